What follows belongs to an exercise in optimizing a design on an open flow for small area; a production flow would make more cautious choices. At most, simulation tests tie the RTL to the original design; equivalence was not proved. Order is by start time. A run may have started before the one above it ended, and the first run may already hold edits. Some runs may be left out. An edit can pass the tests and still lose a function that they never use. Only the layout flow was run in run 1; the RTL was not checked for function there. Power is estimated from default activity; no workload was simulated.

==> design/flow/design.v <==
package fir_pkg;
  localparam int C_W_DEFAULT   = 16;
  localparam int C_NUM_DEFAULT = 33;
  typedef logic signed [C_W_DEFAULT-1:0] coeff_t;
  typedef enum logic [1:0] {
    IDLE,
    LOAD,
    ARMED,
    DRAIN
  } cbc_state_t;
  function automatic integer idx_width(input integer n);
    idx_width = (n > 1) ? $clog2(n) : 1;
  endfunction
endpackage
module fir_coeff_bank #(
  parameter int C_W   = 16,
  parameter int C_NUM = 33,
  parameter int IDX_W = 6
) (
  input  logic               clock,
  input  logic               reset,
  input  logic               we,
  input  logic               wr_bank,
  input  logic [IDX_W-1:0]   wr_idx,
  input  logic [C_W-1:0]     wr_data,
  input  logic               rd_bank,
  output logic [C_NUM*C_W-1:0] coeff_flat
);
  logic [C_NUM*C_W-1:0] bank0_q, bank0_d;
  logic [C_NUM*C_W-1:0] bank1_q, bank1_d;
  logic [C_NUM*C_W-1:0] flat_q;
  logic [C_NUM*C_W-1:0] flat_d;
  always_comb begin
    bank0_d = bank0_q;
    bank1_d = bank1_q;
    for (int i = 0; i < C_NUM; i++) begin
      if (we && (wr_idx == IDX_W'(i))) begin
        if (wr_bank) bank1_d[i*C_W +: C_W] = wr_data;
        else         bank0_d[i*C_W +: C_W] = wr_data;
      end
    end
  end
  assign flat_d = rd_bank ? bank1_q : bank0_q;
  always_ff @(posedge clock) begin
    if (reset) begin
      bank0_q <= '0;
      bank1_q <= '0;
      flat_q  <= '0;
    end else begin
      bank0_q <= bank0_d;
      bank1_q <= bank1_d;
      flat_q  <= flat_d;
    end
  end
  assign coeff_flat = flat_q;
endmodule
module fir_coeff_bank_ctrl #(
  parameter int C_W   = fir_pkg::C_W_DEFAULT,
  parameter int C_NUM = fir_pkg::C_NUM_DEFAULT,
  parameter int IDX_W = fir_pkg::idx_width(C_NUM)
) (
  input  logic                 clock,
  input  logic                 reset,
  input  logic                 cfg_valid,
  output logic                 cfg_ready,
  input  logic [C_W-1:0]       cfg_data,
  input  logic                 cfg_last,
  input  logic                 commit_req,
  input  logic                 sample_strobe,
  output logic [C_NUM*C_W-1:0] coeff_flat,
  output logic                 bank_sel,
  output logic                 armed,
  output logic                 swap_done,
  output logic                 err_len
);
  fir_pkg::cbc_state_t state_q, state_d;
  logic [IDX_W-1:0] index_q, index_d;
  logic             bank_sel_q, bank_sel_d;
  logic             commit_pend_q, commit_pend_d;
  logic             armed_q, armed_d;
  logic             err_len_q, err_len_d;
  logic             swap_stage_q, swap_stage_d;
  logic             swap_done_q, swap_done_d;
  logic             cfg_ready_q, cfg_ready_d;
  logic             xfer;
  logic             wr_en;
  logic [IDX_W-1:0] cur_idx;
  logic             at_final;
  assign xfer     = cfg_valid && cfg_ready_q;
  assign cur_idx  = (state_q == fir_pkg::LOAD) ? index_q : '0;
  assign at_final = (cur_idx == IDX_W'(C_NUM - 1));
  always_comb begin
    state_d       = state_q;
    index_d       = index_q;
    bank_sel_d    = bank_sel_q;
    commit_pend_d = commit_pend_q;
    armed_d       = armed_q;
    err_len_d     = 1'b0;
    swap_stage_d  = 1'b0;
    wr_en         = 1'b0;
    case (state_q)
      fir_pkg::IDLE, fir_pkg::LOAD: begin
        if ((state_q == fir_pkg::LOAD) && commit_req) commit_pend_d = 1'b1;
        if (xfer) begin
          wr_en   = 1'b1;
          index_d = '0;
          if (at_final && cfg_last) begin
            state_d = fir_pkg::ARMED;
            armed_d = 1'b1;
          end else if (at_final) begin
            state_d   = fir_pkg::DRAIN;
            err_len_d = 1'b1;
          end else if (cfg_last) begin
            state_d   = fir_pkg::IDLE;
            err_len_d = 1'b1;
          end else begin
            state_d = fir_pkg::LOAD;
            index_d = cur_idx + 1'b1;
          end
        end
      end
      fir_pkg::ARMED: begin
        if (commit_req) commit_pend_d = 1'b1;
        if (sample_strobe && (commit_pend_q || commit_req)) begin
          bank_sel_d    = ~bank_sel_q;
          commit_pend_d = 1'b0;
          armed_d       = 1'b0;
          swap_stage_d  = 1'b1;
          state_d       = fir_pkg::IDLE;
        end
      end
      fir_pkg::DRAIN: begin
        if (xfer && cfg_last) state_d = fir_pkg::IDLE;
      end
      default: state_d = fir_pkg::IDLE;
    endcase
    if (err_len_d) commit_pend_d = 1'b0;
    cfg_ready_d = (state_d != fir_pkg::ARMED);
    swap_done_d = swap_stage_q;
  end
  always_ff @(posedge clock) begin
    if (reset) begin
      state_q       <= fir_pkg::IDLE;
      index_q       <= '0;
      bank_sel_q    <= 1'b0;
      commit_pend_q <= 1'b0;
      armed_q       <= 1'b0;
      err_len_q     <= 1'b0;
      swap_stage_q  <= 1'b0;
      swap_done_q   <= 1'b0;
      cfg_ready_q   <= 1'b0;
    end else begin
      state_q       <= state_d;
      index_q       <= index_d;
      bank_sel_q    <= bank_sel_d;
      commit_pend_q <= commit_pend_d;
      armed_q       <= armed_d;
      err_len_q     <= err_len_d;
      swap_stage_q  <= swap_stage_d;
      swap_done_q   <= swap_done_d;
      cfg_ready_q   <= cfg_ready_d;
    end
  end
  fir_coeff_bank #(
    .C_W   (C_W),
    .C_NUM (C_NUM),
    .IDX_W (IDX_W)
  ) u_bank (
    .clock      (clock),
    .reset      (reset),
    .we         (wr_en),
    .wr_bank    (~bank_sel_q),
    .wr_idx     (cur_idx),
    .wr_data    (cfg_data),
    .rd_bank    (bank_sel_q),
    .coeff_flat (coeff_flat)
  );
  assign cfg_ready = cfg_ready_q;
  assign bank_sel  = bank_sel_q;
  assign armed     = armed_q;
  assign swap_done = swap_done_q;
  assign err_len   = err_len_q;
endmodule
==> design/flow/run.sh <==
#!/bin/bash
# synth_recipe.tcl (not shown) runs the flow's synth.tcl, then flattens the netlist and writes it again
# the make line also repeats each setting of config.mk as NAME=value (left out here)
make -C /OpenROAD-flow-scripts/flow DESIGN_CONFIG=/design/flow/config.mk WORK_HOME=/design/flow/orfs CLKGATE_MAP_FILE= SYNTH_SCRIPT=/design/flow/synth_recipe.tcl finish
==> design/flow/config.mk <==
export PLATFORM = sky130hd
export DESIGN_NAME = fir_coeff_bank_ctrl
export DESIGN_NICKNAME = fir_coeff_bank_ctrl
export VERILOG_FILES = /design/flow/design.v
export SDC_FILE = /design/flow/constraint.sdc
export NUM_CORES = 4
export LEC_CHECK = 0
export CAP_MARGIN = 20
export CORE_MARGIN = 2
export CORE_UTILIZATION = 40
export SLEW_MARGIN = 20
==> design/flow/constraint.sdc <==
create_clock -name core_clock -period 5.0 [get_ports {clock}]
set_input_delay 1.0000 -clock core_clock [delete_from_list [all_inputs] [get_ports {clock}]]
set_output_delay 1.0000 -clock core_clock [all_outputs]
set_load 0.01 [all_outputs]
==> results of run 1 <==
## stage by stage
stage / hold slack (ns) / cells / power, uW
after global placement: 0.4405 / 8008 / 14080
after floorplan: 0.4138 / 5933 / 13740
final: 0.4516 / 8323 / 26830
after CTS: 0.4534 / 8318 / 27110
after detailed placement: 0.4458 / 8008 / 14090
after global routing: 0.4624 / 8319 / 27680
## placed cells by master (no fill, tap or decap), types with 31 or more instances in the layout
| master | Yosys | layout |
|---|---|---|
| clkinv_2 | 0 | 31 |
| buf_4 | 10 | 77 |
| nor2_1 | 569 | 569 |
| nand2_1 | 915 | 915 |
| nand4_1 | 35 | 35 |
| clkdlybuf4s50_1 | 0 | 537 |
| a21oi_1 | 460 | 460 |
| dfxtp_1 | 1599 | 1598 |
| clkbuf_16 | 0 | 171 |
| nand2b_1 | 595 | 579 |
| clkbuf_8 | 0 | 40 |
| mux2i_1 | 1137 | 1137 |
## layer usage
layer | up-vias | track usage
met2 | 1030 | 0.3458
met3 | 274 | 0.04215
met4 | 4 | 0.08349
met5 | - | 0
met1 | 19984 | 0.2987
li1 | 20103 | -
## registers in the layout, summed over array words and instances, names as in the netlist
name and cells:
bank_sel_q 1, swap_done_q 1, index_q 6, swap_stage_q 1, u_bank.bank0_q 528, u_bank.bank1_q 528, err_len_q 1, state_q 2
armed_q 1, commit_pend_q 1, cfg_ready_q 1, u_bank.flat_q 528
## worst min-delay path: cells and delay by family (launching register included)
| kind | cells | cell delay (ns) |
|---|---|---|
| compound gates | 1 | 0.05 |
| simple gates | 1 | 0.05 |
| flops | 1 | 0.31 |
## power by group through the flow
stage	sequential (uW)	combinational [uW]	clock, uW
finish	12800	1010	13000
global placement	13100	1010	0
CTS	12800	1010	13300
detailed placement	13100	1010	0
floorplan	13100	678	0
global route	12800	1060	13800
## final timing paths
| kind | endpoint | slack [ns] | cells past startpoint | from |
|---|---|---|---|---|
| setup / recovery | u_bank.bank1_q[158] | 1.30 | 9 | state_q[1] |
| hold / removal | u_bank.bank0_q[361] | 0.45 | 2 | u_bank.bank0_q[361] |
| setup reg to reg | u_bank.bank1_q[158] | 1.30 | 9 | state_q[1] |
| hold reg to reg | u_bank.bank0_q[361] | 0.45 | 2 | u_bank.bank0_q[361] |
## kinds of logic (layout without fill, tap and decap cells)
family | count (synthesis) | after routing | synth area share
flip-flops | 1599 | 1599 | 0.5467
other | 0 | 5 | 0
AO/OA/AOI/OAI | 482 | 482 | 0.04201
XOR/XNOR | 1 | 1 | 0.0001496
AND/OR/NAND/NOR | 2217 | 2217 | 0.1805
buffers and inverters | 490 | 958 | 0.03487
multiplexers | 1137 | 1137 | 0.1944
adder cells (fa/ha/maj) | 7 | 7 | 0.001496
## cell type report
class | count | share of cell area
clock buffers | 241 | 0.06942
clock inverters | 69 | 0.01301
flip-flops and latches | 1599 | 0.4497
inverters | 9 | 0.0004745
multi-input cells | 3844 | 0.3463
well taps | 1917 | 0.03369
diodes | 5 | 0.0001758
repair buffers | 639 | 0.08721
==> out/metrics.yaml, run 1 <==
crit_path_start_kind: "flip-flop"
syn_area_sq_mm: 0.05856
m1WireLength_um: 78300
status: "finished clean"
hold_viol: 0
dr_total_vias: 41395
max-slew-margin-rel: 0.2653
grt_pass1_vias: 40358
drt_pass1_iterations: 5
worstSetupPathType: "reg2reg"
cp.required_ns: 5.71
synth_cell_types: 49
clock_sinks: 1599
met2RoutedLength_um: 76420
powerDensity_mw_per_mm2: 376.9
layout_setup_ws_ns: 1.302
drive_gt1_frac: 0.07374
first_iter_violations: 2999
clock_power_share: 0.486
critPathBufInv: 2
drc_errors: 0
async_reset_ff_frac: 0
n_fill_cell: 13299
met3_length_um: 8857
final_nets: 6289
insertion_delay_ns: 0.82
finalCritPeriodShare: 0.7397
sw_frac_of_total: 0.2252
design_area_sq_mm: 0.07119
start_util: 0.4023
cp_slowest_cell: "nor4_4"
max_freq_mhz: 270.4
ioPinCount: 555
pre_cts_ws_ns: 1.289
path_cells: "inv_1, ha_1, nand2_1, inv_1, ha_1, nand4b_1, nor4_4, nand2_1, a21oi_1"
cp_max_fo: 16
ys_warn_count: 2
p_leak_uw: 0.02757
place_congestion: 0.7748
p_seq_frac: 0.477
wl_per_cell_um: 20.39
ir_drop_uv: 283.4
cpLargestDelayFamily: "simple AND/OR/NAND/NOR gates"
io_buffers: 554
synth_commonest_cells: "dfxtp_1 (1599), mux2i_1 (1137), nand2_1 (915)"
ys_ff_latch: 1599
synthFlopType: "dfxtp_1"
core-area_sq_mm: 0.1456
synthCells: 5933
synth_top_area_cell: "dfxtp_1"
worst_slew_pin_slew_ns: 1.102
placed_cell_area_sq_mm: 0.06530
ant_nets: 0
end_kind: "flip-flop"
die_w_um: 386.6
areaGrowthSynthToFinish_pct: 21.57
rsz0062_at_grt: "no"
ys_top_cells_by_area: "dfxtp_1 (55%), mux2i_1 (19%), nand2b_1 (6.4%)"
grt_pass1_wl_um: 253800
worst_hold_path_type: "reg2reg"
cts_tree: "done"
combPwrFrac: 0.037
finClkSkew_ns: 0.04058
setup_viol: 0
maxUsedRoutingLayer: "met5"
cts_setup_buffers: 0
dieArea_sq_mm: 0.1495
cts_root_buf: "clkbuf_16"
hold_buffers: 0
setup_tns_ns: 0
routed_wl_um: 169700
ys_seq_area_frac: 0.5467
numCtsBuffers: 167
antenna_found_initial: 11
seq_area_sq_mm: 0.03201
yosysMostFrequentCell: "dfxtp_1"
final_util: 0.4891
multiInputGateArea_sq_mm: 0.02465
post_cts_resized: 0
period_minus_slack_ns: 3.698
clk_path_buf_depth: 3
synth_edf_count: 0
syn_nets: 5962
track_usage: 0.2201
power.switching_uw: 6041
finalMaxSlewViolations: 0
synth_area_per_cell_sq_um: 9.870
yosys.area.top_type_share: 0.5467
cp.arrival_ns: 4.41
die_h_um: 386.6
row_count: 140
htree_num_levels: 4
path_clk_slew_ns: 0.06
max_stage_delay_ns: 1.06
grt-ovfl-total: 0
maxCapViolations: 0
grt_max_degree: 240
dpl.hpwl_um: 106000
avgViaCountPerCell: 4.974
p_int_uw: 20790
==> run 2, diff against run 1 <==
--- a/design/flow/design.v
+++ b/design/flow/design.v
@@ -16,41 +16,24 @@
   parameter int C_W   = 16,
-  parameter int C_NUM = 33,
-  parameter int IDX_W = 6
+  parameter int C_NUM = 33
 ) (
-  input  logic               clock,
-  input  logic               reset,
-  input  logic               we,
-  input  logic               wr_bank,
-  input  logic [IDX_W-1:0]   wr_idx,
-  input  logic [C_W-1:0]     wr_data,
-  input  logic               rd_bank,
+  input  logic                 clock,
+  input  logic                 reset,
+  input  logic                 shift,    
+  input  logic                 keep,     
+  input  logic [C_W-1:0]       wr_data,
+  input  logic                 load,     
+  input  logic                 hold,     
   output logic [C_NUM*C_W-1:0] coeff_flat
 );
-  logic [C_NUM*C_W-1:0] bank0_q, bank0_d;
-  logic [C_NUM*C_W-1:0] bank1_q, bank1_d;
-  logic [C_NUM*C_W-1:0] flat_q;
-  logic [C_NUM*C_W-1:0] flat_d;
-  always_comb begin
-    bank0_d = bank0_q;
-    bank1_d = bank1_q;
-    for (int i = 0; i < C_NUM; i++) begin
-      if (we && (wr_idx == IDX_W'(i))) begin
-        if (wr_bank) bank1_d[i*C_W +: C_W] = wr_data;
-        else         bank0_d[i*C_W +: C_W] = wr_data;
-      end
-    end
+  localparam int N = C_NUM * C_W;
+  logic [N-1:0] shadow_q;
+  logic [N-1:0] active_q;
+  logic         ld, hd;
+  assign ld = load & ~reset;
+  assign hd = hold & ~reset;
+  always_ff @(posedge clock) begin
+    shadow_q <= ({N{shift}} & {wr_data, shadow_q[N-1:C_W]}) | ({N{keep}} & shadow_q);
+    active_q <= ({N{ld}} & shadow_q) | ({N{hd}} & active_q);
   end
-  assign flat_d = rd_bank ? bank1_q : bank0_q;
-  always_ff @(posedge clock) begin
-    if (reset) begin
-      bank0_q <= '0;
-      bank1_q <= '0;
-      flat_q  <= '0;
-    end else begin
-      bank0_q <= bank0_d;
-      bank1_q <= bank1_d;
-      flat_q  <= flat_d;
-    end
-  end
-  assign coeff_flat = flat_q;
+  assign coeff_flat = active_q;
 endmodule
@@ -84,4 +67,5 @@
   logic             cfg_ready_q, cfg_ready_d;
+  logic             cfg_busy_q;
+  logic             swap_idle_q;
   logic             xfer;
-  logic             wr_en;
   logic [IDX_W-1:0] cur_idx;
@@ -99,3 +83,2 @@
     swap_stage_d  = 1'b0;
-    wr_en         = 1'b0;
     case (state_q)
@@ -104,3 +87,2 @@
         if (xfer) begin
-          wr_en   = 1'b1;
           index_d = '0;
@@ -151,2 +133,4 @@
       cfg_ready_q   <= 1'b0;
+      cfg_busy_q    <= 1'b1;
+      swap_idle_q   <= 1'b1;
     end else begin
@@ -161,2 +145,4 @@
       cfg_ready_q   <= cfg_ready_d;
+      cfg_busy_q    <= ~cfg_ready_d;
+      swap_idle_q   <= ~swap_stage_d;
     end
@@ -165,4 +151,3 @@
     .C_W   (C_W),
-    .C_NUM (C_NUM),
-    .IDX_W (IDX_W)
+    .C_NUM (C_NUM)
   ) u_bank (
@@ -170,7 +155,7 @@
     .reset      (reset),
-    .we         (wr_en),
-    .wr_bank    (~bank_sel_q),
-    .wr_idx     (cur_idx),
+    .shift      (xfer),
+    .keep       (~cfg_valid | cfg_busy_q),
     .wr_data    (cfg_data),
-    .rd_bank    (bank_sel_q),
+    .load       (swap_stage_q),
+    .hold       (swap_idle_q),
     .coeff_flat (coeff_flat)
==> out/metrics.yaml, run 2 <==
maxCapViolations: 0  # unchanged
areaGrowthSynthToFinish_pct: 31.04
grt_use_met3: 0.05951  # +0.01736
routed_wl_um: 93660  # -45%
crit_path_start_kind: "flip-flop"
ys_top_cells_by_area: "dfxtp_1 (67%), a22o_1 (29%), buf_2 (2.4%)"
period_minus_slack_ns: 2.914  # -0.7847 ns
reg.largest.list: "u_bank.active_q: 528 flops, u_bank.shadow_q: 528 flops, index_q: 6 flops"
total_power_uw: 19350  # -28%
async_reset_ff_frac: 0  # unchanged
avgViaCountPerCell: 5.542  # +11%
yosys.area.top_type_share: 0.6655  # +0.1189
ff2ff_setup_slack_ns: 2.09  # +0.78 ns
cts_tree: "done"
drt_pass1_iterations: 5  # unchanged
min_to: "u_bank.active_q[7]"
post_cts_resized: 0  # unchanged
finClkSkew_ns: 0.02111  # -0.01947 ns
finalCritPeriodShare: 0.5827  # -0.1569
r2r-end: "index_q[2]"
hold_buffers: 0  # unchanged
grt_pass1_wl_um: 139400  # -45%
drive_gt1_frac: 0.07162  # -0.002119
ys_warn_count: 2  # unchanged
min_from: "u_bank.shadow_q[7]"
synth_edf_count: 0  # unchanged
synth_commonest_cells: "dfxtp_1 (1073), a22o_1 (1056), buf_2 (152)"
p_leak_uw: 0.01626  # -41%
setup_viol: 0  # unchanged
status: "finished clean"
path_clk_slew_ns: 0.07  # about the same
max_freq_mhz: 343.2  # +27%
end_kind: "flip-flop"
cts_setup_buffers: 0  # unchanged
dr_total_vias: 22444  # -46%
hold_viol: 0  # unchanged
most-common-layout-cells: "dfxtp_1 (1073), a22o_1 (1056), clkdlybuf4s50_1 (554)"
synth_area_per_cell_sq_um: 13.23  # +34%
ioPinCount: 555  # unchanged
first_iter_violations: 1685  # -44%
ir_drop_uv: 278.8  # -1.6%
layout_setup_ws_ns: 2.086  # +0.7847 ns
cp.required_ns: 5.54  # -0.17 ns
hold_depth: 1  # -1
syn_nets: 2464  # -59%
insertion_delay_ns: 0.65  # -0.17 ns
grt-ovfl-total: 0  # unchanged
reg2reg_depth: 10  # +1
place_congestion: 0.8389  # +8.3%
clock_sinks: 1073  # -33%
final_nets: 2924  # -54%
synthCells: 2439  # -59%
cts_root_buf: "clkbuf_16"
busiest_layer: "met2"
synth_cell_types: 41  # -16%
ys_ff_latch: 1073  # -33%
finalMaxSlewViolations: 0  # unchanged
io_buffers: 554  # unchanged
htree_num_levels: 3  # -1
worst_hold_path_type: "reg2reg"
wl_per_cell_um: 23.13  # +13%
track_usage: 0.2152  # -0.004854
synthFlopType: "dfxtp_1"
core-area_sq_mm: 0.08016  # -45%
worst_slew_pin_slew_ns: 0.9525  # -0.1496 ns
grt_max_degree: 132  # -45%
antenna_found_initial: 3  # -8
ys_seq_area_frac: 0.6655  # +0.1189
seq_area_sq_mm: 0.02148  # -33%
worstReg2RegStart: "state_q[0]"
powerDensity_mw_per_mm2: 457.4  # +21%
start_util: 0.4027  # about the same
clk_path_buf_depth: 3  # unchanged
worstSetupPathType: "reg2reg"
rsz0062_at_grt: "no"
max-slew-margin-rel: 0.3650  # +0.09976
cp_max_fo: 6  # -10
die_h_um: 288.1  # -25%
syn_area_sq_mm: 0.03228  # -45%
die_w_um: 288.1  # -25%
synth_top_area_cell: "dfxtp_1"
setup_tns_ns: 0  # unchanged
dieArea_sq_mm: 0.08298  # -44%
hold-worst-slack_ns: 0.4688  # +0.01722 ns
yosysMostFrequentCell: "dfxtp_1"
ant_nets: 0  # unchanged
drc_errors: 0  # unchanged
cp.arrival_ns: 3.45  # -0.96 ns
multiInputGateArea_sq_mm: 0.009698  # -61%
design_area_sq_mm: 0.04230  # -41%
n_fill_cell: 6785  # -49%
grt_pass1_vias: 21662  # -46%
row_count: 104  # -26%
grt_util_met2: 0.3475  # +0.001629
dpl.hpwl_um: 61390  # -42%
layout_commonest_cell: "dfxtp_1"
pre_cts_ws_ns: 1.648  # +0.3589 ns
placed_cell_area_sq_mm: 0.03854  # -41%
globalRouteMet1Util: 0.2795  # -0.01921
numCtsBuffers: 107  # -36%
[run 2: cell count changes in the layout (fill, tap and decap cells not counted), sizes merged, moves of 35 or more]
cell	change
nor2	-562
dfxtp	-526
nand2	-935
a21oi	-456
mux2i	-1137
buf	-66
nand4	-35
a22o	+1056
clkbuf	-84
nand2b	-593
[run 2: cell families (layout without fill, tap and decap cells)]
family / Yosys count / count (layout) / share of synthesized area
compound gates: 1079 / 1079 / 0.2912
xor+xnor: 3 / 3 / 0.0008142
fa+ha+maj: 3 / 3 / 0.001163
buf+inv: 245 / 794 / 0.03477
flops: 1073 / 1073 / 0.6655
other cells: 0 / 2 / 0
simple gates: 36 / 36 / 0.006474
[run 2: layout make-up]
class                      count  share of cell area
sequential                  1073              0.5079
multi-input combinational   1121              0.2293
timing repair buffer         590              0.1422
clock buffer                 157             0.07393
tap                         1060             0.03136
clock inverter                41             0.01467
inverter                       6           0.0005325
antenna                        2           0.0001183
[run 2: worst max-delay path, stage by stage (launching register included)]
cell       delay [ns]
dfxtp_1          0.42
and2b_1          0.26
and2_1           0.18
inv_1            0.06
ha_1             0.21
and4bb_1         0.24
and2_2           0.20
ha_1             0.23
nor3_1           0.35
o2111ai_1        0.28
o311ai_1         0.37
[run 2: how the worst max path moves through the flow]
stage	startpoint	end	slack (ns)	cells past startpoint
floorplan	state_q[1]	index_q[2]	2.75	10
global placement	reset	u_bank.active_q[175]	1.77	4
detailed placement	reset	u_bank.active_q[223]	1.65	4
CTS	state_q[0]	index_q[2]	2.17	10
global route	state_q[0]	index_q[2]	1.83	10
finish	state_q[0]	index_q[2]	2.09	10
[run 2: report_power, final]
group,internal (uW),switching (uW)
sequential,9260,730
combinational,548,432
clock,5060,3320
[run 2: stage by stage]
stage	std cells	util
after floorplan	2439	-
after global placement	3850	0.4808
after global routing	4049	0.5276
after CTS	4048	0.5276
after detailed placement	3850	0.4808
final	4050	0.5277
[run 2: layer usage]
metal  wire length, um  share of wire
met5                29        0.00031
met4              2389          0.026
met3              6363          0.068
met2             44770           0.48
met1             40110           0.43
==> run 3, diff against run 2 <==
==> design/flow/flow/run.sh (new file) <==
#!/bin/bash
# Standard ORFS layout with two changes: port buffers use the smallest buffer,
# and CTS uses small clock buffers without dummy loads.
set -e
cp standard.sh standard_sh_copy.log
cp config.mk config_mk_copy.log
cat >> config.mk <<'EOF'
export BUFFER_PORTS_ARGS = -buffer_cell sky130_fd_sc_hd__buf_1
export CTS_ARGS = -sink_clustering_enable -repair_clock_nets -dont_use_dummy_load -buf_list {sky130_fd_sc_hd__clkbuf_4 sky130_fd_sc_hd__clkbuf_8}
EOF
bash standard.sh > standard.log 2>&1
==> design/flow/standard.sh (new file) <==
#!/bin/bash
# synth_recipe.tcl (not shown) runs the flow's synth.tcl, then flattens the netlist and writes it again
# the make line also repeats each setting of config.mk as NAME=value (left out here)
make -C /OpenROAD-flow-scripts/flow DESIGN_CONFIG=/design/flow/config.mk WORK_HOME=/design/flow/orfs CLKGATE_MAP_FILE= SYNTH_SCRIPT=/design/flow/synth_recipe.tcl "${@:-finish}"
--- a/design/flow/config.mk
+++ b/design/flow/config.mk
@@ -11 +11,3 @@
 export SLEW_MARGIN = 20
+export BUFFER_PORTS_ARGS = -buffer_cell sky130_fd_sc_hd__buf_1
+export CTS_ARGS = -sink_clustering_enable -repair_clock_nets -dont_use_dummy_load -buf_list {sky130_fd_sc_hd__clkbuf_4 sky130_fd_sc_hd__clkbuf_8}
removed: design/flow/run.sh
==> out/metrics.yaml, run 3 <==
grt_pass1_wl_um: 134700  # -3.4%
ys_top_cells_by_area: "dfxtp_1 (67%), a22o_1 (29%), buf_2 (2.4%)"
core-area_sq_mm: 0.08016  # unchanged
synth_commonest_cells: "dfxtp_1 (1073), a22o_1 (1056), buf_2 (152)"
insertion_delay_ns: 0.81  # +0.16 ns
synthFlopType: "dfxtp_1"
ir_drop_uv: 245.0  # -12%
ys_ff_latch: 1073  # unchanged
maxCapViolations: 0  # unchanged
routed_wl_um: 90240  # -3.7%
syn_nets: 2464  # unchanged
dr_total_vias: 22520  # +0.34%
hold-worst-slack_ns: 0.4402  # -0.02866 ns
ant_nets: 0  # unchanged
htree_num_levels: 4  # +1
synthCells: 2439  # unchanged
drc_errors: 0  # unchanged
ioPinCount: 555  # unchanged
io_buffers: 554  # unchanged
wl_per_cell_um: 22.49  # -2.7%
end_kind: "flip-flop"
syn_area_sq_mm: 0.03228  # unchanged
status: "finished clean"
finalMaxSlewViolations: 0  # unchanged
die_w_um: 288.1  # unchanged
synth_area_per_cell_sq_um: 13.23  # unchanged
synth_top_area_cell: "dfxtp_1"
finClkSkew_ns: 0.1045  # +0.08334 ns
cts_setup_buffers: 0  # unchanged
cts_root_buf: "clkbuf_8"
place_congestion: 0.8242  # -1.8%
placed_cell_area_sq_mm: 0.03499  # -9.2%
ys_warn_count: 2  # unchanged
areaGrowthSynthToFinish_pct: 15.74
setup_tns_ns: 0  # unchanged
cp.arrival_ns: 3.43  # -0.02 ns
worst_slew_pin_slew_ns: 1.020  # +0.06709 ns
async_reset_ff_frac: 0  # unchanged
max_freq_mhz: 362.1  # +5.5%
most-common-layout-cells: "dfxtp_1 (1073), a22o_1 (1056), buf_1 (554)"
layout_setup_ws_ns: 2.239  # +0.1523 ns
numCtsBuffers: 169  # +58%
crit_path_start_kind: "flip-flop"
die_h_um: 288.1  # unchanged
ys_seq_area_frac: 0.6655  # unchanged
yosys.area.top_type_share: 0.6655  # unchanged
synth_edf_count: 0  # unchanged
finalCritPeriodShare: 0.5523  # -0.03045
reg.largest.list: "u_bank.active_q: 528 flops, u_bank.shadow_q: 528 flops, index_q: 6 flops"
hold_viol: 0  # unchanged
row_count: 104  # unchanged
cp_max_fo: 6  # unchanged
track_usage: 0.2069  # -0.008270
yosysMostFrequentCell: "dfxtp_1"
p_leak_uw: 0.01436  # -12%
layout_commonest_cell: "dfxtp_1"
final_nets: 2976  # +1.8%
powerDensity_mw_per_mm2: 451.7  # -1.3%
first_iter_violations: 1647  # -2.3%
synth_cell_types: 41  # unchanged
drt_pass1_iterations: 5  # unchanged
antenna_found_initial: 5  # +2
post_cts_resized: 0  # unchanged
cts_tree: "done"
cp.required_ns: 5.66  # +0.12 ns
grt_pass1_vias: 21640  # -0.10%
clk_path_buf_depth: 3  # unchanged
rsz0062_at_grt: "no"
hold_buffers: 0  # unchanged
clock_sinks: 1073  # unchanged
setup_viol: 0  # unchanged
pre_cts_ws_ns: 2.036  # +0.3884 ns
design_area_sq_mm: 0.03736  # -12%
worstSetupPathType: "reg2reg"
grt-ovfl-total: 0  # unchanged
avgViaCountPerCell: 5.613  # +1.3%
grt_max_degree: 232  # +76%
period_minus_slack_ns: 2.761  # -0.1523 ns
start_util: 0.4027  # unchanged
worst_hold_path_type: "in2reg"
drive_gt1_frac: 0.06782  # -0.003800
dieArea_sq_mm: 0.08298  # unchanged
max-slew-margin-rel: 0.3203  # -0.04473
dpl.hpwl_um: 57650  # -6.1%
path_clk_slew_ns: 0.06  # about the same
==> run 3: changes by cell type in the layout (fill, tap and decap cells not counted), moves of 14 or more <==
cell	previous run	this run
clkbuf_1	25	0
clkbuf_8	24	169
clkbuf_16	108	0
buf_1	0	554
clkdlybuf4s50_1	554	0
clkinv_2	17	0
bufinv_16	14	0
==> run 3: path summary, 6_finish.rpt <==
path	start	to	slack (ns)	depth (start not counted)
max reg2reg	state_q[0]	index_q[2]	2.24	10
max	state_q[0]	index_q[2]	2.24	10
min reg2reg	u_bank.shadow_q[432]	u_bank.active_q[432]	0.45	1
min	cfg_data[15]	u_bank.shadow_q[527]	0.44	2
==> run 3: final cells by class <==
class / instances / area [sq um]
clock buffer: 169 / 2326
sequential: 1073 / 21480
fill: 7357 / 42800
tap: 1060 / 1326
inverter: 6 / 22.52
timing repair buffer: 580 / 2495
antenna: 3 / 7.507
multi-input combinational: 1121 / 9698
==> run 3: worst max-delay path, stage by stage, from the launching register on <==
cell and delay (ns):
dfxtp_1 0.42, and2b_1 0.26, and2_1 0.18, inv_1 0.05, ha_1 0.18, and4bb_1 0.23
and2_2 0.19, ha_1 0.23, nor3_1 0.33, o2111ai_1 0.28, o311ai_1 0.31
==> run 3: cell families after synthesis <==
logic type      count (synthesis)  synth area share
buf+inv                       245           0.03477
flops                        1073            0.6655
xor+xnor                        3         0.0008142
compound gates               1079            0.2912
fa+ha+maj                       3          0.001163
simple gates                   36          0.006474
==> run 3: layer usage <==
layer	global-route usage	part of all wire	wire [um]	vias up
li1	-	-	-	10387
met2	0.3184	0.47	41960	760
met4	0.08122	0.031	2765	4
met5	0	0.00031	28	-
met3	0.06593	0.075	6785	148
met1	0.2699	0.43	38700	11221
==> run 3: through the flow <==
stage,cells,power [uW],util
floorplan,2439,10650,-
global placement,3839,11070,0.4366
detailed placement,3839,11110,0.4366
CTS,4008,17040,0.4656
global route,4012,17590,0.4660
finish,4012,16870,0.4660
==> run 3: report_power, final <==
part           internal [uW]  switching (uW)  leakage (uW)
Clock                   2970            2950       0.00122
Combinational            535             430       0.00446
Sequential              9260             726       0.00869
Total                  12800            4110        0.0144
==> run 4, diff against run 3 <==
==> design/flow/flow/run.sh (replaced) <==
#!/bin/bash
# Standard ORFS layout (standard.sh, standard synthesis unchanged) with
# two changes: port buffers use the smallest buffer, and CTS builds larger
# sink clusters from clkbuf_8 without dummy loads.
set -e
cat >> config.mk <<'EOF'
export BUFFER_PORTS_ARGS = -buffer_cell sky130_fd_sc_hd__buf_1
export CTS_ARGS = -sink_clustering_enable -repair_clock_nets -dont_use_dummy_load -buf_list {sky130_fd_sc_hd__clkbuf_8} -sink_clustering_size 18 -sink_clustering_max_diameter 60
EOF
bash standard.sh > standard.log 2>&1
--- a/design/flow/config.mk
+++ b/design/flow/config.mk
@@ -12,2 +12,2 @@
 export BUFFER_PORTS_ARGS = -buffer_cell sky130_fd_sc_hd__buf_1
-export CTS_ARGS = -sink_clustering_enable -repair_clock_nets -dont_use_dummy_load -buf_list {sky130_fd_sc_hd__clkbuf_4 sky130_fd_sc_hd__clkbuf_8}
+export CTS_ARGS = -sink_clustering_enable -repair_clock_nets -dont_use_dummy_load -buf_list {sky130_fd_sc_hd__clkbuf_8} -sink_clustering_size 18 -sink_clustering_max_diameter 60
==> out/metrics.yaml, run 4 <==
drc_errors: 0  # unchanged
reg.largest.list: "u_bank.active_q: 528 flops, u_bank.shadow_q: 528 flops, index_q: 6 flops"
worst_slew_pin_slew_ns: 1.020  # +0.0005999 ns
max_freq_mhz: 350.7  # -3.2%
reg2reg_depth: 10  # unchanged
synth_top_area_cell: "dfxtp_1"
dieArea_sq_mm: 0.08298  # unchanged
synth-compound-area-share: 0.2912  # unchanged
start_util: 0.4027  # unchanged
synthMuxAreaShare: 0  # unchanged
yosys.area.top_type_share: 0.6655  # unchanged
drive_gt1_frac: 0.03881  # -0.02901
setup_viol: 0  # unchanged
drt_pass1_iterations: 5  # unchanged
ys_warn_count: 2  # unchanged
htree_num_levels: 3  # -1
row_count: 104  # unchanged
syn_nets: 2464  # unchanged
areaGrowthSynthToFinish_pct: 11.94
avgViaCountPerCell: 5.638  # +0.45%
cts_tree: "done"
final_nets: 2887  # -3.0%
r2r-end: "index_q[2]"
first_iter_violations: 1834  # +11%
cts_setup_buffers: 0  # unchanged
async_reset_ff_frac: 0  # unchanged
wl_per_cell_um: 22.70  # +0.94%
clk_path_buf_depth: 3  # unchanged
grt_pass1_wl_um: 132700  # -1.5%
worstReg2RegStart: "state_q[1]"
synth_commonest_cells: "dfxtp_1 (1073), a22o_1 (1056), buf_2 (152)"
ys_top_cells_by_area: "dfxtp_1 (67%), a22o_1 (29%), buf_2 (2.4%)"
hold_buffers: 0  # unchanged
worstSetupPathType: "reg2reg"
io_buffers: 554  # unchanged
grt_max_degree: 232  # unchanged
end_kind: "flip-flop"
finalMaxSlewViolations: 0  # unchanged
ys_seq_area_frac: 0.6655  # unchanged
cp_max_fo: 6  # unchanged
place_congestion: 0.8242  # unchanged
grt_use_met3: 0.04635  # -0.01957
busiest_layer: "met2"
dpl.hpwl_um: 57650  # unchanged
synthFlopType: "dfxtp_1"
grt_pass1_vias: 20855  # -3.6%
yosysMostFrequentCell: "dfxtp_1"
yosys.area_share.simple: 0.006474  # unchanged
cp.arrival_ns: 3.36  # -0.07 ns
rsz0062_at_grt: "no"
core-area_sq_mm: 0.08016  # unchanged
most-common-layout-cells: "dfxtp_1 (1073), a22o_1 (1056), buf_1 (554)"
clock_sinks: 1073  # unchanged
syn_area_sq_mm: 0.03228  # unchanged
insertion_delay_ns: 0.69  # -0.12 ns
synth_area_per_cell_sq_um: 13.23  # unchanged
post_cts_resized: 0  # unchanged
cts_root_buf: "clkbuf_8"
routed_wl_um: 89060  # -1.3%
antenna_found_initial: 4  # -1
synth_cell_types: 41  # unchanged
cp.required_ns: 5.51  # -0.15 ns
dr_total_vias: 22119  # -1.8%
track_usage: 0.2026  # -0.004299
period_minus_slack_ns: 2.852  # +0.09028 ns
synthCells: 2439  # unchanged
ff2ff_setup_slack_ns: 2.15  # -0.09 ns
crit_path_start_kind: "flip-flop"
min_from: "u_bank.shadow_q[136]"
status: "finished clean"
die_w_um: 288.1  # unchanged
setup_tns_ns: 0  # unchanged
synth-xor-area-share: 0.0008141  # unchanged
maxCapViolations: 0  # unchanged
grt_util_met2: 0.3208  # +0.002344
ir_drop_uv: 247.0  # +0.83%
ys_ff_latch: 1073  # unchanged
synth_comb_area_leader: "compound AO/OA/AOI/OAI gates"
finalCritPeriodShare: 0.5703  # +0.01806
ant_nets: 0  # unchanged
globalRouteMet1Util: 0.2742  # +0.004292
ioPinCount: 555  # unchanged
synth_edf_count: 0  # unchanged
layout_commonest_cell: "dfxtp_1"
final_util: 0.4508  # -0.01528
grt-ovfl-total: 0  # unchanged
synthAdderAreaFrac: 0.001163  # unchanged
hold_viol: 0  # unchanged
finClkSkew_ns: 0.09789  # -0.006558 ns
die_h_um: 288.1  # unchanged
max-slew-margin-rel: 0.3199  # -0.0004000
min_to: "u_bank.active_q[136]"
powerDensity_mw_per_mm2: 414.4  # -8.3%
path_clk_slew_ns: 0.11  # +0.05 ns
worst_hold_path_type: "reg2reg"
hold_depth: 1  # -1
p_leak_uw: 0.01372  # -4.5%
numCtsBuffers: 80  # -53%
n_fill_cell: 7429  # +0.98%
## run 4: cell counts after synthesis
No cell type changed its count.
## run 4: metrics by stage
stage,setup WS (ns),instances,hold WS [ns],area (sq um),total power (uW)
floorplan,2.752,2439,0.4426,32280,10650
global placement,2.103,3839,0.4569,34990,11070
detailed placement,2.036,3839,0.4565,34990,11110
CTS,2.146,3919,0.4150,36100,15100
global route,1.913,3923,0.4395,36130,15590
finish,2.148,3923,0.4315,36130,14970
## run 4: how the worst max path moves through the flow
stage	slack, ns	depth (start not counted)	startpoint	end
6_report	2.15	10	state_q[1]	index_q[2]
5_1_grt	1.91	10	state_q[0]	index_q[2]
4_1_cts	2.15	10	state_q[1]	index_q[2]
3_5_place_dp	2.04	4	reset	u_bank.active_q[77]
3_3_place_gp	2.10	4	cfg_valid	u_bank.shadow_q[439]
2_1_floorplan	2.75	10	state_q[1]	index_q[2]
## run 4: final cells by class
class / count / area [sq um] / share of cell area
diodes: 3 / 7.507 / 0.0002078
clock buffers: 80 / 1101 / 0.03047
inverters: 6 / 22.52 / 0.0006233
multi-input cells: 1121 / 9698 / 0.2684
flip-flops and latches: 1073 / 21480 / 0.5945
well taps: 1060 / 1326 / 0.03671
repair buffers: 580 / 2495 / 0.06905
## run 4: critical path, cell delays in order (launching register included)
cell,delay (ns)
dfxtp_1,0.37
and2b_1,0.32
and2_1,0.18
inv_1,0.05
ha_1,0.18
and4bb_1,0.23
and2_2,0.19
ha_1,0.23
nor3_1,0.33
o2111ai_1,0.27
o311ai_1,0.31
## run 4: cells by family (layout without fill, tap and decap cells)
group	Yosys count	count (layout)
flops	1073	1073
xor+xnor	3	3
fa+ha+maj	3	3
simple gates	36	36
compound gates	1079	1079
buf+inv	245	666
other cells	0	3
## run 4: power by group
part           switching, uW  internal (uW)  leakage [uW]  total (uW)
registers                726           9240       0.00869        9970
logic                    428            534       0.00446         962
clock network           2600           1440      0.000575        4040
total                   3750          11200        0.0137       15000
## run 4: metal layers
| metal | vias to the layer above | routed length, um |
|---|---|---|
| met5 | - | 27 |
| met4 | 4 | 2591 |
| met3 | 143 | 5779 |
| met2 | 662 | 41950 |
| met1 | 11105 | 38710 |
| li1 | 10205 | - |
==> run 5, diff against run 4 <==
--- a/design/flow/flow/run.sh
+++ b/design/flow/flow/run.sh
@@ -7,3 +7,3 @@
 export BUFFER_PORTS_ARGS = -buffer_cell sky130_fd_sc_hd__buf_1
-export CTS_ARGS = -sink_clustering_enable -repair_clock_nets -dont_use_dummy_load -buf_list {sky130_fd_sc_hd__clkbuf_8} -sink_clustering_size 18 -sink_clustering_max_diameter 60
+export CTS_ARGS = -sink_clustering_enable -repair_clock_nets -dont_use_dummy_load -buf_list {sky130_fd_sc_hd__clkbuf_8} -sink_clustering_size 20 -sink_clustering_max_diameter 60
 EOF
==> design/flow/config.mk (replaced) <==
export PLATFORM = sky130hd
export DESIGN_NAME = fir_coeff_bank_ctrl
export DESIGN_NICKNAME = fir_coeff_bank_ctrl
export VERILOG_FILES = /design/flow/design.v
export SDC_FILE = /design/flow/constraint.sdc
export NUM_CORES = 4
export LEC_CHECK = 0
export CAP_MARGIN = 20
export CORE_MARGIN = 2
export CORE_UTILIZATION = 80
export SLEW_MARGIN = 20
export BUFFER_PORTS_ARGS = -buffer_cell sky130_fd_sc_hd__buf_1
export CTS_ARGS = -sink_clustering_enable -repair_clock_nets -dont_use_dummy_load -buf_list {sky130_fd_sc_hd__clkbuf_8} -sink_clustering_size 20 -sink_clustering_max_diameter 60
==> out/metrics.yaml, run 5 <==
ys_top_cells_by_area: "dfxtp_1 (67%), a22o_1 (29%), buf_2 (2.4%)"
cp.depth: 10  # unchanged
clk_path_buf_depth: 3  # unchanged
finalCritPeriodShare: 0.5723  # +0.001910
ir_drop_uv: 317.9  # +29%
cts_root_buf: "clkbuf_8"
worst_slew_pin_slew_ns: 1.021  # +0.0008127 ns
hold_buffers: 0  # unchanged
synthAdderAreaFrac: 0.001163  # unchanged
yosys.area.top_type_share: 0.6655  # unchanged
cpMostUsedCell: "ha_1"
ys_ff_latch: 1073  # unchanged
areaGrowthSynthToFinish_pct: 8.874
clock_sinks: 1073  # unchanged
end_kind: "flip-flop"
period_minus_slack_ns: 2.861  # +0.009550 ns
wl_per_cell_um: 25.94  # +14%
ioPinCount: 555  # unchanged
worstReg2RegStart: "state_q[1]"
numCtsBuffers: 59  # -26%
post_cts_resized: 0  # unchanged
io_buffers: 554  # unchanged
finClkSkew_ns: 0.03441  # -0.06348 ns
n_fill_cell: 1896  # -74%
synthCells: 2439  # unchanged
yosysMostFrequentCell: "dfxtp_1"
cp_slowest_cell: "dfxtp_1"
max_stage_delay_ns: 0.38  # about the same
cp.arrival_ns: 3.47  # +0.11 ns
critPathBufInv: 1  # unchanged
status: "finished clean"
reg2reg_depth: 10  # unchanged
reg.largest.list: "u_bank.active_q: 528 flops, u_bank.shadow_q: 528 flops, index_q: 6 flops"
grt_max_degree: 204  # -12%
powerDensity_mw_per_mm2: 410.9  # -0.83%
setup_viol: 0  # unchanged
p_leak_uw: 0.01356  # -1.2%
cts_setup_buffers: 0  # unchanged
antenna_found_initial: 3  # -1
grt_pass1_wl_um: 130200  # -1.8%
place_congestion: 0.8885  # +7.8%
drc_errors: 0  # unchanged
dieArea_sq_mm: 0.04197  # -49%
track_usage: 0.3975  # +0.1949
synth_edf_count: 0  # unchanged
synth-xor-area-share: 0.0008141  # unchanged
synth_cell_types: 41  # unchanged
seq_area_sq_mm: 0.02148  # unchanged
crit_path_start_kind: "flip-flop"
hold_viol: 0  # unchanged
synth_area_per_cell_sq_um: 13.23  # unchanged
ff2ff_setup_slack_ns: 2.14  # about the same
max_freq_mhz: 349.5  # -0.33%
synth-compound-area-share: 0.2912  # unchanged
grt_pass1_vias: 21781  # +4.4%
die_h_um: 204.9  # -29%
drive_gt1_frac: 0.03136  # -0.007451
first_iter_violations: 2654  # +45%
synthMuxAreaShare: 0  # unchanged
finalNonFillerCells: 3366  # -14%
synth_comb_area_leader: "compound AO/OA/AOI/OAI gates"
core-area_sq_mm: 0.03982  # -50%
min_from: "cfg_data[5]"
routed_wl_um: 87310  # -2.0%
cpLargestDelayFamily: "simple AND/OR/NAND/NOR gates"
worstSetupStartpoint: "state_q[1]"
finalMaxSlewViolations: 0  # unchanged
worst_hold_path_type: "in2reg"
row_count: 73  # -30%
maxCapViolations: 0  # unchanged
cp_max_fo: 6  # unchanged
ys_seq_area_frac: 0.6655  # unchanged
path_clk_slew_ns: 0.12  # about the same
avgViaCountPerCell: 6.992  # +24%
rsz0062_at_grt: "no"
worstSetupPathType: "reg2reg"
ant_nets: 0  # unchanged
synthFlopType: "dfxtp_1"
most-common-layout-cells: "dfxtp_1 (1073), a22o_1 (1056), buf_1 (554)"
cts_tree: "done"
layout_commonest_cell: "dfxtp_1"
syn_nets: 2464  # unchanged
drt_pass1_iterations: 6  # +1
endpoint: "index_q[2]"
async_reset_ff_frac: 0  # unchanged
insertion_delay_ns: 0.71  # +0.02 ns
dr_total_vias: 23534  # +6.4%
syn_area_sq_mm: 0.03228  # unchanged
cp.required_ns: 5.61  # +0.10 ns
grt-ovfl-total: 0  # unchanged
final_nets: 2865  # -0.76%
placed_cells: 3303  # -14%
synth_commonest_cells: "dfxtp_1 (1073), a22o_1 (1056), buf_2 (152)"
yosys.area_share.simple: 0.006474  # unchanged
max-slew-margin-rel: 0.3194  # -0.0005420
die_w_um: 204.9  # -29%
dpl.hpwl_um: 56520  # -1.9%
setup_tns_ns: 0  # unchanged
synth_top_area_cell: "dfxtp_1"
ys_warn_count: 2  # unchanged
multiInputGateArea_sq_mm: 0.009698  # unchanged
r2r-end: "index_q[2]"
htree_num_levels: 2  # -1
path_cells: "and2b_1, and2_1, inv_1, ha_1, and4bb_1, and2_2, ha_1, nor3_1, o2111ai_1, o311ai_1"
start_util: 0.8105  # +0.4078
-- run 5: cell types whose count changed in the layout (fill, tap and decap cells not counted) --
| cell | delta |
|---|---|
| clkbuf_8 | -21 |
| buf_4 | +1 |
| buf_12 | -2 |
-- run 5: layout make-up --
class	count	area share
antenna	3	0.0002136
clock buffer	59	0.02311
inverter	6	0.0006409
multi-input combinational	1121	0.2760
sequential	1073	0.6113
tap	525	0.01869
timing repair buffer	579	0.07007
-- run 5: through the flow --
step | worst slack (ns) | utilization | power, uW | instance area [sq um] | hold slack (ns)
global placement | 2.028 | 0.8611 | 10960 | 34290 | 0.4540
floorplan | 2.752 | - | 10650 | 32280 | 0.4426
CTS | 2.206 | 0.8815 | 14370 | 35100 | 0.4557
detailed placement | 1.989 | 0.8611 | 11070 | 34290 | 0.4615
finish | 2.139 | 0.8824 | 14440 | 35140 | 0.4849
global route | 1.983 | 0.8824 | 14860 | 35140 | 0.5019
-- run 5: where the power goes --
group          internal (uW)  switching [uW]  leakage (uW)  total, uW
logic                    537             441       0.00445        978
registers               9240             729       0.00869       9970
clock network           1060            2420      0.000424       3490
-- run 5: cells by family after synthesis --
logic type	Yosys count
flip-flops	1073
AO/OA/AOI/OAI	1079
adder cells (fa/ha/maj)	3
XOR/XNOR	3
AND/OR/NAND/NOR	36
buffers and inverters	245
-- run 5: layer usage --
| metal | vias to the layer above | global-route usage | wire length (um) |
|---|---|---|---|
| met5 | - | 0 | 0 |
| li1 | 10177 | - | - |
| met2 | 1394 | 0.6040 | 39810 |
| met1 | 11674 | 0.5278 | 33640 |
| met4 | 0 | 0.2217 | 5110 |
| met3 | 289 | 0.09338 | 8744 |
-- run 5: worst reg2reg max path: cells and delay by family, from the launching register on --
| kind | cells | cell delay (ns) |
|---|---|---|
| AOI/OAI and AO/OA | 2 | 0.64 |
| adders and majority gates | 2 | 0.43 |
| buffers and inverters | 1 | 0.06 |
| DFF | 1 | 0.38 |
| and+or+nand+nor | 5 | 1.25 |
-- run 5: worst min-delay path by stage --
stage / to / slack, ns / cells after the start
3_3_place_gp: u_bank.active_q[2] / 0.45 / 1
5_1_grt: u_bank.shadow_q[517] / 0.50 / 2
3_5_place_dp: u_bank.active_q[24] / 0.46 / 1
6_report: u_bank.shadow_q[517] / 0.48 / 2
4_1_cts: u_bank.shadow_q[517] / 0.46 / 2
2_1_floorplan: u_bank.active_q[0] / 0.44 / 1
==> run 6, diff against run 5 <==
--- a/design/flow/design.v
+++ b/design/flow/design.v
@@ -58,10 +58,10 @@
 );
-  fir_pkg::cbc_state_t state_q, state_d;
   logic [IDX_W-1:0] index_q, index_d;
+  logic             drain_q, drain_d;
+  logic             armed_q, armed_d;
   logic             bank_sel_q, bank_sel_d;
   logic             commit_pend_q, commit_pend_d;
-  logic             armed_q, armed_d;
   logic             err_len_q, err_len_d;
   logic             swap_stage_q, swap_stage_d;
-  logic             swap_done_q, swap_done_d;
+  logic             swap_done_q;
   logic             cfg_ready_q, cfg_ready_d;
@@ -70,53 +70,47 @@
   logic             xfer;
-  logic [IDX_W-1:0] cur_idx;
+  logic             in_load;
   logic             at_final;
   assign xfer     = cfg_valid && cfg_ready_q;
-  assign cur_idx  = (state_q == fir_pkg::LOAD) ? index_q : '0;
-  assign at_final = (cur_idx == IDX_W'(C_NUM - 1));
+  assign in_load  = (index_q != '0);
+  if ((C_NUM - 1) == (1 << (IDX_W - 1))) begin : g_final_top_bit
+    assign at_final = index_q[IDX_W-1];
+  end else begin : g_final_cmp
+    assign at_final = (index_q == IDX_W'(C_NUM - 1));
+  end
   always_comb begin
-    state_d       = state_q;
     index_d       = index_q;
+    drain_d       = drain_q;
+    armed_d       = armed_q;
     bank_sel_d    = bank_sel_q;
     commit_pend_d = commit_pend_q;
-    armed_d       = armed_q;
     err_len_d     = 1'b0;
     swap_stage_d  = 1'b0;
-    case (state_q)
-      fir_pkg::IDLE, fir_pkg::LOAD: begin
-        if ((state_q == fir_pkg::LOAD) && commit_req) commit_pend_d = 1'b1;
-        if (xfer) begin
-          index_d = '0;
-          if (at_final && cfg_last) begin
-            state_d = fir_pkg::ARMED;
-            armed_d = 1'b1;
-          end else if (at_final) begin
-            state_d   = fir_pkg::DRAIN;
-            err_len_d = 1'b1;
-          end else if (cfg_last) begin
-            state_d   = fir_pkg::IDLE;
-            err_len_d = 1'b1;
-          end else begin
-            state_d = fir_pkg::LOAD;
-            index_d = cur_idx + 1'b1;
-          end
+    if (armed_q) begin
+      if (commit_req) commit_pend_d = 1'b1;
+      if (sample_strobe && (commit_pend_q || commit_req)) begin
+        bank_sel_d    = ~bank_sel_q;
+        commit_pend_d = 1'b0;
+        armed_d       = 1'b0;
+        swap_stage_d  = 1'b1;
+      end
+    end else if (drain_q) begin
+      if (xfer && cfg_last) drain_d = 1'b0;
+    end else begin
+      if (in_load && commit_req) commit_pend_d = 1'b1;
+      if (xfer) begin
+        index_d = '0;
+        if (at_final && cfg_last) begin
+          armed_d = 1'b1;
+        end else if (at_final) begin
+          drain_d   = 1'b1;
+          err_len_d = 1'b1;
+        end else if (cfg_last) begin
+          err_len_d = 1'b1;
+        end else begin
+          index_d = index_q + 1'b1;
         end
       end
-      fir_pkg::ARMED: begin
-        if (commit_req) commit_pend_d = 1'b1;
-        if (sample_strobe && (commit_pend_q || commit_req)) begin
-          bank_sel_d    = ~bank_sel_q;
-          commit_pend_d = 1'b0;
-          armed_d       = 1'b0;
-          swap_stage_d  = 1'b1;
-          state_d       = fir_pkg::IDLE;
-        end
-      end
-      fir_pkg::DRAIN: begin
-        if (xfer && cfg_last) state_d = fir_pkg::IDLE;
-      end
-      default: state_d = fir_pkg::IDLE;
-    endcase
+    end
     if (err_len_d) commit_pend_d = 1'b0;
-    cfg_ready_d = (state_d != fir_pkg::ARMED);
-    swap_done_d = swap_stage_q;
+    cfg_ready_d = ~armed_d;
   end
@@ -124,7 +118,7 @@
     if (reset) begin
-      state_q       <= fir_pkg::IDLE;
       index_q       <= '0;
+      drain_q       <= 1'b0;
+      armed_q       <= 1'b0;
       bank_sel_q    <= 1'b0;
       commit_pend_q <= 1'b0;
-      armed_q       <= 1'b0;
       err_len_q     <= 1'b0;
@@ -136,10 +130,10 @@
     end else begin
-      state_q       <= state_d;
       index_q       <= index_d;
+      drain_q       <= drain_d;
+      armed_q       <= armed_d;
       bank_sel_q    <= bank_sel_d;
       commit_pend_q <= commit_pend_d;
-      armed_q       <= armed_d;
       err_len_q     <= err_len_d;
       swap_stage_q  <= swap_stage_d;
-      swap_done_q   <= swap_done_d;
+      swap_done_q   <= swap_stage_q;
       cfg_ready_q   <= cfg_ready_d;
--- a/design/flow/flow/run.sh
+++ b/design/flow/flow/run.sh
@@ -7,3 +7,3 @@
 export BUFFER_PORTS_ARGS = -buffer_cell sky130_fd_sc_hd__buf_1
-export CTS_ARGS = -sink_clustering_enable -repair_clock_nets -dont_use_dummy_load -buf_list {sky130_fd_sc_hd__clkbuf_8} -sink_clustering_size 20 -sink_clustering_max_diameter 60
+export CTS_ARGS = -sink_clustering_enable -repair_clock_nets -dont_use_dummy_load -buf_list {sky130_fd_sc_hd__clkbuf_8} -sink_clustering_size 19 -sink_clustering_max_diameter 70
 EOF
--- a/design/flow/config.mk
+++ b/design/flow/config.mk
@@ -12,2 +12,2 @@
 export BUFFER_PORTS_ARGS = -buffer_cell sky130_fd_sc_hd__buf_1
-export CTS_ARGS = -sink_clustering_enable -repair_clock_nets -dont_use_dummy_load -buf_list {sky130_fd_sc_hd__clkbuf_8} -sink_clustering_size 20 -sink_clustering_max_diameter 60
+export CTS_ARGS = -sink_clustering_enable -repair_clock_nets -dont_use_dummy_load -buf_list {sky130_fd_sc_hd__clkbuf_8} -sink_clustering_size 19 -sink_clustering_max_diameter 70
==> out/metrics.yaml, run 6 <==
status: "finished clean"
post_cts_resized: 0  # unchanged
drc_errors: 0  # unchanged
max_freq_mhz: 404.1  # +16%
reg2reg_depth: 3  # -7
rsz0062_at_grt: "no"
die_w_um: 204.5  # -0.20%
max_stage_delay_ns: 0.51  # +0.13 ns
antenna_found_initial: 4  # +1
grt_pass1_vias: 21602  # -0.82%
finalCritPeriodShare: 0.4949  # -0.07732
syn_area_sq_mm: 0.03215  # -0.40%
hold_depth: 2  # unchanged
synthFlopType: "dfxtp_1"
track_usage: 0.3953  # -0.002250
final_nets: 2865  # unchanged
p_leak_uw: 0.01355  # about the same
worst_slew_pin_slew_ns: 1.065  # +0.04358 ns
busiest_layer: "met2"
finalMaxSlewViolations: 0  # unchanged
maxCapViolations: 0  # unchanged
most-common-layout-cells: "dfxtp_1 (1072), a22o_1 (1056), buf_1 (554)"
cpLargestDelayFamily: "flip-flops"
ant_nets: 0  # unchanged
reg.largest.list: "u_bank.active_q: 528 flops, u_bank.shadow_q: 528 flops, index_q: 6 flops"
ys_top_cells_by_area: "dfxtp_1 (67%), a22o_1 (29%), buf_2 (1.9%)"
ys_seq_area_frac: 0.6676  # +0.002045
ir_drop_uv: 314.4  # -1.1%
ys_warn_count: 2  # unchanged
dieArea_sq_mm: 0.04180  # -0.39%
critPathBufInv: 1  # unchanged
dr_total_vias: 23263  # -1.2%
end_kind: "output pin"
cp.required_ns: 4.00  # -1.61 ns
synth_area_per_cell_sq_um: 13.24  # about the same
ys_ff_latch: 1072  # -0.093%
syn_nets: 2454  # -0.41%
drive_gt1_frac: 0.03490  # +0.003536
ioPinCount: 555  # unchanged
numCtsBuffers: 66  # +12%
placed_cells: 3295  # -0.24%
place_congestion: 0.8984  # +1.1%
routed_wl_um: 86280  # -1.2%
layout_setup_ws_ns: 2.525  # +0.3866 ns
cts_setup_buffers: 0  # unchanged
worstSetupPathType: "reg2out"
clk_path_buf_depth: 3  # unchanged
hold_buffers: 0  # unchanged
yosysMostFrequentCell: "dfxtp_1"
path_clk_slew_ns: 0.11  # about the same
async_reset_ff_frac: 0  # unchanged
row_count: 73  # unchanged
period_minus_slack_ns: 2.475  # -0.3866 ns
die_h_um: 204.5  # -0.20%
htree_num_levels: 3  # +1
synth_commonest_cells: "dfxtp_1 (1072), a22o_1 (1056), buf_2 (120)"
final_util: 0.8865  # +0.004139
clock_sinks: 1072  # -0.093%
cp.depth: 1  # -9
pre_cts_ws_ns: 1.898  # -0.09133 ns
setup_tns_ns: 0  # unchanged
powerDensity_mw_per_mm2: 389.3  # -5.3%
hold_viol: 0  # unchanged
first_iter_violations: 2602  # -2.0%
worst_hold_path_type: "reg2reg"
max-slew-margin-rel: 0.2888  # -0.03056
grt-ovfl-total: 0  # unchanged
crit_path_start_kind: "flip-flop"
grt_util_met2: 0.6100  # +0.006043
cp_slowest_cell: "dfxtp_1"
synth_cell_types: 31  # -24%
path_cells: "buf_1"
drt_pass1_iterations: 6  # unchanged
synthCells: 2428  # -0.45%
finClkSkew_ns: 0.05509  # +0.02068 ns
cp_max_fo: 9  # +3
cts_tree: "done"
globalRouteMet1Util: 0.5187  # -0.009070
layout_commonest_cell: "dfxtp_1"
dpl.hpwl_um: 55940  # -1.0%
areaGrowthSynthToFinish_pct: 9.571
synth_edf_count: 0  # unchanged
synth_top_area_cell: "dfxtp_1"
start_util: 0.8091  # -0.001380
setup_viol: 0  # unchanged
avgViaCountPerCell: 6.911  # -1.2%
finalNonFillerCells: 3366  # unchanged
grt_use_met3: 0.1054  # +0.01201
core-area_sq_mm: 0.03973  # -0.23%
cp.arrival_ns: 1.47  # -2.00 ns
io_buffers: 554  # unchanged
yosys.area.top_type_share: 0.6676  # +0.002045
wl_per_cell_um: 25.63  # -1.2%
grt_pass1_wl_um: 129100  # -0.88%
insertion_delay_ns: 0.67  # -0.04 ns
hold-worst-slack_ns: 0.4757  # -0.009222 ns
grt_max_degree: 187  # -8.3%
cts_root_buf: "clkbuf_8"
[run 6: cell types whose count changed in the layout (fill, tap and decap cells not counted), sizes merged, moves of 4 or more]
cell,before,now
nor2,7,3
a21oi,4,8
o21ai,8,2
clkbuf,59,66
[run 6: path summary, 6_finish.rpt]
path	startpoint	endpoint	slack [ns]
min	commit_pend_q	commit_pend_q	0.48
max	armed_q	armed	2.53
min reg2reg	commit_pend_q	commit_pend_q	0.48
max reg2reg	cfg_busy_q	u_bank.shadow_q[520]	2.74
[run 6: layout make-up]
cell class / count / area, sq um
sequential: 1072 / 21460
multi-input combinational: 1111 / 9642
fill: 1789 / 4508
timing repair buffer: 581 / 2520
clock buffer: 66 / 908.4
tap: 525 / 656.9
inverter: 7 / 26.28
antenna: 4 / 10.01
[run 6: stage by stage]
stage | power [uW] | area [sq um]
after detailed placement | 10220 | 34290
after global placement | 10170 | 34290
after floorplan | 9950 | 32150
after CTS | 13680 | 35190
after global routing | 14080 | 35220
final | 13710 | 35220
[run 6: metal layers]
layer  vias up  wire length [um]
met5         -                 0
met4         0              4445
met3       245              8634
met1     11552             33140
met2      1322             40070
li1      10144                 -
[run 6: cells by family (layout without fill, tap and decap cells)]
kind of cell | after synthesis | after routing | synth area share
flip-flops | 1072 | 1072 | 0.6676
AND/OR/NAND/NOR | 32 | 32 | 0.006072
other | 0 | 4 | 0
XOR/XNOR | 1 | 1 | 0.0002725
buffers and inverters | 245 | 654 | 0.03328
AO/OA/AOI/OAI | 1074 | 1074 | 0.2912
adder cells (fa/ha/maj) | 4 | 4 | 0.001557
[run 6: where the power goes]
| group | leakage, uW | total [uW] | internal (uW) | switching, uW |
|---|---|---|---|---|
| clock | 0.000475 | 3630 | 1200 | 2430 |
| sequential | 0.00867 | 9430 | 8970 | 458 |
| combinational | 0.00440 | 655 | 337 | 318 |
==> run 7, diff against run 6 <==
--- a/design/flow/flow/run.sh
+++ b/design/flow/flow/run.sh
@@ -7,3 +7,3 @@
 export BUFFER_PORTS_ARGS = -buffer_cell sky130_fd_sc_hd__buf_1
-export CTS_ARGS = -sink_clustering_enable -repair_clock_nets -dont_use_dummy_load -buf_list {sky130_fd_sc_hd__clkbuf_8} -sink_clustering_size 19 -sink_clustering_max_diameter 70
+export CTS_ARGS = -sink_clustering_enable -repair_clock_nets -dont_use_dummy_load -buf_list {sky130_fd_sc_hd__clkbuf_8} -sink_clustering_size 20 -sink_clustering_max_diameter 60
 EOF
--- a/design/flow/config.mk
+++ b/design/flow/config.mk
@@ -12,2 +12,2 @@
 export BUFFER_PORTS_ARGS = -buffer_cell sky130_fd_sc_hd__buf_1
-export CTS_ARGS = -sink_clustering_enable -repair_clock_nets -dont_use_dummy_load -buf_list {sky130_fd_sc_hd__clkbuf_8} -sink_clustering_size 19 -sink_clustering_max_diameter 70
+export CTS_ARGS = -sink_clustering_enable -repair_clock_nets -dont_use_dummy_load -buf_list {sky130_fd_sc_hd__clkbuf_8} -sink_clustering_size 20 -sink_clustering_max_diameter 60
==> out/metrics.yaml, run 7 <==
synth_area_per_cell_sq_um: 13.24  # unchanged
htree_num_levels: 2  # -1
p_int_uw: 10370  # -1.3%
insertion_delay_ns: 0.73  # +0.06 ns
max_freq_mhz: 400.3  # -0.93%
wl_per_cell_um: 25.58  # -0.20%
cp.arrival_ns: 1.50  # +0.03 ns
track_usage: 0.3914  # -0.003907
setup_tns_ns: 0  # unchanged
critPathBufInv: 1  # unchanged
layout_commonest_cell: "dfxtp_1"
hold_buffers: 0  # unchanged
drt_pass1_iterations: 6  # unchanged
worst_hold_path_type: "reg2reg"
cts_setup_buffers: 0  # unchanged
cpLargestDelayFamily: "flip-flops"
ant_nets: 0  # unchanged
power.switching_uw: 3206  # about the same
synthFlopType: "dfxtp_1"
worst_slew_pin_slew_ns: 1.067  # +0.002590 ns
die_w_um: 204.5  # unchanged
numCtsBuffers: 59  # -11%
synth_edf_count: 0  # unchanged
final_util: 0.8842  # -0.002299
cts_tree: "done"
post_cts_resized: 0  # unchanged
synthMuxAreaShare: 0  # unchanged
finalCritPeriodShare: 0.4996  # +0.004630
crit_path_start_kind: "flip-flop"
drive_gt1_frac: 0.03251  # -0.002387
clk_path_buf_depth: 3  # unchanged
first_iter_violations: 2590  # -0.46%
yosys.area_share.simple: 0.006072  # unchanged
start_util: 0.8091  # unchanged
drc_errors: 0  # unchanged
path_cells: "buf_1"
synth_commonest_cells: "dfxtp_1 (1072), a22o_1 (1056), buf_2 (120)"
maxCapViolations: 0  # unchanged
cp_max_fo: 9  # unchanged
syn_area_sq_mm: 0.03215  # unchanged
max_stage_delay_ns: 0.51  # about the same
yosysMostFrequentCell: "dfxtp_1"
clock_power_share: 0.257  # -0.008
syn_nets: 2454  # unchanged
synth-compound-area-share: 0.2912  # unchanged
reg.largest.list: "u_bank.active_q: 528 flops, u_bank.shadow_q: 528 flops, index_q: 6 flops"
path_clk_slew_ns: 0.12  # about the same
worstSetupPathType: "reg2out"
cp_slowest_cell: "dfxtp_1"
setup_viol: 0  # unchanged
dpl.hpwl_um: 55940  # unchanged
grt_pass1_wl_um: 128200  # -0.73%
cp.required_ns: 4.00  # about the same
ys_ff_latch: 1072  # unchanged
design_area_sq_mm: 0.03513  # -0.26%
cts_root_buf: "clkbuf_8"
synth-xor-area-share: 0.0002724  # unchanged
n_fill_cell: 1842  # +3.0%
async_reset_ff_frac: 0  # unchanged
antenna_found_initial: 3  # -1
hold_viol: 0  # unchanged
rsz0062_at_grt: "no"
yosys.area.top_type_share: 0.6676  # unchanged
end_kind: "output pin"
layout_setup_ws_ns: 2.502  # -0.02315 ns
p_leak_uw: 0.01350  # -0.35%
grt_pass1_vias: 21473  # -0.60%
hold-worst-slack_ns: 0.4772  # +0.001510 ns
ys_top_cells_by_area: "dfxtp_1 (67%), a22o_1 (29%), buf_2 (1.9%)"
placed_cell_area_sq_mm: 0.03429  # unchanged
max-slew-margin-rel: 0.2871  # -0.001730
die_h_um: 204.5  # unchanged
powerDensity_mw_per_mm2: 386.4  # -0.74%
min_from: "commit_pend_q"
period_minus_slack_ns: 2.498  # +0.02315 ns
place_congestion: 0.8984  # unchanged
synth_cell_types: 31  # unchanged
synth_comb_area_leader: "compound AO/OA/AOI/OAI gates"
ys_seq_area_frac: 0.6676  # unchanged
dr_total_vias: 23160  # -0.44%
avgViaCountPerCell: 6.897  # -0.21%
io_buffers: 554  # unchanged
row_count: 73  # unchanged
synthAdderAreaFrac: 0.001557  # unchanged
core-area_sq_mm: 0.03973  # unchanged
ys_warn_count: 2  # unchanged
sw_frac_of_total: 0.2362  # +0.002275
most-common-layout-cells: "dfxtp_1 (1072), a22o_1 (1056), buf_1 (554)"
combPwrFrac: 0.048  # about the same
grt_max_degree: 187  # unchanged
ioPinCount: 555  # unchanged
pre_cts_ws_ns: 1.898  # unchanged
worstSetupStartpoint: "armed_q"
routed_wl_um: 85910  # -0.43%
grt-ovfl-total: 0  # unchanged
ir_drop_uv: 328.8  # +4.6%
status: "finished clean"
finalMaxSlewViolations: 0  # unchanged
finClkSkew_ns: 0.03223  # -0.02286 ns
clock_sinks: 1072  # unchanged
dieArea_sq_mm: 0.04180  # unchanged
areaGrowthSynthToFinish_pct: 9.286
synthCells: 2428  # unchanged
synth_top_area_cell: "dfxtp_1"
final_nets: 2858  # -0.24%
worstReg2RegStart: "cfg_busy_q"
p_seq_frac: 0.694  # +0.007
-- run 7: cell counts after synthesis --
No cell type changed its count.
-- run 7: kinds of logic after synthesis --
| kind of cell | after synthesis |
|---|---|
| fa+ha+maj | 4 |
| compound gates | 1074 |
| flops | 1072 |
| simple gates | 32 |
| buf+inv | 245 |
| xor+xnor | 1 |
-- run 7: power groups by stage --
stage | Combinational, uW | Clock (uW) | Sequential, uW
floorplan | 547 | 0 | 9400
global placement | 608 | 0 | 9570
detailed placement | 639 | 0 | 9580
CTS | 647 | 3470 | 9400
global route | 713 | 3780 | 9460
finish | 657 | 3490 | 9430
-- run 7: final timing paths --
check | to | slack, ns | depth (start not counted)
setup / recovery | armed | 2.50 | 1
hold / removal | commit_pend_q | 0.48 | 2
setup reg to reg | u_bank.shadow_q[455] | 2.72 | 3
hold reg to reg | commit_pend_q | 0.48 | 2
-- run 7: cell type report --
cell class	instances	area (sq um)	area share
tap	525	656.9	0.01870
inverter	7	26.28	0.0007479
antenna	3	7.507	0.0002137
timing repair buffer	581	2527	0.07194
multi-input combinational	1111	9642	0.2744
clock buffer	59	812.0	0.02311
sequential	1072	21460	0.6108
-- run 7: routing by layer --
layer  wire length [um]  up-vias  global-route usage
li1                   -    10130                   -
met1              33390    11399              0.5126
met2              39620     1386              0.6088
met3               8902      245              0.1135
met4               3996        0              0.1700
met5                  0        -                   0
-- run 7: worst reg2reg max path, stage by stage, from the launching register on --
cell,delay (ns)
dfxtp_1,0.33
nand2b_4,0.71
buf_12,0.57
a22o_1,0.62
-- run 7: stage by stage --
| step | power, uW | instances |
|---|---|---|
| CTS | 13520 | 3354 |
| floorplan | 9950 | 2428 |
| global route | 13950 | 3358 |
| detailed placement | 10220 | 3295 |
| finish | 13570 | 3358 |
| global placement | 10170 | 3295 |
==> run 8, diff against run 7 <==
--- a/design/flow/design.v
+++ b/design/flow/design.v
@@ -100,3 +100,2 @@
       if (xfer) begin
-        index_d = '0;
         if (at_final && cfg_last) begin
@@ -108,4 +107,2 @@
           err_len_d = 1'b1;
-        end else begin
-          index_d = index_q + 1'b1;
         end
@@ -113,2 +110,3 @@
     end
+    if (xfer) index_d = cfg_last ? '0 : index_q + 1'b1;
     if (err_len_d) commit_pend_d = 1'b0;
--- a/design/flow/flow/run.sh
+++ b/design/flow/flow/run.sh
@@ -7,3 +7,3 @@
 export BUFFER_PORTS_ARGS = -buffer_cell sky130_fd_sc_hd__buf_1
-export CTS_ARGS = -sink_clustering_enable -repair_clock_nets -dont_use_dummy_load -buf_list {sky130_fd_sc_hd__clkbuf_8} -sink_clustering_size 20 -sink_clustering_max_diameter 60
+export CTS_ARGS = -sink_clustering_enable -repair_clock_nets -dont_use_dummy_load -buf_list {sky130_fd_sc_hd__clkbuf_8} -sink_clustering_size 19 -sink_clustering_max_diameter 70
 EOF
--- a/design/flow/config.mk
+++ b/design/flow/config.mk
@@ -12,2 +12,2 @@
 export BUFFER_PORTS_ARGS = -buffer_cell sky130_fd_sc_hd__buf_1
-export CTS_ARGS = -sink_clustering_enable -repair_clock_nets -dont_use_dummy_load -buf_list {sky130_fd_sc_hd__clkbuf_8} -sink_clustering_size 20 -sink_clustering_max_diameter 60
+export CTS_ARGS = -sink_clustering_enable -repair_clock_nets -dont_use_dummy_load -buf_list {sky130_fd_sc_hd__clkbuf_8} -sink_clustering_size 19 -sink_clustering_max_diameter 70
==> out/metrics.yaml, run 8 <==
placed_cell_area_sq_mm: 0.03422  # -0.18%
cp_max_fo: 51  # +42
async_reset_ff_frac: 0  # unchanged
maxUsedRoutingLayer: "met4"
track_usage: 0.3836  # -0.007739
numCtsBuffers: 66  # +12%
wl_per_cell_um: 25.27  # -1.2%
path_clk_slew_ns: 0.10  # -0.02 ns
end_kind: "flip-flop"
ys_top_cells_by_area: "dfxtp_1 (66%), a22o_1 (28%), buf_2 (1.7%)"
grt_max_degree: 189  # +1.1%
cts_setup_buffers: 0  # unchanged
ant_nets: 0  # unchanged
synthCells: 2422  # -0.25%
p_leak_uw: 0.01352  # +0.14%
p_seq_frac: 0.687  # -0.007
dpl.hpwl_um: 55950  # about the same
post_cts_resized: 0  # unchanged
reg.largest.list: "u_bank.active_q: 528 flops, u_bank.shadow_q: 528 flops, index_q: 6 flops"
seq_area_sq_mm: 0.02146  # unchanged
powerDensity_mw_per_mm2: 389.8  # +0.87%
clk_path_buf_depth: 3  # unchanged
drive_gt1_frac: 0.03396  # +0.001449
finClkSkew_ns: 0.04271  # +0.01047 ns
syn_nets: 2448  # -0.24%
combPwrFrac: 0.048  # about the same
drc_errors: 0  # unchanged
routed_wl_um: 84820  # -1.3%
met3_length_um: 8250  # -7.3%
cp.arrival_ns: 2.99  # +1.49 ns
crit_path_start_kind: "input pin"
design_area_sq_mm: 0.03515  # about the same
rsz0062_at_grt: "no"
ys_ff_latch: 1072  # unchanged
maxCapViolations: 0  # unchanged
final_nets: 2855  # -0.10%
multiInputGateArea_sq_mm: 0.009607  # -0.36%
die_w_um: 205.9  # +0.69%
synthFlopType: "dfxtp_1"
max_stage_delay_ns: 0.88  # +0.37 ns
m1WireLength_um: 32940  # -1.3%
dr_total_vias: 22904  # -1.1%
cp.required_ns: 5.59  # +1.59 ns
setup_viol: 0  # unchanged
synth_cell_types: 34  # +9.7%
p_int_uw: 10510  # +1.4%
cts_root_buf: "clkbuf_8"
grt_pass1_vias: 21470  # -0.014%
worstSetupPathType: "in2reg"
n_fill_cell: 1920  # +4.2%
cts_tree: "done"
htree_num_levels: 3  # +1
worst_hold_path_type: "reg2reg"
sw_frac_of_total: 0.2328  # -0.003365
path_cells: "buf_1, nor2b_4, buf_4, a22o_1"
grt-ovfl-total: 0  # unchanged
yosys.area.top_type_share: 0.6582  # -0.009326
synth_top_area_cell: "dfxtp_1"
first_iter_violations: 2667  # +3.0%
status: "finished clean"
hold_viol: 0  # unchanged
core-area_sq_mm: 0.04001  # +0.69%
cp_slowest_cell: "nor2b_4"
io_buffers: 554  # unchanged
ys_warn_count: 2  # unchanged
setup_tns_ns: 0  # unchanged
ys_seq_area_frac: 0.6582  # -0.009326
ir_drop_uv: 303.1  # -7.8%
hold_buffers: 0  # unchanged
start_util: 0.8149  # +0.005842
ioPinCount: 555  # unchanged
finalCritPeriodShare: 0.4805  # -0.01905
most-common-layout-cells: "dfxtp_1 (1072), a22o_1 (1056), buf_1 (554)"
grt_pass1_wl_um: 126800  # -1.0%
layout_commonest_cell: "dfxtp_1"
avgViaCountPerCell: 6.823  # -1.1%
synth_area_per_cell_sq_um: 13.46  # +1.7%
power.switching_uw: 3189  # -0.53%
synth_commonest_cells: "dfxtp_1 (1072), a22o_1 (1056), buf_2 (113)"
die_h_um: 205.9  # +0.69%
yosysMostFrequentCell: "dfxtp_1"
place_congestion: 0.9108  # +1.4%
row_count: 73  # unchanged
met2RoutedLength_um: 39380  # -0.61%
period_minus_slack_ns: 2.403  # -0.09526 ns
max-slew-margin-rel: 0.3106  # +0.02354
synth_edf_count: 0  # unchanged
dieArea_sq_mm: 0.04238  # +1.4%
clock_sinks: 1072  # unchanged
clock_power_share: 0.265  # +0.008
areaGrowthSynthToFinish_pct: 7.798
drt_pass1_iterations: 6  # unchanged
insertion_delay_ns: 0.65  # -0.08 ns
syn_area_sq_mm: 0.03260  # +1.4%
max_freq_mhz: 416.2  # +4.0%
worst_slew_pin_slew_ns: 1.034  # -0.03305 ns
antenna_found_initial: 3  # unchanged
finalMaxSlewViolations: 0  # unchanged
run 8: per-layer routing:
layer  global-route usage  vias to the layer above
met5                    0                        -
met4               0.1809                        0
met3               0.1017                      209
met2               0.5980                     1189
met1               0.5024                    11395
li1                     -                    10111
run 8: through the flow:
step                      worst slack [ns]  hold WS [ns]  instances    util  power (uW)
final                                2.597        0.4706       3357  0.8785       13700
after global routing                 2.486        0.4725       3355  0.8784       14110
after CTS                            2.585        0.4666       3352  0.8782       13670
after detailed placement             1.960        0.4593       3286  0.8555       10230
after global placement               1.920        0.4517       3285  0.8550       10170
after floorplan                      3.081        0.4426       2422       -        9973
run 8: final timing paths:
kind                                              to  cells past startpoint            startpoint  slack, ns
worst min-delay path            u_bank.shadow_q[435]                      1  u_bank.shadow_q[451]       0.47
worst max register to register   u_bank.shadow_q[76]                      3            cfg_busy_q       2.86
worst max-delay path            u_bank.active_q[115]                      4                 reset       2.60
worst min register to register  u_bank.shadow_q[435]                      1  u_bank.shadow_q[451]       0.47
run 8: critical path: cells and delay by family:
family / cells / cell delay (ns)
buffers and inverters: 2 / 0.85
and+or+nand+nor: 1 / 0.88
AOI/OAI and AO/OA: 1 / 0.22
run 8: power by group through the flow:
stage / Combinational [uW] / Clock, uW / Sequential (uW)
global placement: 613 / 0 / 9560
CTS: 653 / 3620 / 9400
finish: 658 / 3620 / 9420
detailed placement: 646 / 0 / 9580
global route: 709 / 3940 / 9450
floorplan: 569 / 0 / 9400
run 8: kinds of logic (layout without fill, tap and decap cells):
logic type	Yosys count	after routing	synth area share
AND/OR/NAND/NOR	28	28	0.004836
buffers and inverters	244	649	0.04786
XOR/XNOR	3	3	0.0008061
adder cells (fa/ha/maj)	4	4	0.001535
other	0	5	0
flip-flops	1072	1072	0.6582
AO/OA/AOI/OAI	1071	1071	0.2867
run 8: final cells by class:
cell class / instances / share of cell area
diodes: 5 / 0.0003560
clock buffers: 66 / 0.02585
inverters: 6 / 0.0006408
multi-input cells: 1106 / 0.2733
flip-flops and latches: 1072 / 0.6106
well taps: 525 / 0.01869
repair buffers: 577 / 0.07049
==> run 9, diff against run 8 <==
--- a/design/flow/design.v
+++ b/design/flow/design.v
@@ -67,3 +67,2 @@
   logic             cfg_ready_q, cfg_ready_d;
-  logic             cfg_busy_q;
   logic             swap_idle_q;
@@ -125,3 +124,2 @@
       cfg_ready_q   <= 1'b0;
-      cfg_busy_q    <= 1'b1;
       swap_idle_q   <= 1'b1;
@@ -137,3 +135,2 @@
       cfg_ready_q   <= cfg_ready_d;
-      cfg_busy_q    <= ~cfg_ready_d;
       swap_idle_q   <= ~swap_stage_d;
@@ -148,3 +145,3 @@
     .shift      (xfer),
-    .keep       (~cfg_valid | cfg_busy_q),
+    .keep       (~cfg_valid | armed_q),
     .wr_data    (cfg_data),
==> out/metrics.yaml, run 9 <==
setup_viol: 0  # unchanged
layout_commonest_cell: "dfxtp_1"
die_w_um: 206.2  # +0.14%
crit_path_start_kind: "flip-flop"
total_power_uw: 12510  # -8.7%
cp_max_fo: 8  # -84%
syn_nets: 2444  # -0.16%
grt_use_met3: 0.09776  # -0.003942
track_usage: 0.3748  # -0.008838
hold_depth: 1  # unchanged
period_minus_slack_ns: 2.439  # +0.03617 ns
finalMaxSlewViolations: 0  # unchanged
drive_gt1_frac: 0.03541  # +0.001453
globalRouteMet1Util: 0.4949  # -0.007557
htree_num_levels: 3  # unchanged
dpl.hpwl_um: 55150  # -1.4%
core-area_sq_mm: 0.04055  # +1.4%
placed_cells: 3289  # +0.091%
dieArea_sq_mm: 0.04250  # +0.28%
cpLargestDelayFamily: "flip-flops"
first_iter_violations: 2520  # -5.5%
die_h_um: 206.2  # +0.14%
most-common-layout-cells: "dfxtp_1 (1071), a22o_1 (1056), buf_1 (554)"
wl_per_cell_um: 24.90  # -1.5%
reg2reg_depth: 3  # unchanged
synth_cell_types: 30  # -12%
syn_area_sq_mm: 0.03270  # +0.28%
busiest_layer: "met2"
cts_setup_buffers: 0  # unchanged
grt_pass1_vias: 20879  # -2.8%
post_cts_resized: 0  # unchanged
grt_max_degree: 277  # +47%
end_kind: "output pin"
grt_pass1_wl_um: 123900  # -2.3%
worstSetupPathType: "reg2out"
yosysMostFrequentCell: "dfxtp_1"
start_util: 0.8062  # -0.008730
powerDensity_mw_per_mm2: 356.3  # -8.6%
cp.required_ns: 4.00  # -1.59 ns
cp_slowest_cell: "dfxtp_1"
ys_seq_area_frac: 0.6558  # -0.002476
clk_path_buf_depth: 3  # unchanged
row_count: 74  # +1.4%
finalCritPeriodShare: 0.4878  # +0.007234
hold_viol: 0  # unchanged
max_freq_mhz: 410.0  # -1.5%
path_clk_slew_ns: 0.11  # about the same
grt_util_met2: 0.5724  # -0.02562
io_buffers: 554  # unchanged
finClkSkew_ns: 0.05023  # +0.007528 ns
yosys.area.top_type_share: 0.6558  # -0.002476
synthFlopType: "dfxtp_1"
final_nets: 2852  # -0.11%
reg.largest.list: "u_bank.active_q: 528 flops, u_bank.shadow_q: 528 flops, index_q: 6 flops"
p_leak_uw: 0.01339  # -0.98%
rsz0062_at_grt: "no"
worst_slew_pin_slew_ns: 0.9661  # -0.06797 ns
antenna_found_initial: 5  # +2
finalNonFillerCells: 3361  # +0.12%
synthCells: 2418  # -0.17%
ant_nets: 0  # unchanged
numCtsBuffers: 66  # unchanged
areaGrowthSynthToFinish_pct: 7.355
ir_drop_uv: 286.5  # -5.5%
cp.arrival_ns: 1.44  # -1.55 ns
drc_errors: 0  # unchanged
synth_commonest_cells: "dfxtp_1 (1071), a22o_1 (1056), buf_2 (131)"
grt-ovfl-total: 0  # unchanged
path_cells: "buf_1"
status: "finished clean"
synth_top_area_cell: "dfxtp_1"
setup_tns_ns: 0  # unchanged
place_congestion: 0.8945  # -1.8%
ioPinCount: 555  # unchanged
avgViaCountPerCell: 6.767  # -0.82%
routed_wl_um: 83670  # -1.3%
maxCapViolations: 0  # unchanged
ys_warn_count: 2  # unchanged
cp.depth: 1  # -3
ys_top_cells_by_area: "dfxtp_1 (66%), a22o_1 (28%), buf_2 (2.0%)"
critPathBufInv: 1  # -1
drt_pass1_iterations: 5  # -1
clock_sinks: 1071  # -0.093%
insertion_delay_ns: 0.64  # about the same
hold_buffers: 0  # unchanged
worst_hold_path_type: "reg2reg"
ys_ff_latch: 1071  # -0.093%
async_reset_ff_frac: 0  # unchanged
cts_root_buf: "clkbuf_8"
max-slew-margin-rel: 0.3559  # +0.04531
synth_edf_count: 0  # unchanged
max_stage_delay_ns: 0.49  # -0.39 ns
cts_tree: "done"
synth_area_per_cell_sq_um: 13.52  # +0.45%
dr_total_vias: 22743  # -0.70%
[run 9: final timing paths]
check / startpoint / to / slack (ns)
setup / recovery: armed_q / armed / 2.56
hold / removal: u_bank.shadow_q[460] / u_bank.active_q[460] / 0.46
setup reg to reg: armed_q / u_bank.shadow_q[156] / 2.68
hold reg to reg: u_bank.shadow_q[460] / u_bank.active_q[460] / 0.46
[run 9: cell families after synthesis]
group / Yosys count / share of synthesized area
AO/OA/AOI/OAI: 1070 / 0.2856
XOR/XNOR: 3 / 0.0008038
adder cells (fa/ha/maj): 4 / 0.001531
buffers and inverters: 242 / 0.05117
flip-flops: 1071 / 0.6558
AND/OR/NAND/NOR: 28 / 0.005128
[run 9: report_power, final]
group	total (uW)	internal, uW	switching (uW)
clock	3620	1200	2420
sequential	8600	8560	39.7
combinational	287	60.3	227
total	12500	9820	2680
[run 9: final cells by class]
cell class | count | area (sq um)
Tap cell | 532 | 665.6
Fill cell | 2086 | 5454
Multi-Input combinational cell | 1105 | 9607
Sequential cell | 1071 | 21440
Clock buffer | 66 | 908.4
Inverter | 5 | 18.77
Timing Repair Buffer | 577 | 2447
Antenna cell | 5 | 12.51
[run 9: per-stage QoR]
step	hold WS, ns	utilization	cell area [sq um]	setup WS [ns]
6_report	0.4645	0.8655	35100	2.561
2_1_floorplan	0.4426	-	32700	3.055
4_1_cts	0.4586	0.8645	35060	2.546
3_3_place_gp	0.4520	0.8421	34150	2.151
3_5_place_dp	0.4576	0.8421	34150	2.069
5_1_grt	0.4818	0.8655	35100	2.480
[run 9: layer usage]
| metal | vias up | part of all wire |
|---|---|---|
| li1 | 10098 | - |
| met3 | 213 | 0.097 |
| met5 | - | 0 |
| met4 | 0 | 0.053 |
| met2 | 1201 | 0.46 |
| met1 | 11231 | 0.39 |
==> run 10, diff against run 9 <==
--- a/design/flow/flow/run.sh
+++ b/design/flow/flow/run.sh
@@ -7,3 +7,3 @@
 export BUFFER_PORTS_ARGS = -buffer_cell sky130_fd_sc_hd__buf_1
-export CTS_ARGS = -sink_clustering_enable -repair_clock_nets -dont_use_dummy_load -buf_list {sky130_fd_sc_hd__clkbuf_8} -sink_clustering_size 19 -sink_clustering_max_diameter 70
+export CTS_ARGS = -sink_clustering_enable -repair_clock_nets -dont_use_dummy_load -buf_list {sky130_fd_sc_hd__clkbuf_8} -sink_clustering_size 20 -sink_clustering_max_diameter 60
 EOF
--- a/design/flow/config.mk
+++ b/design/flow/config.mk
@@ -12,2 +12,2 @@
 export BUFFER_PORTS_ARGS = -buffer_cell sky130_fd_sc_hd__buf_1
-export CTS_ARGS = -sink_clustering_enable -repair_clock_nets -dont_use_dummy_load -buf_list {sky130_fd_sc_hd__clkbuf_8} -sink_clustering_size 19 -sink_clustering_max_diameter 70
+export CTS_ARGS = -sink_clustering_enable -repair_clock_nets -dont_use_dummy_load -buf_list {sky130_fd_sc_hd__clkbuf_8} -sink_clustering_size 20 -sink_clustering_max_diameter 60
==> out/metrics.yaml, run 10 <==
rsz0062_at_grt: "no"
hold_viol: 0  # unchanged
drc_errors: 0  # unchanged
crit_path_start_kind: "flip-flop"
cts_root_buf: "clkbuf_8"
ys_top_cells_by_area: "dfxtp_1 (66%), a22o_1 (28%), buf_2 (2.0%)"
drive_gt1_frac: 0.03301  # -0.002397
total_power_uw: 12350  # -1.3%
maxCapViolations: 0  # unchanged
layout_commonest_cell: "dfxtp_1"
insertion_delay_ns: 0.71  # +0.07 ns
start_util: 0.8062  # unchanged
synth_cell_types: 30  # unchanged
max-slew-margin-rel: 0.3538  # -0.002097
syn_area_sq_mm: 0.03270  # unchanged
clk_path_buf_depth: 3  # unchanged
seq_area_sq_mm: 0.02144  # unchanged
ant_nets: 0  # unchanged
reg.largest.list: "u_bank.active_q: 528 flops, u_bank.shadow_q: 528 flops, index_q: 6 flops"
period_minus_slack_ns: 2.498  # +0.05956 ns
critPathBufInv: 1  # unchanged
synthCells: 2418  # unchanged
hold_buffers: 0  # unchanged
core-area_sq_mm: 0.04055  # unchanged
grt-ovfl-total: 0  # unchanged
dieArea_sq_mm: 0.04250  # unchanged
die_h_um: 206.2  # unchanged
wl_per_cell_um: 24.81  # -0.36%
most-common-layout-cells: "dfxtp_1 (1071), a22o_1 (1056), buf_1 (554)"
multiInputGateArea_sq_mm: 0.009607  # unchanged
place_congestion: 0.8945  # unchanged
dr_total_vias: 22738  # -0.022%
synthFlopType: "dfxtp_1"
worst_hold_path_type: "in2reg"
cp_max_fo: 8  # unchanged
dpl.hpwl_um: 55150  # unchanged
finalMaxSlewViolations: 0  # unchanged
end_kind: "output pin"
powerDensity_mw_per_mm2: 352.8  # -1.0%
io_buffers: 554  # unchanged
synth_commonest_cells: "dfxtp_1 (1071), a22o_1 (1056), buf_2 (131)"
routed_wl_um: 83200  # -0.57%
grt_pass1_vias: 20638  # -1.2%
cp.required_ns: 4.00  # about the same
ys_ff_latch: 1071  # unchanged
synth_top_area_cell: "dfxtp_1"
setup_viol: 0  # unchanged
cts_setup_buffers: 0  # unchanged
cp.arrival_ns: 1.50  # +0.06 ns
antenna_found_initial: 5  # unchanged
die_w_um: 206.2  # unchanged
avgViaCountPerCell: 6.779  # +0.19%
ys_seq_area_frac: 0.6558  # unchanged
ys_warn_count: 2  # unchanged
grt_max_degree: 277  # unchanged
ir_drop_uv: 342.5  # +20%
async_reset_ff_frac: 0  # unchanged
design_area_sq_mm: 0.03500  # -0.27%
finalCritPeriodShare: 0.4997  # +0.01191
p_leak_uw: 0.01334  # -0.38%
placed_cell_area_sq_mm: 0.03415  # unchanged
status: "finished clean"
grt_pass1_wl_um: 122600  # -1.1%
first_iter_violations: 2491  # -1.2%
worstSetupPathType: "reg2out"
path_cells: "buf_1"
track_usage: 0.3697  # -0.005058
post_cts_resized: 0  # unchanged
cp_slowest_cell: "dfxtp_1"
htree_num_levels: 2  # -1
ioPinCount: 555  # unchanged
worst_slew_pin_slew_ns: 0.9693  # +0.003146 ns
finClkSkew_ns: 0.03513  # -0.01510 ns
syn_nets: 2444  # unchanged
cts_tree: "done"
row_count: 74  # unchanged
yosysMostFrequentCell: "dfxtp_1"
hold-worst-slack_ns: 0.4891  # +0.02459 ns
areaGrowthSynthToFinish_pct: 7.061
max_freq_mhz: 400.3  # -2.4%
clock_sinks: 1071  # unchanged
cpLargestDelayFamily: "flip-flops"
yosys.area.top_type_share: 0.6558  # unchanged
path_clk_slew_ns: 0.12  # about the same
max_stage_delay_ns: 0.51  # +0.02 ns
final_nets: 2845  # -0.25%
synth_edf_count: 0  # unchanged
n_fill_cell: 2108  # +1.1%
numCtsBuffers: 59  # -11%
drt_pass1_iterations: 7  # +2
synth_area_per_cell_sq_um: 13.52  # unchanged
setup_tns_ns: 0  # unchanged
-- run 10: cell counts after synthesis --
Identical to the previous run, type by type.
-- run 10: kinds of logic (layout without fill, tap and decap cells) --
group                    Yosys count  count (layout)  synth area share
AO/OA/AOI/OAI                   1070            1070            0.2856
XOR/XNOR                           3               3         0.0008038
adder cells (fa/ha/maj)            4               4          0.001531
buffers and inverters            242             641           0.05117
flip-flops                      1071            1071            0.6558
other                              0               5                 0
AND/OR/NAND/NOR                   28              28          0.005128
-- run 10: worst reg2reg max path, cell delays in order (launching register included) --
cell and delay, ns:
dfxtp_1 0.51, nand2b_4 0.79, buf_12 0.60, a22o_1 0.37
-- run 10: layout make-up --
| class | count | area share |
|---|---|---|
| multi-input cells | 1105 | 0.2744 |
| well taps | 532 | 0.01902 |
| inverters | 5 | 0.0005362 |
| flip-flops and latches | 1071 | 0.6125 |
| clock buffers | 59 | 0.02320 |
| repair buffers | 577 | 0.06992 |
| diodes | 5 | 0.0003574 |
-- run 10: where the power goes --
group          switching (uW)  internal, uW  leakage, uW
logic                     228          60.4      0.00429
clock network            2390          1060     0.000424
registers                39.3          8560      0.00863
-- run 10: final timing paths --
| check | start | to | slack, ns | cells after the start |
|---|---|---|---|---|
| max | armed_q | armed | 2.50 | 1 |
| min | cfg_data[15] | u_bank.shadow_q[527] | 0.49 | 2 |
| max reg2reg | armed_q | u_bank.shadow_q[138] | 2.68 | 3 |
| min reg2reg | u_bank.active_q[147] | u_bank.active_q[147] | 0.49 | 1 |
-- run 10: metrics by stage --
step	utilization	cells	setup WS [ns]
final	0.8631	3354	2.502
after global routing	0.8631	3353	2.443
after CTS	0.8622	3348	2.520
after detailed placement	0.8421	3289	2.069
after global placement	0.8421	3289	2.151
after floorplan	-	2418	3.055
-- run 10: layer usage --
metal | up-vias | track usage | wire length, um
li1 | 10080 | - | -
met1 | 11360 | 0.4932 | 32760
met2 | 1086 | 0.5662 | 38290
met3 | 212 | 0.09382 | 7830
met4 | 0 | 0.1791 | 4310
met5 | - | 0 | 0

## what the ideal ports hide
The results above use ideal ports. As a check the final layouts listed here were re-extracted and re-timed, cells and wires unchanged.
Step 1 assumes that a clkbuf_16 drives the clock port and a buf_2 every other input.
Step 2 also shifts input and output timing later by t, the mid clock arrival at the registers, as if the neighbouring blocks saw the same clock.
Slacks: ideal ports / drivers / drivers and shift; pairs: ideal ports / drivers.
| run | shift t [ns] | setup slack, ns | latest minus earliest clock arrival (ns) |
|---|---|---|---|
| run 1 | 0.876 | 1.302 / 1.302 / 1.219 | 0.046 / 0.046 |
| run 2 | 0.710 | 2.086 / 2.086 / 1.578 | 0.022 / 0.023 |
| run 3 | 0.822 | 2.239 / 2.239 / 1.787 | 0.112 / 0.112 |
| run 4 | 0.714 | 2.148 / 2.148 / 1.900 | 0.109 / 0.109 |
| run 5 | 0.756 | 2.139 / 2.139 / 1.833 | 0.041 / 0.041 |
| run 6 | 0.702 | 2.525 / 2.468 / 1.828 | 0.055 / 0.056 |
| run 7 | 0.760 | 2.502 / 2.449 / 1.833 | 0.047 / 0.046 |
| run 8 | 0.689 | 2.597 / 2.547 / 1.898 | 0.051 / 0.052 |
| run 9 | 0.680 | 2.561 / 2.507 / 1.917 | 0.066 / 0.066 |
| run 10 | 0.745 | 2.502 / 2.447 / 1.937 | 0.036 / 0.036 |
After both steps setup and hold are still met in every run listed. For run 8, which loses most, drivers alone change the setup slack by -0.050 ns; drivers and shift together by -0.699 ns.
